Background: an optimization exercise with open tools, aiming at small area. Do not read the settings as production practice. At most, simulation tests tie the RTL to the original design; equivalence was not proved. Order is by start time. A run may have started before the one above it ended, and the first run may already hold edits. Not every run is shown, and edits may drop behaviour that the tests do not exercise. The RTL of runs 3 and 4 was laid out without a check of its function.

## flow/config.mk

```make
export PLATFORM = sky130hd
export DESIGN_NAME = calc_top
export DESIGN_NICKNAME = calc_top
export VERILOG_FILES = /design/flow/design.v
export SDC_FILE = /design/flow/constraint.sdc
export NUM_CORES = 4
export LEC_CHECK = 0
export CAP_MARGIN = 20
export CORE_MARGIN = 2
export CORE_UTILIZATION = 40
export SLEW_MARGIN = 20
```

## flow/design.v

```verilog
`default_nettype none
package calc_pkg;
    localparam int NUM_DIGITS = 6;
    localparam int BCD_W      = 24;
    localparam int BIN_W      = 20;        
    localparam int MAX_VALUE  = 999999;
    localparam int MAX_NEG    = 99999;     
    localparam logic [7:0] SC_0     = 8'h70;
    localparam logic [7:0] SC_1     = 8'h69;
    localparam logic [7:0] SC_2     = 8'h72;
    localparam logic [7:0] SC_3     = 8'h7A;
    localparam logic [7:0] SC_4     = 8'h6B;
    localparam logic [7:0] SC_5     = 8'h73;
    localparam logic [7:0] SC_6     = 8'h74;
    localparam logic [7:0] SC_7     = 8'h6C;
    localparam logic [7:0] SC_8     = 8'h75;
    localparam logic [7:0] SC_9     = 8'h7D;
    localparam logic [7:0] SC_ADD   = 8'h79;
    localparam logic [7:0] SC_SUB   = 8'h7B;
    localparam logic [7:0] SC_MUL   = 8'h7C;
    localparam logic [7:0] SC_DIV   = 8'h4A;
    localparam logic [7:0] SC_BACK  = 8'h66;
    localparam logic [7:0] SC_SPACE = 8'h29;
    localparam logic [7:0] SC_ENTER = 8'h5A;
    localparam logic [7:0] SC_BREAK = 8'hF0;    
    localparam logic [3:0] NIB_ERR   = 4'hE;
    localparam logic [3:0] NIB_MINUS = 4'hF;
    typedef enum logic [2:0] {
        KEY_DIGIT, KEY_ADD, KEY_SUB, KEY_MUL, KEY_DIV, KEY_BACK, KEY_SPACE, KEY_ENTER
    } key_kind_e;
    typedef enum logic [1:0] {OP_ADD, OP_SUB, OP_MUL, OP_DIV} op_e;
    typedef enum logic [1:0] {ST_IDLE, ST_FIRST, ST_SECOND, ST_RESULT} entry_state_e;
    typedef logic [BCD_W-1:0] bcd_num_t;             
    typedef logic [NUM_DIGITS-1:0][6:0] seg_digits_t;
    typedef struct packed {
        logic      valid;
        key_kind_e kind;
        logic [3:0] digit;
    } key_event_t;
    typedef struct packed {
        logic             start;
        op_e              op;
        logic [BIN_W-1:0] a;
        logic [BIN_W-1:0] b;
    } alu_req_t;
    typedef struct packed {
        bcd_num_t result;      
        bcd_num_t remainder;
        logic     error;
        logic     negative;
    } alu_res_t;
    typedef struct packed {
        entry_state_e state;
        bcd_num_t     first;
        bcd_num_t     second;
        logic         is_div;
        logic         show_rem;
    } entry_status_t;
    function automatic logic [BIN_W-1:0] bcd_to_bin(input bcd_num_t bcd);
        logic [BIN_W-1:0] acc;
        acc = '0;
        for (int i = NUM_DIGITS - 1; i >= 0; i--) begin
            acc = acc * BIN_W'(10) + BIN_W'(bcd[i*4 +: 4]);
        end
        bcd_to_bin = acc;
    endfunction
    function automatic bcd_num_t bin_to_bcd(input logic [BIN_W-1:0] bin);
        bcd_num_t bcd;
        bcd = '0;
        for (int i = BIN_W - 1; i >= 0; i--) begin
            for (int d = 0; d < NUM_DIGITS; d++) begin
                if (bcd[d*4 +: 4] >= 4'd5)
                    bcd[d*4 +: 4] = bcd[d*4 +: 4] + 4'd3;
            end
            bcd = {bcd[BCD_W-2:0], bin[i]};
        end
        bin_to_bcd = bcd;
    endfunction
    function automatic logic [6:0] seg7_of(input logic [3:0] nib);
        case (nib)
            4'h0:      seg7_of = 7'b1000000;
            4'h1:      seg7_of = 7'b1111001;
            4'h2:      seg7_of = 7'b0100100;
            4'h3:      seg7_of = 7'b0110000;
            4'h4:      seg7_of = 7'b0011001;
            4'h5:      seg7_of = 7'b0010010;
            4'h6:      seg7_of = 7'b0000010;
            4'h7:      seg7_of = 7'b1111000;
            4'h8:      seg7_of = 7'b0000000;
            4'h9:      seg7_of = 7'b0010000;
            NIB_ERR:   seg7_of = 7'b0000110;
            NIB_MINUS: seg7_of = 7'b0111111;    
            default:   seg7_of = 7'b1111111;    
        endcase
    endfunction
endpackage
`default_nettype wire
`default_nettype none
module key_filter
(
    input  logic       clk,
    input  logic       iRST_n,
    input  logic [7:0] key_byte,
    input  logic       key_valid,
    output calc_pkg::key_event_t key_evt
);
    logic       skip_next;    
    calc_pkg::key_event_t dec;
    always_comb begin
        dec.valid = 1'b1;
        dec.kind  = calc_pkg::KEY_DIGIT;
        dec.digit = 4'd0;
        case (key_byte)
            calc_pkg::SC_0:     dec.digit = 4'd0;
            calc_pkg::SC_1:     dec.digit = 4'd1;
            calc_pkg::SC_2:     dec.digit = 4'd2;
            calc_pkg::SC_3:     dec.digit = 4'd3;
            calc_pkg::SC_4:     dec.digit = 4'd4;
            calc_pkg::SC_5:     dec.digit = 4'd5;
            calc_pkg::SC_6:     dec.digit = 4'd6;
            calc_pkg::SC_7:     dec.digit = 4'd7;
            calc_pkg::SC_8:     dec.digit = 4'd8;
            calc_pkg::SC_9:     dec.digit = 4'd9;
            calc_pkg::SC_ADD:   dec.kind  = calc_pkg::KEY_ADD;
            calc_pkg::SC_SUB:   dec.kind  = calc_pkg::KEY_SUB;
            calc_pkg::SC_MUL:   dec.kind  = calc_pkg::KEY_MUL;
            calc_pkg::SC_DIV:   dec.kind  = calc_pkg::KEY_DIV;
            calc_pkg::SC_BACK:  dec.kind  = calc_pkg::KEY_BACK;
            calc_pkg::SC_SPACE: dec.kind  = calc_pkg::KEY_SPACE;
            calc_pkg::SC_ENTER: dec.kind  = calc_pkg::KEY_ENTER;
            default:  dec.valid = 1'b0;      
        endcase
    end
    always_ff @(posedge clk or negedge iRST_n) begin
        if (!iRST_n) begin
            skip_next <= 1'b0;
            key_evt   <= '0;
        end else begin
            key_evt.valid <= 1'b0;
            if (key_valid) begin
                if (key_byte == calc_pkg::SC_BREAK) begin
                    skip_next <= 1'b1;
                end else if (skip_next) begin
                    skip_next <= 1'b0;       
                end else begin
                    key_evt <= dec;
                end
            end
        end
    end
endmodule
`default_nettype wire
`default_nettype none
module entry_fsm
(
    input  logic          clk,
    input  logic          iRST_n,
    input  calc_pkg::key_event_t    key_evt,
    output calc_pkg::alu_req_t      alu_req,
    output calc_pkg::entry_status_t status
);
    calc_pkg::entry_state_e state;
    calc_pkg::bcd_num_t     first_num;
    calc_pkg::bcd_num_t     second_num;
    calc_pkg::op_e          op;
    logic         is_div;
    logic         show_rem;
    logic         start_pulse;
    function automatic calc_pkg::bcd_num_t push_digit(input calc_pkg::bcd_num_t num, input logic [3:0] dig);
        if (num[calc_pkg::BCD_W-1 -: 4] != 4'h0)
            push_digit = num;
        else
            push_digit = {num[calc_pkg::BCD_W-5:0], dig};
    endfunction
    function automatic calc_pkg::bcd_num_t pop_digit(input calc_pkg::bcd_num_t num);
        pop_digit = {4'h0, num[calc_pkg::BCD_W-1:4]};
    endfunction
    function automatic calc_pkg::op_e op_of(input calc_pkg::key_kind_e kind);
        case (kind)
            calc_pkg::KEY_SUB: op_of = calc_pkg::OP_SUB;
            calc_pkg::KEY_MUL: op_of = calc_pkg::OP_MUL;
            calc_pkg::KEY_DIV: op_of = calc_pkg::OP_DIV;
            default: op_of = calc_pkg::OP_ADD;
        endcase
    endfunction
    always_ff @(posedge clk or negedge iRST_n) begin
        if (!iRST_n) begin
            state       <= calc_pkg::ST_IDLE;
            first_num   <= '0;
            second_num  <= '0;
            op          <= calc_pkg::OP_ADD;
            is_div      <= 1'b0;
            show_rem    <= 1'b0;
            start_pulse <= 1'b0;
        end else begin
            start_pulse <= 1'b0;
            if (key_evt.valid) begin
                case (key_evt.kind)
                    calc_pkg::KEY_DIGIT: begin
                        case (state)
                            calc_pkg::ST_IDLE: begin
                                first_num <= calc_pkg::BCD_W'(key_evt.digit);
                                state     <= calc_pkg::ST_FIRST;
                            end
                            calc_pkg::ST_FIRST:  first_num  <= push_digit(first_num, key_evt.digit);
                            calc_pkg::ST_SECOND: second_num <= push_digit(second_num, key_evt.digit);
                            default:   ;             
                        endcase
                    end
                    calc_pkg::KEY_ADD, calc_pkg::KEY_SUB, calc_pkg::KEY_MUL, calc_pkg::KEY_DIV: begin
                        if (state == calc_pkg::ST_FIRST) begin
                            op     <= op_of(key_evt.kind);
                            is_div <= (key_evt.kind == calc_pkg::KEY_DIV);
                            state  <= calc_pkg::ST_SECOND;
                        end
                    end
                    calc_pkg::KEY_BACK: begin
                        if (state == calc_pkg::ST_FIRST) begin
                            first_num <= pop_digit(first_num);
                            if (first_num[calc_pkg::BCD_W-1:4] == '0)
                                state <= calc_pkg::ST_IDLE;
                        end else if (state == calc_pkg::ST_SECOND) begin
                            second_num <= pop_digit(second_num);
                            if (second_num[calc_pkg::BCD_W-1:4] == '0) begin
                                state  <= calc_pkg::ST_FIRST;
                                op     <= calc_pkg::OP_ADD;
                                is_div <= 1'b0;
                            end
                        end
                    end
                    calc_pkg::KEY_SPACE: begin
                        if (state == calc_pkg::ST_RESULT && is_div)
                            show_rem <= ~show_rem;   
                    end
                    calc_pkg::KEY_ENTER: begin
                        if (state == calc_pkg::ST_SECOND) begin
                            start_pulse <= 1'b1;
                            show_rem    <= 1'b0;
                            state       <= calc_pkg::ST_RESULT;
                        end else begin
                            state      <= calc_pkg::ST_IDLE;   
                            first_num  <= '0;
                            second_num <= '0;
                            op         <= calc_pkg::OP_ADD;
                            is_div     <= 1'b0;
                            show_rem   <= 1'b0;
                        end
                    end
                endcase
            end
        end
    end
    always_comb begin
        alu_req.start = start_pulse;
        alu_req.op    = op;
        alu_req.a     = calc_pkg::bcd_to_bin(first_num);
        alu_req.b     = calc_pkg::bcd_to_bin(second_num);
    end
    always_comb begin
        status.state    = state;
        status.first    = first_num;
        status.second   = second_num;
        status.is_div   = is_div;
        status.show_rem = show_rem;
    end
endmodule
`default_nettype wire
`default_nettype none
module calc_alu
(
    input  logic     clk,
    input  logic     iRST_n,
    input  calc_pkg::alu_req_t alu_req,
    output calc_pkg::alu_res_t alu_res
);
    logic [calc_pkg::BIN_W-1:0]   a;
    logic [calc_pkg::BIN_W-1:0]   b;
    logic [calc_pkg::BIN_W:0]     sum;         
    logic [2*calc_pkg::BIN_W-1:0] prod;        
    logic [calc_pkg::BIN_W-1:0]   value;
    logic [calc_pkg::BIN_W-1:0]   rem_val;
    logic               err;
    logic               neg;
    calc_pkg::bcd_num_t res_q;
    calc_pkg::bcd_num_t rem_q;
    logic     err_q;
    logic     neg_q;
    assign a = alu_req.a;
    assign b = alu_req.b;
    always_comb begin
        sum     = {1'b0, a} + {1'b0, b};
        prod    = {{calc_pkg::BIN_W{1'b0}}, a} * {{calc_pkg::BIN_W{1'b0}}, b};
        value   = '0;
        rem_val = '0;
        err     = 1'b0;
        neg     = 1'b0;
        case (alu_req.op)
            calc_pkg::OP_ADD: begin
                value = sum[calc_pkg::BIN_W-1:0];
                err   = sum > (calc_pkg::BIN_W+1)'(calc_pkg::MAX_VALUE);
            end
            calc_pkg::OP_SUB: begin
                if (a >= b) begin
                    value = a - b;
                end else begin
                    value = b - a;               
                    neg   = 1'b1;
                    err   = value > calc_pkg::BIN_W'(calc_pkg::MAX_NEG);
                end
            end
            calc_pkg::OP_MUL: begin
                value = prod[calc_pkg::BIN_W-1:0];
                err   = prod > (2*calc_pkg::BIN_W)'(calc_pkg::MAX_VALUE);
            end
            calc_pkg::OP_DIV: begin
                if (b == '0) begin
                    err = 1'b1;
                end else begin
                    value   = a / b;
                    rem_val = a % b;
                end
            end
        endcase
    end
    always_ff @(posedge clk or negedge iRST_n) begin
        if (!iRST_n) begin
            err_q <= 1'b0;
            neg_q <= 1'b0;
        end else if (alu_req.start) begin
            err_q <= err;
            neg_q <= neg & ~err;
        end
    end
    always_ff @(posedge clk) begin
        if (alu_req.start) begin
            res_q <= err ? '0 : calc_pkg::bin_to_bcd(value);
            rem_q <= err ? '0 : calc_pkg::bin_to_bcd(rem_val);
        end
    end
    always_comb begin
        alu_res.result    = res_q;
        alu_res.remainder = rem_q;
        alu_res.error     = err_q;
        alu_res.negative  = neg_q;
    end
endmodule
`default_nettype wire
`default_nettype none
module display_sel
(
    input  calc_pkg::entry_status_t status,
    input  calc_pkg::alu_res_t      alu_res,
    output logic [41:0]             seg,      
    output calc_pkg::bcd_num_t      display_bcd
);
    calc_pkg::bcd_num_t shown;
    always_comb begin
        case (status.state)
            calc_pkg::ST_RESULT: begin
                if (alu_res.error) begin
                    shown = calc_pkg::BCD_W'(calc_pkg::NIB_ERR);             
                end else if (alu_res.negative) begin
                    shown = {calc_pkg::NIB_MINUS, alu_res.result[calc_pkg::BCD_W-5:0]};
                end else if (status.is_div && status.show_rem) begin
                    shown = alu_res.remainder;
                end else begin
                    shown = alu_res.result;
                end
            end
            calc_pkg::ST_SECOND: shown = status.second;
            default:   shown = status.first;    
        endcase
    end
    assign display_bcd = shown;
    always_comb begin
        for (int i = 0; i < calc_pkg::NUM_DIGITS; i++) begin
            seg[i*7 +: 7] = calc_pkg::seg7_of(shown[i*4 +: 4]);
        end
    end
endmodule
`default_nettype wire
`default_nettype none
module calc_top
(
    input  logic        clk,
    input  logic        iRST_n,
    input  logic [7:0]  key_byte,      
    input  logic        key_valid,     
    output logic [41:0] seg,           
    output logic [23:0] display_bcd
);
    calc_pkg::key_event_t    key_evt;
    calc_pkg::alu_req_t      alu_req;
    calc_pkg::alu_res_t      alu_res;
    calc_pkg::entry_status_t status;
    logic [41:0]             seg_d;
    calc_pkg::bcd_num_t      bcd_d;
    key_filter u_key_filter (
        .clk       (clk),
        .iRST_n    (iRST_n),
        .key_byte  (key_byte),
        .key_valid (key_valid),
        .key_evt   (key_evt)
    );
    entry_fsm u_entry_fsm (
        .clk     (clk),
        .iRST_n  (iRST_n),
        .key_evt (key_evt),
        .alu_req (alu_req),
        .status  (status)
    );
    calc_alu u_calc_alu (
        .clk     (clk),
        .iRST_n  (iRST_n),
        .alu_req (alu_req),
        .alu_res (alu_res)
    );
    display_sel u_display_sel (
        .status      (status),
        .alu_res     (alu_res),
        .seg         (seg_d),
        .display_bcd (bcd_d)
    );
    assign seg         = seg_d;
    assign display_bcd = bcd_d;
endmodule
`default_nettype wire
```

## flow/constraint.sdc

```tcl
create_clock -name core_clock -period 80.0 [get_ports {clk}]
set_input_delay 16.0000 -clock core_clock [delete_from_list [all_inputs] [get_ports {clk}]]
set_output_delay 16.0000 -clock core_clock [all_outputs]
set_load 0.01 [all_outputs]
```

## flow/run.sh

```bash
#!/bin/bash
# synth_recipe.tcl (not shown) runs the flow's synth.tcl, then flattens the netlist and writes it again
# the make line also repeats each setting of config.mk as NAME=value (left out here)
make -C /OpenROAD-flow-scripts/flow DESIGN_CONFIG=/design/flow/config.mk WORK_HOME=/design/flow/orfs CLKGATE_MAP_FILE= SYNTH_SCRIPT=/design/flow/synth_recipe.tcl finish
```

==> impl_results.md, run 1 <==
* YS warnings at 4
* Most common cell after layout, fill and taps aside: ha_1
* DR WL/cell at around 21 um
* Core area at 146000 um^2
* Most frequent cells in the layout: 876 x ha_1, 799 x inv_1, 769 x nor2_1
* Most used routing layer: met2
* Layout area overhead at 7.40%
* Clk buf depth at 2
* 1st-pass router iterations at 6
* Cell Area, Synth at 58700 um^2
* Largest net degree at the start of global routing at 67
* Design area at 63100 um^2
* Worst EP required at 80230 ps
* Crit-path max FO at 28
* Setup Total Neg Slack at 0 ps
* Cts-stage hold buffer count at 0
* Initial antenna violation count at 1
* Hold path depth at 2
* Post-synth EDFFs at 48
* Tmin final at 74260 ps
* Die area at 150000 um^2
* # IOs at 77
* Vias post-DR at 58400
* Depth of the worst register-to-register path at about 340
* Cell Area, Placed at 62200 um^2
* Top FF cell, synth: dfrtp_1
* Root buf cell: clkbuf_16
* Cell taking the most area after synthesis: ha_1
* Status: finished clean
* Dpl hpwl at 164000 um
* Chip Height at 387 um
* Final hold violations at 0
* Vias per cell at 5.97
* Number of buffers created by CTS at 17
* Clk_skew at 10.2 ps
* Min-delay worst type: flip-flop to flip-flop
* Vias in the first global route at 55500
* Nets at 9073
* Synth area leaders: ha_1 19%, fa_1 12%, inv_1 5.1%, nor2_1 5.0%, a21oi_1 4.6%
* IO Port Bufs at 76
* Final period util at 0.928
* CP arrival at 74490 ps
* Sequential area share after synthesis at 0.0527
* Drt total wl at 204000 um
* Worst setup margin at 5740 ps
* Gr usage total at 0.261
* Setup crit start kind: flip-flop
* Slowest cell on the critical path: o32ai_1
* Tightest Pin Transition at between 1000 and 1500 ps
* Cells after synthesis at 7825
* Final Slew Violations at 0
* Initial Util at 0.403
* Clock tree sinks at 114
* Met2 GRT Util at 0.412
* DRC Markers at 0
* Placement Rows at 140
* Initial drt markers at 4945
* Ant. Diodes at 0
* Placer Congestion at roughly 1.0
* Antenna-violating nets left at 0
* Share of layout cells above drive strength 1 at 0.0648
* Distinct cell type count after synthesis at 140
* Ys async rst share at 0.579
* Clock latency (worst-skew pair) at 410 ps
* Post-synthesis register bit count at 114
* MaxCap Viol Count at 0
* Fmax at approximately 13 MHz
* Mapped Avg Cell Area at ~7.5 um^2
* Met3 Resource Use GR at 0.0376
* CTS tree: built
* Crit path kind: flip-flop to flip-flop
* First-pass GRT wire length at 316000 um
* Die Wd at 387 um
* Most frequent CP cell: ha_1
* Top cell type's share of synthesized area at 0.187
* Setup-failing EPs final at 0
* Slew headroom at 0.133
* Final Util at 0.433
* Max stage delay on crit path at 650 ps
* Crit end category: flip-flop
* H-tree Lvls at 4
* Place WS at 2180 ps
* Total gr overflow at 0
* Met1 usage at 0.367
* Clk slew on worst S/H paths at 60 ps
## routing by layer
layer  wire length [um]  share of wire  up-vias
met1              92900           0.46    28000
met2              88000           0.43     2085
met3              15800          0.078      292
li1                   -              -    28000
met5                  0              0        -
met4               7000          0.034        0
## worst paths after layout
path	from	end	slack [ps]
setup / recovery	u_entry_fsm.second_num[23]$_DFFE_PN0P_	u_calc_alu.rem_q[2]$_SDFFCE_PP0P_	5740
hold / removal	u_key_filter.skip_next$_DFFE_PN0P_	u_key_filter.skip_next$_DFFE_PN0P_	520
setup reg to reg	u_entry_fsm.second_num[23]$_DFFE_PN0P_	u_calc_alu.rem_q[2]$_SDFFCE_PP0P_	5740
hold reg to reg	u_key_filter.skip_next$_DFFE_PN0P_	u_key_filter.skip_next$_DFFE_PN0P_	520
max in group asynchronous	iRST_n	u_entry_fsm.start_pulse$_DFF_PN0_	63550
min in group asynchronous	iRST_n	u_entry_fsm.state[1]$_DFFE_PN0P_	15800
## stage by stage
stage                     instances  hold slack (ps)
after floorplan                7826              471
after global placement         9732              506
after detailed placement       9732              510
after CTS                      9764              524
after global routing           9772              596
final                          9772              519
## cell families after synthesis
logic type | count (synthesis) | share of synthesized area
xor+xnor | 464 | 0.0713
compound gates | 2161 | 0.250
fa+ha+maj | 1220 | 0.304
flops | 114 | 0.0527
buf+inv | 1066 | 0.0691
other cells | 1 | 0.0000639
simple gates | 2509 | 0.201
mux | 290 | 0.0523
## flip-flops by register name, summed over array words and instances (netlist names), 2 cells and up
name                    count
u_entry_fsm.state           2
u_key_filter.key_evt        8
u_entry_fsm.op              2
u_entry_fsm.second_num     24
u_calc_alu.res_q           24
u_calc_alu.rem_q           24
u_entry_fsm.first_num      24
## what timing repair did
action,CTS,global route
setup buffers,0,8
gates resized for setup,0,47
endpoints found under the setup margin,0,23
hold endpoints to repair,0,0
## layout make-up
class	instances	area (um^2)
clock inverters	15	159
clock buffers	17	425
repair buffers	216	1820
flip-flops and latches	114	3100
inverters	847	3180
multi-input cells	6646	52000
fillers	14900	82700
well taps	1917	2400
## Yosys cell counts (all sizes together), types with 45 or more instances
| master | n |
|---|---|
| clkbuf | 183 |
| nand3 | 154 |
| fa | 344 |
| nor3 | 213 |
| nand2b | 96 |
| or2 | 45 |
| edfxtp | 48 |
| a21o | 127 |
| nand4 | 54 |
| and2 | 73 |
| nor2b | 93 |
| o22ai | 52 |
| inv | 826 |
| a211oi | 80 |
| o21bai | 81 |
| o211ai | 95 |
| o21ai | 434 |
| mux2 | 114 |
| o21a | 126 |
| and3 | 48 |
| a22oi | 46 |
| o31ai | 63 |
| a31oi | 66 |
| dfrtp | 66 |
| a21oi | 550 |
| nor4 | 64 |
| nand2 | 717 |
| nor2 | 778 |
| xor2 | 165 |
| ha | 876 |
| xnor2 | 295 |
| or3 | 70 |
| mux2i | 176 |
## critical path, delay by kind of cell (launching register included)
family                   cells  cell delay, ps
AO/OA/AOI/OAI              162           36580
XOR/XNOR                     9            1840
adder cells (fa/ha/maj)     44           12410
buffers and inverters       29            4090
flip-flops                   1             570
multiplexers                 5            1370
AND/OR/NAND/NOR             87           17060
Power of run 1 is left out: the tool's default activity adds up to more than one toggle a clock period on the data nets, which glitch-free logic cannot reach.
==> run 2, diff against run 1 <==
==> flow/design.v (replaced) <==
`default_nettype none
package calc_pkg;
    localparam logic [1:0] OP_ADD = 2'd0;
    localparam logic [1:0] OP_SUB = 2'd1;
    localparam logic [1:0] OP_MUL = 2'd2;
    localparam logic [1:0] OP_DIV = 2'd3;
    localparam logic [1:0] ST_IDLE   = 2'd0;
    localparam logic [1:0] ST_FIRST  = 2'd1;
    localparam logic [1:0] ST_SECOND = 2'd2;
    localparam logic [1:0] ST_RESULT = 2'd3;
endpackage
`default_nettype wire
`default_nettype none
module key_filter
(
    input  logic [7:0] key_byte,
    output logic       is_digit,
    output logic [3:0] digit,
    output logic       is_op,
    output logic [1:0] op,
    output logic       is_back,
    output logic       is_space,
    output logic       is_enter
);
    always_comb begin
        is_digit = 1'b0;
        digit    = 4'd0;
        is_op    = 1'b0;
        op       = 2'd0;
        is_back  = 1'b0;
        is_space = 1'b0;
        is_enter = 1'b0;
        case (key_byte)
            8'h70: begin is_digit = 1'b1; digit = 4'd0; end
            8'h69: begin is_digit = 1'b1; digit = 4'd1; end
            8'h72: begin is_digit = 1'b1; digit = 4'd2; end
            8'h7A: begin is_digit = 1'b1; digit = 4'd3; end
            8'h6B: begin is_digit = 1'b1; digit = 4'd4; end
            8'h73: begin is_digit = 1'b1; digit = 4'd5; end
            8'h74: begin is_digit = 1'b1; digit = 4'd6; end
            8'h6C: begin is_digit = 1'b1; digit = 4'd7; end
            8'h75: begin is_digit = 1'b1; digit = 4'd8; end
            8'h7D: begin is_digit = 1'b1; digit = 4'd9; end
            8'h79: begin is_op = 1'b1; op = calc_pkg::OP_ADD; end
            8'h7B: begin is_op = 1'b1; op = calc_pkg::OP_SUB; end
            8'h7C: begin is_op = 1'b1; op = calc_pkg::OP_MUL; end
            8'h4A: begin is_op = 1'b1; op = calc_pkg::OP_DIV; end
            8'h66: is_back  = 1'b1;
            8'h29: is_space = 1'b1;
            8'h5A: is_enter = 1'b1;
            default: ;
        endcase
    end
endmodule
`default_nettype wire
`default_nettype none
module bcd_add
(
    input  logic [3:0] a,
    input  logic [3:0] b,
    input  logic       ci,
    output logic [3:0] s,
    output logic       co
);
    logic [4:0] t;
    always_comb begin
        t  = {1'b0, a} + {1'b0, b} + {4'd0, ci};
        co = (t > 5'd9);
        s  = co ? (t[3:0] + 4'd6) : t[3:0];
    end
endmodule
module bcd_dbl
(
    input  logic [3:0] a,
    input  logic       ci,
    output logic [3:0] s,
    output logic       co
);
    logic [4:0] t;
    always_comb begin
        t  = {a, ci};
        co = (a > 4'd4);
        s  = co ? (t[3:0] + 4'd6) : t[3:0];
    end
endmodule
module bcd_half
(
    input  logic [3:0] a,
    input  logic       up_odd,
    output logic [3:0] s
);
    always_comb s = {1'b0, a[3:1]} + (up_odd ? 4'd5 : 4'd0);
endmodule
module bcd_nines
(
    input  logic [3:0] a,
    output logic [3:0] s
);
    always_comb s = 4'd9 - a;
endmodule
`default_nettype wire
`default_nettype none
module display_sel
(
    input  logic [23:0] shown,
    output logic [41:0] seg
);
    function automatic logic [6:0] seg7_of(input logic [3:0] nib);
        case (nib)
            4'h0:    seg7_of = 7'b1000000;
            4'h1:    seg7_of = 7'b1111001;
            4'h2:    seg7_of = 7'b0100100;
            4'h3:    seg7_of = 7'b0110000;
            4'h4:    seg7_of = 7'b0011001;
            4'h5:    seg7_of = 7'b0010010;
            4'h6:    seg7_of = 7'b0000010;
            4'h7:    seg7_of = 7'b1111000;
            4'h8:    seg7_of = 7'b0000000;
            4'h9:    seg7_of = 7'b0010000;
            4'hE:    seg7_of = 7'b0000110;
            4'hF:    seg7_of = 7'b0111111;
            default: seg7_of = 7'b1111111;
        endcase
    endfunction
    always_comb begin
        for (int i = 0; i < 6; i++)
            seg[i*7 +: 7] = seg7_of(shown[i*4 +: 4]);
    end
endmodule
`default_nettype wire
`default_nettype none
module calc_top
(
    input  logic        clk,
    input  logic        iRST_n,
    input  logic [7:0]  key_byte,
    input  logic        key_valid,
    output logic [41:0] seg,
    output logic [23:0] display_bcd
);
    localparam logic [3:0] SQ_NONE  = 4'd0;
    localparam logic [3:0] SQ_ROT5  = 4'd1;    
    localparam logic [3:0] SQ_OPER  = 4'd2;    
    localparam logic [3:0] SQ_MOVE  = 4'd3;    
    localparam logic [3:0] SQ_CLEAR = 4'd4;    
    localparam logic [3:0] SQ_SWAP  = 4'd5;    
    localparam logic [3:0] SQ_SETUP = 4'd6;    
    localparam logic [3:0] SQ_P1    = 4'd7;    
    localparam logic [3:0] SQ_P2F   = 4'd8;    
    localparam logic [3:0] SQ_P2    = 4'd9;    
    localparam logic [3:0] SQ_FIN   = 4'd10;   
    localparam logic [3:0] SQ_A1    = 4'd11;   
    localparam logic [3:0] SQ_NEG   = 4'd12;   
    localparam logic [3:0] SQ_MUL   = 4'd13;   
    localparam logic [3:0] SQ_FMT   = 4'd14;   
    logic [23:0] dr, er, fr;
    logic [2:0]  ph;
    logic        act;
    logic [3:0]  seq;
    logic [1:0]  state;
    logic [1:0]  op;
    logic        skip;
    logic        err, sgn, movf, odd_q;
    logic        c_add, c_dbl, c_cmp;
    logic [4:0]  cnt;
    wire [3:0] d0 = dr[3:0];
    wire [3:0] d1 = dr[7:4];
    wire [3:0] e0 = er[3:0];
    wire [3:0] e1 = er[7:4];
    wire [3:0] f0 = fr[3:0];
    wire [3:0] f1 = fr[7:4];
    wire       st0 = (ph == 3'd0);
    wire       st5 = (ph == 3'd5);
    wire       running = (seq != SQ_NONE) && (st0 || act);
    logic       k_dig, k_op, k_back, k_space, k_enter;
    logic [3:0] k_digit;
    logic [1:0] k_opc;
    key_filter u_key_filter (
        .key_byte (key_byte),
        .is_digit (k_dig),
        .digit    (k_digit),
        .is_op    (k_op),
        .op       (k_opc),
        .is_back  (k_back),
        .is_space (k_space),
        .is_enter (k_enter)
    );
    wire take = key_valid && !skip && (key_byte != 8'hF0);
    wire d_hi_zero = (dr[23:20] == 4'd0);
    wire d_up_zero = (dr[23:4] == 20'd0);
    wire d_zero    = d_up_zero && (dr[3:0] == 4'd0);
    wire in_first  = (state == calc_pkg::ST_FIRST);
    wire in_second = (state == calc_pkg::ST_SECOND);
    wire in_result = (state == calc_pkg::ST_RESULT);
    wire ev_digit = take && k_dig && !in_result && d_hi_zero;
    wire ev_back  = take && k_back && (in_first || in_second);
    logic [3:0] ax, ay, a_s;
    logic       a_ci, a_co;
    logic [3:0] e0_n, f0_n;
    bcd_nines u_ne (.a(e0), .s(e0_n));
    bcd_nines u_nf (.a(f0), .s(f0_n));
    bcd_add   u_add (.a(ax), .b(ay), .ci(a_ci), .s(a_s), .co(a_co));
    logic [3:0] fd_s, dd_s, fh_s, dh_s, eh_s;
    logic       fd_co, dd_co, dd_ci;
    bcd_dbl  u_fd (.a(f0), .ci(st0 ? 1'b0 : c_dbl), .s(fd_s), .co(fd_co));
    bcd_dbl  u_dd (.a(d0), .ci(dd_ci), .s(dd_s), .co(dd_co));
    bcd_half u_fh (.a(f0), .up_odd(!st5 && f1[0]), .s(fh_s));
    bcd_half u_dh (.a(d0), .up_odd(!st5 && d1[0]), .s(dh_s));
    bcd_half u_eh (.a(e0), .up_odd(!st5 && e1[0]), .s(eh_s));
    logic       d_en;
    logic [3:0] d_in, e_in, f_in;
    logic       odd;
    logic       cmp_bo;
    logic       cmp_bi;
    assign odd   = st0 ? d0[0] : odd_q;
    assign cmp_bi = st0 ? 1'b0 : c_cmp;
    assign cmp_bo = ({1'b0, eh_s} < ({1'b0, f_in} + {4'd0, cmp_bi}));
    always_comb begin
        d_en = 1'b0;
        d_in = 4'd0;
        e_in = e0;
        f_in = f0;
        ax   = e0;
        ay   = f0;
        a_ci = st0 ? 1'b0 : c_add;
        dd_ci = st0 ? 1'b0 : c_dbl;
        if (running) begin
            case (seq)
                SQ_ROT5: begin
                    d_en = !st0;
                    d_in = d0;
                end
                SQ_OPER: begin
                    e_in = d0;
                    d_en = 1'b1;
                end
                SQ_MOVE: begin
                    d_en = 1'b1;
                    d_in = e0;
                end
                SQ_CLEAR: d_en = 1'b1;
                SQ_SWAP: begin
                    d_en = 1'b1;
                    d_in = e0;
                    e_in = d0;
                end
                SQ_SETUP: begin
                    f_in = d0;
                    if (op == calc_pkg::OP_MUL) begin
                        d_en = 1'b1;
                        d_in = e0;
                        e_in = 4'd0;
                    end else if (op == calc_pkg::OP_DIV) begin
                        d_en = 1'b1;
                    end else begin
                        d_en = 1'b1;
                        d_in = d0;
                    end
                end
                SQ_P1: f_in = fd_s;
                SQ_P2F, SQ_P2: begin
                    ay   = sgn ? f0 : f0_n;
                    a_ci = st0 ? !sgn : c_add;
                    e_in = a_s;
                    f_in = (cnt == 5'd0) ? f0 : fh_s;
                    if (seq == SQ_P2) begin
                        d_en  = 1'b1;
                        d_in  = dd_s;
                        dd_ci = st0 ? !sgn : c_dbl;
                    end
                end
                SQ_FIN: begin
                    ay    = sgn ? f0 : 4'd0;
                    e_in  = a_s;
                    d_en  = 1'b1;
                    d_in  = dd_s;
                    dd_ci = st0 ? !sgn : c_dbl;
                end
                SQ_A1: begin
                    if (op == calc_pkg::OP_SUB) begin
                        ay   = f0_n;
                        a_ci = st0 ? 1'b1 : c_add;
                    end
                    e_in = a_s;
                end
                SQ_NEG: begin
                    ax   = e0_n;
                    ay   = 4'd0;
                    a_ci = st0 ? 1'b1 : c_add;
                    e_in = a_s;
                end
                SQ_MUL: begin
                    ay   = odd ? f0 : 4'd0;
                    e_in = a_s;
                    f_in = fd_s;
                    d_en = 1'b1;
                    d_in = dh_s;
                end
                SQ_FMT: begin
                    d_en = 1'b1;
                    if (err)
                        d_in = st0 ? 4'hE : 4'h0;
                    else if (sgn && st5)
                        d_in = 4'hF;
                    else
                        d_in = e0;
                end
                default: ;
            endcase
        end else begin
            if (ev_back) begin
                d_en = 1'b1;             
                d_in = 4'd0;
            end else if (ev_digit) begin
                d_in = k_digit;          
            end
        end
    end
    always_ff @(posedge clk) begin
        er <= {e_in, er[23:4]};
        fr <= {f_in, fr[23:4]};
        if (d_en)
            dr <= {d_in, dr[23:4]};
        else if (!running && ev_digit)
            dr[23:20] <= d_in;
    end
    always_ff @(posedge clk or negedge iRST_n) begin
        if (!iRST_n) begin
            ph    <= 3'd0;
            act   <= 1'b0;
            seq   <= SQ_CLEAR;
            state <= calc_pkg::ST_IDLE;
            op    <= calc_pkg::OP_ADD;
            skip  <= 1'b0;
        end else begin
            ph  <= st5 ? 3'd0 : ph + 3'd1;
            act <= running && !st5;
            if (key_valid) begin
                if (key_byte == 8'hF0)
                    skip <= 1'b1;
                else
                    skip <= 1'b0;
            end
            if (running) begin
                if (st5) begin
                    case (seq)
                        SQ_SETUP: begin
                            case (op)
                                calc_pkg::OP_MUL: seq <= SQ_MUL;
                                calc_pkg::OP_DIV: seq <= err ? SQ_FMT : (!cmp_bo ? SQ_P1 : SQ_P2F);
                                default: seq <= SQ_A1;
                            endcase
                        end
                        SQ_P1:  seq <= !cmp_bo ? SQ_P1 : SQ_P2F;
                        SQ_P2F, SQ_P2: seq <= (cnt == 5'd0) ? SQ_FIN : SQ_P2;
                        SQ_A1:  seq <= (op == calc_pkg::OP_SUB && !a_co) ? SQ_NEG : SQ_FMT;
                        SQ_NEG: seq <= SQ_FMT;
                        SQ_MUL: seq <= (cnt == 5'd19) ? SQ_FMT : SQ_MUL;
                        default: seq <= SQ_NONE;
                    endcase
                end
            end else if (take) begin
                if (k_dig) begin
                    if (!in_result && d_hi_zero) begin
                        seq <= SQ_ROT5;
                        if (state == calc_pkg::ST_IDLE)
                            state <= calc_pkg::ST_FIRST;
                    end
                end else if (k_op) begin
                    if (in_first) begin
                        op    <= k_opc;
                        state <= calc_pkg::ST_SECOND;
                        seq   <= SQ_OPER;
                    end
                end else if (k_back) begin
                    if (in_first && d_up_zero)
                        state <= calc_pkg::ST_IDLE;
                    if (in_second && d_up_zero) begin
                        state <= calc_pkg::ST_FIRST;
                        op    <= calc_pkg::OP_ADD;
                        seq   <= SQ_MOVE;
                    end
                end else if (k_space) begin
                    if (in_result && op == calc_pkg::OP_DIV && !err)
                        seq <= SQ_SWAP;
                end else if (k_enter) begin
                    if (in_second) begin
                        state <= calc_pkg::ST_RESULT;
                        seq   <= SQ_SETUP;
                    end else begin
                        state <= calc_pkg::ST_IDLE;
                        op    <= calc_pkg::OP_ADD;
                        seq   <= SQ_CLEAR;
                    end
                end
            end
        end
    end
    always_ff @(posedge clk) begin
        if (!running) begin
            if (take && k_enter && in_second) begin
                err  <= (op == calc_pkg::OP_DIV) && d_zero;
                sgn  <= 1'b0;
                movf <= 1'b0;
                cnt  <= 5'd0;
            end
        end else begin
            c_add <= a_co;
            c_cmp <= cmp_bo;
            if (st0)
                odd_q <= d0[0];
            case (seq)
                SQ_P1, SQ_MUL: c_dbl <= fd_co;
                default:       c_dbl <= dd_co;
            endcase
            if (st5) begin
                case (seq)
                    SQ_P1: cnt <= cnt + 5'd1;
                    SQ_P2F, SQ_P2: begin
                        sgn <= !a_co;
                        if (cnt != 5'd0)
                            cnt <= cnt - 5'd1;
                    end
                    SQ_A1: begin
                        if (op == calc_pkg::OP_SUB)
                            sgn <= !a_co;
                        else
                            err <= a_co;
                    end
                    SQ_NEG: err <= (a_s != 4'd0);
                    SQ_MUL: begin
                        cnt <= cnt + 5'd1;
                        if (a_co || (odd && movf))
                            err <= 1'b1;
                        if (fd_co)
                            movf <= 1'b1;
                    end
                    default: ;
                endcase
            end
        end
    end
    display_sel u_display_sel (
        .shown (dr),
        .seg   (seg)
    );
    assign display_bcd = dr;
endmodule
`default_nettype wire
==> impl_results.md, run 2 <==
* Cells after synthesis at 823
* Hold Startpoint: er[17]$_DFF_P_
* Clk_skew at 9.94 ps
* Synth area leaders: dfxtp_1 22%, edfxtp_1 13%, ha_1 9.9%, mux2i_1 4.1%, dfrtp_1 3.7%
* Hold path depth at 0
* Status: finished clean
* Dpl hpwl at 14000 um
* Initial antenna violation count at 0
* Tightest Pin Transition at 1010 ps
* Drt total wl at 19300 um
* Vias per cell at 5.44
* CP arrival at roughly 20000 ps
* Tmin final at approximately 19000 ps
* Setup-failing EPs final at 0
* Cell Area, Synth at 8050 um^2
* Min-delay worst type: flip-flop to flip-flop
* Worst r2r dst: err$_DFFE_PP_
* Post-synth EDFFs at 36
* Top FF cell, synth: dfxtp_1
* Largest net degree at the start of global routing at 38
* IO Port Bufs at 76
* Cts-stage hold buffer count at 0
* Final hold violations at 0
* MaxCap Viol Count at 0
* Sequential area share after synthesis at 0.399
* Crit path kind: input port to flip-flop
* CTS tree: built
* DR WL/cell at 16.5 um
* H-tree Lvls at 4
* Setup Total Neg Slack at 0 ps
* Reg2reg start: seq[3]$_DFFE_PN0P_
* Setup crit start kind: input port
* Max reg flops at 42
* DRC Markers at 0
* First-pass GRT wire length at 31800 um
* Chip Height at roughly 150 um
* Placer Congestion at 0.908
* FF-to-FF setup slack at 74190 ps
* Core area at 19600 um^2
* YS warnings at 7
* Die Wd at 146 um
* Clock tree sinks at 139
* Crit-path max FO at 37
* Clk slew on worst S/H paths at approximately 60 ps
* Final Slew Violations at 0
* Vias post-DR at 6352
* Nets at roughly 970
* # resized after CTS at 0
* Final Util at 0.488
* Placed insts at about 1100
* 1st-pass router iterations at 5
* Gr usage total at 0.185
* Setup bufs post-CTS at 0
* Cell taking the most area after synthesis: dfxtp_1
* Slew headroom at 0.309
* Antenna-violating nets left at 0
* Final period util at 0.242
* Die area at 21300 um^2
* Clk buf depth at 2
* Mapped Avg Cell Area at 9.78 um^2
* Distinct cell type count after synthesis at 87
* Depth of the worst register-to-register path at 15
* Root buf cell: clkbuf_16
* Worst EP required at 80340 ps
* Post-synth top cells: 90 x dfxtp_1, 80 x nand2_1, 64 x ha_1
* Most frequent cells in the layout: 90 x dfxtp_1, 80 x nand2_1, 76 x clkdlybuf4s50_1
* Number of buffers created by CTS at 17
* Share of layout cells above drive strength 1 at 0.0854
* RSZ-0062 raised after global routing: no
* Ys async rst share at 0.0935
* Ant. Diodes at 0
* Vias in the first global route at just over 6000
* Crit end category: flip-flop
* Initial Util at 0.411
* Layout Cells excl Fill at 1167
* Post-synthesis register bit count at approximately 140
* Initial drt markers at 370
* Placement Rows at between 50 and 60
* Total gr overflow at 0
* Most frequent cell after synthesis: dfxtp_1
* Min-Delay Endpoint: er[13]$_DFF_P_
* Layout area overhead at 18.7%
* Most common cell after layout, fill and taps aside: dfxtp_1
* Top cell type's share of synthesized area at 0.224
* Clock latency (worst-skew pair) at 420 ps
* Fmax at 51.8 MHz
* # IOs at 77
run 2: cell count changes after synthesis, moves of 199 or more:
cell,delta
o21ai_0,-343
ha_1,-812
nand2_1,-635
nor2_1,-730
nor3_1,-199
fa_1,-341
a21oi_1,-499
inv_1,-761
xnor2_1,-279
run 2: worst max-delay path by stage:
stage / slack, ps / cells past startpoint / from / endpoint
4_1_cts: 60710 / 11 / key_byte[4] / seg[8]$_DFF_P_
5_1_grt: 60370 / 11 / key_byte[4] / seg[8]$_DFF_P_
6_report: 60680 / 11 / key_byte[4] / seg[8]$_DFF_P_
3_3_place_gp: 60380 / 11 / key_byte[4] / seg[8]$_DFF_P_
2_1_floorplan: 61250 / 12 / key_byte[3] / seg[8]$_DFF_P_
3_5_place_dp: 60300 / 11 / key_byte[4] / seg[8]$_DFF_P_
run 2: per-stage QoR:
stage	setup WS (ps)	instance area, um^2	hold WS, ps
2_1_floorplan	61250	8050	310
3_3_place_gp	60380	9000	310
3_5_place_dp	60300	9000	312
4_1_cts	60710	9550	325
5_1_grt	60370	9560	329
6_report	60680	9560	324
run 2: cell families (layout without fill, tap and decap cells):
group | count (synthesis) | after routing | share of synthesized area
compound gates | 200 | 200 | 0.170
fa+ha+maj | 67 | 67 | 0.107
flops | 139 | 139 | 0.399
mux | 52 | 52 | 0.0852
buf+inv | 78 | 157 | 0.0441
xor+xnor | 17 | 17 | 0.0185
simple gates | 270 | 270 | 0.177
run 2: final cells by class:
type / count / area (um^2)
fill: 1837 / 10000
inverter: 44 / 173
clock inverter: 13 / 114
timing repair buffer: 81 / 798
multi-input combinational: 606 / 4500
tap: 265 / 332
clock buffer: 19 / 433
sequential: 139 / 3210
run 2: routing by layer:
layer	global-route usage	wire, um	vias up
met5	0	0	-
met4	0.0627	321	0
met3	0.0401	948	22
met2	0.290	8920	150
met1	0.252	9100	3024
li1	-	-	3156
run 2: worst max-delay path, stage by stage:
cell and delay (ps):
clkdlybuf4s50_1 670, or3b_2 570, nor4_1 260, a32oi_2 150
buf_4 260, inv_8 250, mux2i_1 550, inv_1 140
ha_1 330, or3_1 370, o21ai_1 70
Power of run 2 is not shown: the default activity estimate is doubtful for this run.
==> run 3, diff against run 2 <==
==> flow/design.v (replaced) <==
`default_nettype none
package calc_pkg;
    localparam logic [1:0] OP_ADD = 2'd0;
    localparam logic [1:0] OP_SUB = 2'd1;
    localparam logic [1:0] OP_MUL = 2'd2;
    localparam logic [1:0] OP_DIV = 2'd3;
    localparam logic [1:0] ST_IDLE   = 2'b00;
    localparam logic [1:0] ST_FIRST  = 2'b10;
    localparam logic [1:0] ST_SECOND = 2'b11;
    localparam logic [1:0] ST_RESULT = 2'b01;
endpackage
`default_nettype wire
`default_nettype none
module key_filter
(
    input  logic [7:0] key_byte,
    output logic       is_digit,
    output logic [3:0] digit,
    output logic       is_op,
    output logic [1:0] op,
    output logic       is_back,
    output logic       is_space,
    output logic       is_enter
);
    always_comb begin
        is_digit = 1'b0;
        digit    = 4'd0;
        is_op    = 1'b0;
        op       = 2'd0;
        is_back  = 1'b0;
        is_space = 1'b0;
        is_enter = 1'b0;
        case (key_byte)
            8'h70: begin is_digit = 1'b1; digit = 4'd0; end
            8'h69: begin is_digit = 1'b1; digit = 4'd1; end
            8'h72: begin is_digit = 1'b1; digit = 4'd2; end
            8'h7A: begin is_digit = 1'b1; digit = 4'd3; end
            8'h6B: begin is_digit = 1'b1; digit = 4'd4; end
            8'h73: begin is_digit = 1'b1; digit = 4'd5; end
            8'h74: begin is_digit = 1'b1; digit = 4'd6; end
            8'h6C: begin is_digit = 1'b1; digit = 4'd7; end
            8'h75: begin is_digit = 1'b1; digit = 4'd8; end
            8'h7D: begin is_digit = 1'b1; digit = 4'd9; end
            8'h79: begin is_op = 1'b1; op = calc_pkg::OP_ADD; end
            8'h7B: begin is_op = 1'b1; op = calc_pkg::OP_SUB; end
            8'h7C: begin is_op = 1'b1; op = calc_pkg::OP_MUL; end
            8'h4A: begin is_op = 1'b1; op = calc_pkg::OP_DIV; end
            8'h66: is_back  = 1'b1;
            8'h29: is_space = 1'b1;
            8'h5A: is_enter = 1'b1;
            default: ;
        endcase
    end
endmodule
`default_nettype wire
`default_nettype none
module bcd_add
(
    input  logic [3:0] a,
    input  logic [3:0] b,
    input  logic       ci,
    output logic [3:0] s,
    output logic       co
);
    logic [4:0] t;
    always_comb begin
        t  = {1'b0, a} + {1'b0, b} + {4'd0, ci};
        co = t[4] | (t[3] & (t[2] | t[1]));
        s  = co ? (t[3:0] + 4'd6) : t[3:0];
    end
endmodule
module bcd_dbl
(
    input  logic [3:0] a,
    input  logic       ci,
    output logic [3:0] s,
    output logic       co
);
    always_comb begin
        co   = a[3] | (a[2] & (a[1] | a[0]));
        s[0] = ci;
        s[3] = a[3] ? a[0] : (a[2] & ~a[1] & ~a[0]);
        s[2] = a[3] ? ~a[0] : (a[1] & (~a[2] | a[0]));
        s[1] = a[3] ? ~a[0] : (a[2] ? (a[1] & ~a[0]) : a[0]);
    end
endmodule
module bcd_half
(
    input  logic [3:0] a,
    input  logic       up,
    output logic [3:0] s
);
    always_comb begin
        s[3] = up & (a[3] | (a[2] & a[1]));
        s[2] = up ? ~(a[3] | (a[2] & a[1])) : a[3];
        s[1] = up ? (a[2] ^ a[1]) : a[2];
        s[0] = up ^ a[1];
    end
endmodule
module bcd_nines
(
    input  logic [3:0] a,
    output logic [3:0] s
);
    always_comb begin
        s[0] = ~a[0];
        s[1] = a[1];
        s[2] = a[2] ^ a[1];
        s[3] = ~(a[3] | a[2] | a[1]);
    end
endmodule
module bcd_cmp
(
    input  logic [3:0] a,
    input  logic [3:0] b,
    input  logic       bi,
    output logic       bo
);
    always_comb bo = (a < b) | ((a == b) & bi);
endmodule
`default_nettype wire
`default_nettype none
module display_sel
(
    input  logic [23:0] shown,
    output logic [41:0] seg
);
    wire [3:0] n0 = shown[3:0];
    wire [3:0] n1 = shown[7:4];
    wire [3:0] n2 = shown[11:8];
    wire [3:0] n3 = shown[15:12];
    wire [3:0] n4 = shown[19:16];
    wire [3:0] n5 = shown[23:20];
    assign seg[0] = (~n0[0] & ~n0[1] & n0[2]) | (n0[0] & ~n0[1] & ~n0[2] & ~n0[3]);
    assign seg[1] = (n0[0] & ~n0[1] & n0[2]) | (~n0[0] & n0[1] & n0[2]);
    assign seg[2] = (~n0[0] & n0[1] & ~n0[2]) | (n0[1] & n0[3]);
    assign seg[3] = (~n0[0] & ~n0[1] & n0[2]) | (n0[0] & n0[1] & n0[2]) | (n0[0] & ~n0[1] & ~n0[2] & ~n0[3]);
    assign seg[4] = (n0[0]) | (~n0[1] & n0[2]);
    assign seg[5] = (n0[0] & n0[1]) | (n0[1] & ~n0[2]) | (n0[0] & ~n0[2] & ~n0[3]);
    assign seg[6] = (n0[0] & n0[1] & n0[2]) | (~n0[1] & ~n0[2] & ~n0[3]);
    assign seg[7] = (~n1[0] & ~n1[1] & n1[2]) | (n1[0] & ~n1[1] & ~n1[2] & ~n1[3]);
    assign seg[8] = (n1[0] & ~n1[1] & n1[2]) | (~n1[0] & n1[1] & n1[2]);
    assign seg[9] = (~n1[0] & n1[1] & ~n1[2]);
    assign seg[10] = (~n1[0] & ~n1[1] & n1[2]) | (n1[0] & n1[1] & n1[2]) | (n1[0] & ~n1[1] & ~n1[2] & ~n1[3]);
    assign seg[11] = (n1[0]) | (~n1[1] & n1[2]);
    assign seg[12] = (n1[0] & n1[1]) | (n1[1] & ~n1[2]) | (n1[0] & ~n1[2] & ~n1[3]);
    assign seg[13] = (n1[0] & n1[1] & n1[2]) | (~n1[1] & ~n1[2] & ~n1[3]);
    assign seg[14] = (~n2[0] & ~n2[1] & n2[2]) | (n2[0] & ~n2[1] & ~n2[2] & ~n2[3]);
    assign seg[15] = (n2[0] & ~n2[1] & n2[2]) | (~n2[0] & n2[1] & n2[2]);
    assign seg[16] = (~n2[0] & n2[1] & ~n2[2]);
    assign seg[17] = (~n2[0] & ~n2[1] & n2[2]) | (n2[0] & n2[1] & n2[2]) | (n2[0] & ~n2[1] & ~n2[2] & ~n2[3]);
    assign seg[18] = (n2[0]) | (~n2[1] & n2[2]);
    assign seg[19] = (n2[0] & n2[1]) | (n2[1] & ~n2[2]) | (n2[0] & ~n2[2] & ~n2[3]);
    assign seg[20] = (n2[0] & n2[1] & n2[2]) | (~n2[1] & ~n2[2] & ~n2[3]);
    assign seg[21] = (~n3[0] & ~n3[1] & n3[2]) | (n3[0] & ~n3[1] & ~n3[2] & ~n3[3]);
    assign seg[22] = (n3[0] & ~n3[1] & n3[2]) | (~n3[0] & n3[1] & n3[2]);
    assign seg[23] = (~n3[0] & n3[1] & ~n3[2]);
    assign seg[24] = (~n3[0] & ~n3[1] & n3[2]) | (n3[0] & n3[1] & n3[2]) | (n3[0] & ~n3[1] & ~n3[2] & ~n3[3]);
    assign seg[25] = (n3[0]) | (~n3[1] & n3[2]);
    assign seg[26] = (n3[0] & n3[1]) | (n3[1] & ~n3[2]) | (n3[0] & ~n3[2] & ~n3[3]);
    assign seg[27] = (n3[0] & n3[1] & n3[2]) | (~n3[1] & ~n3[2] & ~n3[3]);
    assign seg[28] = (~n4[0] & ~n4[1] & n4[2]) | (n4[0] & ~n4[1] & ~n4[2] & ~n4[3]);
    assign seg[29] = (n4[0] & ~n4[1] & n4[2]) | (~n4[0] & n4[1] & n4[2]);
    assign seg[30] = (~n4[0] & n4[1] & ~n4[2]);
    assign seg[31] = (~n4[0] & ~n4[1] & n4[2]) | (n4[0] & n4[1] & n4[2]) | (n4[0] & ~n4[1] & ~n4[2] & ~n4[3]);
    assign seg[32] = (n4[0]) | (~n4[1] & n4[2]);
    assign seg[33] = (n4[0] & n4[1]) | (n4[1] & ~n4[2]) | (n4[0] & ~n4[2] & ~n4[3]);
    assign seg[34] = (n4[0] & n4[1] & n4[2]) | (~n4[1] & ~n4[2] & ~n4[3]);
    assign seg[35] = (~n5[0] & ~n5[1] & n5[2]) | (n5[1] & n5[3]) | (n5[0] & ~n5[1] & ~n5[2] & ~n5[3]);
    assign seg[36] = ~((~n5[0] & ~n5[1]) | (~n5[2]) | (n5[0] & n5[1] & ~n5[3]));
    assign seg[37] = (~n5[0] & n5[1] & ~n5[2]) | (n5[1] & n5[3]);
    assign seg[38] = (~n5[0] & ~n5[1] & n5[2]) | (n5[0] & n5[1] & n5[2]) | (n5[0] & ~n5[1] & ~n5[2] & ~n5[3]);
    assign seg[39] = (n5[0]) | (~n5[1] & n5[2]);
    assign seg[40] = (n5[0] & n5[1]) | (n5[1] & ~n5[2]) | (n5[0] & ~n5[2] & ~n5[3]);
    assign seg[41] = (~n5[1] & ~n5[2] & ~n5[3]) | (n5[0] & n5[1] & n5[2] & ~n5[3]);
endmodule
`default_nettype wire
`default_nettype none
module calc_top
(
    input  logic        clk,
    input  logic        iRST_n,
    input  logic [7:0]  key_byte,
    input  logic        key_valid,
    output logic [41:0] seg,
    output logic [23:0] display_bcd
);
    localparam logic [3:0] SQ_NONE  = 4'd0;
    localparam logic [3:0] SQ_ROT5  = 4'd1;    
    localparam logic [3:0] SQ_OPER  = 4'd2;    
    localparam logic [3:0] SQ_MOVE  = 4'd3;    
    localparam logic [3:0] SQ_CLEAR = 4'd4;    
    localparam logic [3:0] SQ_SWAP  = 4'd5;    
    localparam logic [3:0] SQ_SETUP = 4'd6;    
    localparam logic [3:0] SQ_P1    = 4'd7;    
    localparam logic [3:0] SQ_P2F   = 4'd8;    
    localparam logic [3:0] SQ_P2    = 4'd9;    
    localparam logic [3:0] SQ_FIN   = 4'd10;   
    localparam logic [3:0] SQ_A1    = 4'd11;   
    localparam logic [3:0] SQ_MUL   = 4'd13;   
    localparam logic [3:0] SQ_FMT   = 4'd14;   
    logic [23:0] dr, er, fr;
    logic [2:0]  ph;
    logic        act;
    logic [3:0]  seq;
    logic [1:0]  state;
    logic [1:0]  op;
    logic        skip;
    logic        err, sgn, movf, odd_q;
    logic        c_q, c_dbl;
    logic [4:0]  cnt;
    wire [3:0] d0 = dr[3:0];
    wire [3:0] e0 = er[3:0];
    wire [3:0] f0 = fr[3:0];
    wire [3:0] f1 = fr[7:4];
    wire       st0 = (ph == 3'd0);
    wire       st5 = (ph == 3'd5);
    wire       running = (seq != SQ_NONE) && (st0 || act);
    wire       cnt_zero = (cnt == 5'd0);
    wire is_sub = (op == calc_pkg::OP_SUB);
    wire is_mul = (op == calc_pkg::OP_MUL);
    wire is_div = (op == calc_pkg::OP_DIV);
    logic       k_dig, k_op, k_back, k_space, k_enter;
    logic [3:0] k_digit;
    logic [1:0] k_opc;
    key_filter u_key_filter (
        .key_byte (key_byte),
        .is_digit (k_dig),
        .digit    (k_digit),
        .is_op    (k_op),
        .op       (k_opc),
        .is_back  (k_back),
        .is_space (k_space),
        .is_enter (k_enter)
    );
    wire take = key_valid && !skip && (key_byte != 8'hF0);
    wire d_hi_zero = (dr[23:20] == 4'd0);
    wire d_up_zero = d_hi_zero && (dr[19:4] == 16'd0);
    wire d_zero    = d_up_zero && (dr[3:0] == 4'd0);
    wire in_entry  = state[1];                   
    wire in_idle   = !state[1] && !state[0];
    wire in_first  = state[1] && !state[0];
    wire in_second = state[1] && state[0];
    wire in_result = !state[1] && state[0];
    wire ev_digit = take && k_dig && !in_result && d_hi_zero;
    wire ev_back  = take && k_back && in_entry;
    logic       x_inv, x_zero, y_src_d, y_inv, y_zero;
    logic [3:0] y_src, ax, ay, a_s, e0_n, y_n;
    logic       a_ci, a_co;
    logic [3:0] dd_s, fh_s;
    logic       dd_ci, dd_co;
    logic       cmp_bo;
    assign y_src = y_src_d ? d0 : f0;
    bcd_nines u_nx (.a(e0), .s(e0_n));
    bcd_nines u_ny (.a(y_src), .s(y_n));
    assign ax = x_zero ? 4'd0 : (x_inv ? e0_n : e0);
    assign ay = y_zero ? 4'd0 : (y_inv ? y_n : y_src);
    bcd_add  u_add (.a(ax), .b(ay), .ci(a_ci), .s(a_s), .co(a_co));
    bcd_dbl  u_dd (.a(d0), .ci(dd_ci), .s(dd_s), .co(dd_co));
    bcd_half u_fh (.a(f0), .up(!st5 && f1[0]), .s(fh_s));
    bcd_cmp  u_cmp (.a(e0), .b(dd_s), .bi(st0 ? 1'b0 : c_q), .bo(cmp_bo));
    logic       d_en;
    logic [3:0] d_in, e_in, f_in;
    logic       odd;
    logic       ci0;
    assign odd  = st0 ? f0[0] : odd_q;
    wire more = !cmp_bo && !dd_co;
    assign a_ci = st0 ? ci0 : c_q;
    always_comb begin
        d_en    = 1'b0;
        d_in    = 4'd0;
        e_in    = e0;
        f_in    = f0;
        x_inv   = 1'b0;
        x_zero  = 1'b0;
        y_src_d = 1'b0;
        y_inv   = 1'b0;
        y_zero  = 1'b0;
        ci0     = 1'b0;
        dd_ci   = st0 ? 1'b0 : c_dbl;
        if (running) begin
            case (seq)
                SQ_ROT5: begin
                    d_en = !st0;
                    d_in = d0;
                end
                SQ_OPER: begin
                    e_in = d0;
                    d_en = 1'b1;
                end
                SQ_MOVE: begin
                    d_en = 1'b1;
                    d_in = e0;
                end
                SQ_CLEAR: d_en = 1'b1;
                SQ_SWAP: begin
                    d_en = 1'b1;
                    d_in = e0;
                    e_in = d0;
                end
                SQ_SETUP: begin
                    f_in    = d0;
                    d_en    = 1'b1;
                    y_src_d = 1'b1;
                    y_inv   = 1'b1;
                    ci0     = 1'b1;
                    if (is_mul) begin
                        d_in = e0;           
                        e_in = 4'd0;
                    end else if (is_div) begin
                        d_in = dd_s;         
                    end else begin
                        d_in = d0;
                    end
                end
                SQ_P1: begin
                    f_in = d0;               
                    d_en = 1'b1;
                    d_in = dd_s;             
                end
                SQ_P2F, SQ_P2: begin
                    y_inv = !sgn;
                    ci0   = !sgn;
                    e_in  = a_s;
                    f_in  = cnt_zero ? f0 : fh_s;
                    d_en  = 1'b1;
                    if (seq == SQ_P2) begin
                        d_in  = dd_s;
                        dd_ci = st0 ? !sgn : c_dbl;
                    end
                end
                SQ_FIN: begin
                    y_zero = !sgn;
                    e_in   = a_s;
                    d_en   = 1'b1;
                    d_in   = dd_s;
                    dd_ci  = st0 ? !sgn : c_dbl;
                end
                SQ_A1: begin
                    if (is_sub) begin
                        x_inv = sgn;
                        y_inv = !sgn;
                        ci0   = 1'b1;
                    end
                    e_in = a_s;
                end
                SQ_MUL: begin
                    y_src_d = 1'b1;
                    y_zero  = !odd;
                    e_in    = a_s;
                    f_in    = fh_s;
                    d_en    = 1'b1;
                    d_in    = dd_s;
                end
                SQ_FMT: begin
                    d_en = 1'b1;
                    if (err)
                        d_in = st0 ? 4'hE : 4'h0;
                    else if (sgn && st5)
                        d_in = 4'hF;
                    else
                        d_in = e0;
                end
                default: ;
            endcase
        end else begin
            if (ev_back) begin
                d_en = 1'b1;             
            end else if (ev_digit) begin
                d_in = k_digit;          
            end
        end
    end
    always_ff @(posedge clk) begin
        er <= {e_in, er[23:4]};
        fr <= {f_in, fr[23:4]};
        if (d_en)
            dr <= {d_in, dr[23:4]};
        else if (!running && ev_digit)
            dr[23:20] <= d_in;
    end
    always_ff @(posedge clk or negedge iRST_n) begin
        if (!iRST_n) begin
            ph    <= 3'd0;
            act   <= 1'b0;
            seq   <= SQ_CLEAR;
            state <= calc_pkg::ST_IDLE;
            op    <= calc_pkg::OP_ADD;
            skip  <= 1'b0;
        end else begin
            ph  <= st5 ? 3'd0 : ph + 3'd1;
            act <= running && !st5;
            if (key_valid)
                skip <= (key_byte == 8'hF0);
            if (running) begin
                if (st5) begin
                    case (seq)
                        SQ_SETUP: begin
                            if (is_mul)
                                seq <= SQ_MUL;
                            else if (is_div)
                                seq <= err ? SQ_FMT : (more ? SQ_P1 : SQ_P2F);
                            else
                                seq <= SQ_A1;
                        end
                        SQ_P1:  seq <= more ? SQ_P1 : SQ_P2F;
                        SQ_P2F, SQ_P2: seq <= cnt_zero ? SQ_FIN : SQ_P2;
                        SQ_A1:  seq <= SQ_FMT;
                        SQ_MUL: seq <= cnt_zero ? SQ_FMT : SQ_MUL;
                        default: seq <= SQ_NONE;
                    endcase
                end
            end else if (take) begin
                if (k_dig) begin
                    if (!in_result && d_hi_zero) begin
                        seq <= SQ_ROT5;
                        if (in_idle)
                            state <= calc_pkg::ST_FIRST;
                    end
                end else if (k_op) begin
                    if (in_first) begin
                        op    <= k_opc;
                        state <= calc_pkg::ST_SECOND;
                        seq   <= SQ_OPER;
                    end
                end else if (k_back) begin
                    if (in_first && d_up_zero)
                        state <= calc_pkg::ST_IDLE;
                    if (in_second && d_up_zero) begin
                        state <= calc_pkg::ST_FIRST;
                        op    <= calc_pkg::OP_ADD;
                        seq   <= SQ_MOVE;
                    end
                end else if (k_space) begin
                    if (in_result && is_div && !err)
                        seq <= SQ_SWAP;
                end else if (k_enter) begin
                    if (in_second) begin
                        state <= calc_pkg::ST_RESULT;
                        seq   <= SQ_SETUP;
                    end else begin
                        state <= calc_pkg::ST_IDLE;
                        op    <= calc_pkg::OP_ADD;
                        seq   <= SQ_CLEAR;
                    end
                end
            end
        end
    end
    always_ff @(posedge clk) begin
        if (!running) begin
            if (take && k_enter && in_second) begin
                err  <= is_div && d_zero;
                movf <= 1'b0;
                cnt  <= is_mul ? 5'd19 : 5'd0;
            end
        end else begin
            c_q   <= (seq == SQ_P1 || (seq == SQ_SETUP && is_div)) ? cmp_bo : a_co;
            c_dbl <= dd_co;
            if (st0)
                odd_q <= f0[0];
            if (st5) begin
                case (seq)
                    SQ_SETUP: sgn <= is_sub && !a_co;
                    SQ_P1: cnt <= cnt + 5'd1;
                    SQ_P2F, SQ_P2: begin
                        sgn <= !a_co;
                        if (!cnt_zero)
                            cnt <= cnt - 5'd1;
                    end
                    SQ_A1: begin
                        if (is_sub)
                            err <= sgn && (a_s != 4'd0);
                        else
                            err <= a_co;
                    end
                    SQ_MUL: begin
                        cnt <= cnt - 5'd1;
                        if (a_co || (odd && movf))
                            err <= 1'b1;
                        if (dd_co)
                            movf <= 1'b1;
                    end
                    default: ;
                endcase
            end
        end
    end
    display_sel u_display_sel (
        .shown (dr),
        .seg   (seg)
    );
    assign display_bcd = dr;
endmodule
`default_nettype wire
==> impl_results.md, run 3 <==
* Status: finished clean
* First-pass GRT wire length at around 23000 um
* Setup-failing EPs final at 0
* Ys async rst share at 0.135
* Share of layout cells above drive strength 1 at 0.0605
* Total gr overflow at 0
* Vias post-DR at 4736
* YS warnings at 7
* Core area at 13200 um^2
* Cell taking the most area after synthesis: edfxtp_1
* Distinct cell type count after synthesis at 66
* Largest net degree at the start of global routing at 23
* Top cell type's share of synthesized area at 0.194
* Hold Startpoint: fr[9]$_DFF_P_
* Crit-path max FO at 12
* Min-Delay Endpoint: fr[5]$_DFF_P_
* Crit path kind: input port to flip-flop
* Cts-stage hold buffer count at 0
* Final Slew Violations at 0
* CTS tree: built
* Initial Util at 0.410
* H-tree Lvls at 3
* Min-delay worst type: flip-flop to flip-flop
* Clk slew on worst S/H paths at 70 ps
* Initial drt markers at 319
* # IOs at 77
* Drt total wl at 14500 um
* Nets at 683
* Die area at 14500 um^2
* Die Wd at 120 um
* Clk buf depth at 2
* CP arrival at 18860 ps
* FF-to-FF setup slack at 74630 ps
* Placed insts at roughly 820
* Number of buffers created by CTS at 9
* Mapped Avg Cell Area at 8.98 um^2
* Tmin final at 18620 ps
* Worst EP required at 80240 ps
* Top flop regs: dr x24, er x24, fr x24
* Post-synthesis register bit count at 96
* Post-synth EDFFs at 35
* Clk_skew at ~6 ps
* Synth area leaders: edfxtp_1 19%, dfxtp_1 18%, dfrtp_1 5.5%, a21oi_1 4.4%, nand2_1 3.9%
* MaxCap Viol Count at 0
* DRC Markers at 0
* Most frequent cells in the layout: 76 x clkdlybuf4s50_1, 57 x nand2_1, 48 x a21oi_1, 48 x dfxtp_1, 44 x nor2_1
* CP Cell Sequence: clkdlybuf4s50_1 > nor4bb_1 > nand2_1 > o32ai_1 > nand4_1 > a31o_4 > mux2_4
* Clock latency (worst-skew pair) at between 300 and 400 ps
* Reg2reg start: seq[3]$_DFFE_PN0P_
* Placer Congestion at 0.903
* Gr usage total at 0.201
* Vias per cell at ~5.7
* Worst r2r dst: err$_DFFE_PP_
* Top FF cell, synth: dfxtp_1
* Root buf cell: clkbuf_16
* Depth of the worst register-to-register path at 19
* Ant. Diodes at 0
* Cells after synthesis at 604
* Vias in the first global route at 4336
* Layout area overhead at 21.3%
* Max stage delay on crit path at 690 ps
* Cell Area, Synth at around 5400 um^2
* Dpl hpwl at about 11000 um
* Setup bufs post-CTS at 0
* # resized after CTS at 0
* Final hold violations at 0
* Fmax at 53.7 MHz
* Sequential area share after synthesis at 0.431
* 1st-pass router iterations at 5
* DR WL/cell at 17.3 um
* Final period util at 0.233
* Antenna-violating nets left at 0
* Layout Cells excl Fill at 837
* Slowest cell on the critical path: clkdlybuf4s50_1
* Tightest Pin Transition at 1030 ps
* Placement Rows at 42
* Most common cell after layout, fill and taps aside: clkdlybuf4s50_1
* Slew headroom at 0.312
* Setup crit start kind: input port
* Crit end category: flip-flop
* Chip Height at around 120 um
* RSZ-0062 raised after global routing: no
* Initial antenna violation count at 0
* Post-synth top cells: 57 x nand2_1, 48 x a21oi_1, 48 x dfxtp_1
* Hold path depth at 0
* Setup Total Neg Slack at 0 ps
* Most frequent cell after synthesis: nand2_1
* IO Port Bufs at 76
* Clock tree sinks at 96
run 3: changes by cell type after synthesis, moves of 13 or more:
cell	change
mux2i_1	-21
clkbuf_1	+13
ha_1	-51
inv_1	-15
dfxtp_1	-42
nand2_1	-23
run 3: worst max path at each step:
stage	start	end	slack [ps]	depth (start not counted)
6_report	key_byte[5]	seq[3]$_DFFE_PN0P_	61380	7
4_1_cts	key_byte[5]	seq[3]$_DFFE_PN0P_	61380	7
2_1_floorplan	key_byte[1]	dr[20]$_DFFE_PP_	61780	6
3_5_place_dp	key_byte[5]	seq[3]$_DFFE_PN0P_	61010	7
3_3_place_gp	key_byte[5]	seq[3]$_DFFE_PN0P_	61050	7
5_1_grt	key_byte[5]	seq[3]$_DFFE_PN0P_	61050	7
run 3: stage by stage:
stage	instance area, um^2	util	setup slack (ps)	hold WS (ps)
2_1_floorplan	5430	-	61780	310
3_3_place_gp	6280	0.474	61050	310
3_5_place_dp	6280	0.474	61010	312
4_1_cts	6580	0.497	61380	327
5_1_grt	6580	0.497	61050	330
6_report	6580	0.497	61380	324
run 3: final cells by class:
cell class	instances	area, um^2
fillers	1272	6660
clock buffers	9	225
multi-input cells	444	2850
inverters	28	105
flip-flops and latches	96	2340
well taps	176	220
repair buffers	77	768
clock inverters	7	76.3
run 3: kinds of logic after synthesis:
| group | Yosys count | synth area share |
|---|---|---|
| AND/OR/NAND/NOR | 221 | 0.214 |
| flip-flops | 96 | 0.431 |
| adder cells (fa/ha/maj) | 16 | 0.0411 |
| multiplexers | 19 | 0.0374 |
| buffers and inverters | 64 | 0.0445 |
| AO/OA/AOI/OAI | 170 | 0.203 |
| XOR/XNOR | 18 | 0.0291 |
run 3: routing by layer:
metal  global-route usage  share of wire
met4               0.0523         0.0090
met5                    0              0
met1                0.278           0.47
met3               0.0401          0.051
met2                0.322           0.47
run 3: critical path: cells and delay by family:
kind,cells,cell delay (ps)
simple gates,3,1190
mux,1,290
compound gates,2,680
buf+inv,1,690
Power of run 3 is not shown: the default activity estimate is doubtful for this run.
==> run 4, diff against run 3 <==
==> flow/flow/run.sh (new file) <==
#!/bin/bash
# Own layout flow: the standard flow, with
#  - ports buffered with the smallest buffer;
#  - a clock tree of smaller buffers without dummy loads.
# Each tool's output goes to a log file of its own in this folder.
set -euo pipefail
HERE=$(pwd)
R=$HERE/orfs/results/$FLOW_PLATFORM/calc_top/base
LIB=$FLOW_HOME/platforms/$FLOW_PLATFORM/lib/sky130_fd_sc_hd__tt_025C_1v80.lib
DONT_USE=$(sed -n '/DONT_USE_CELLS += /,/^$/p' $FLOW_HOME/platforms/$FLOW_PLATFORM/config.mk \
           | tr -d '\\' | sed 's/export DONT_USE_CELLS += //' | tr -s ' \n' ' ')

# 1. standard synthesis
bash standard.sh synth > 1_standard_synth.log 2>&1

# 2. area re-mapping of the combinational logic, kept only if proven equal
cp $R/1_2_yosys.v $HERE/synth_standard.v
export RS_LIB=$LIB RS_TOP=$FLOW_TOP RS_DONT_USE="$DONT_USE"
best=""
best_area=""
for s in $(ls $HERE/flow/*.abc | sort); do
  n=$(basename $s .abc)
  if RS_IN=$HERE/synth_standard.v RS_OUT=$HERE/resyn_$n.v RS_SCRIPT=$s \
       yosys -c $HERE/flow/resyn.tcl > 2_resyn_$n.log 2>&1 &&
     EQ_A=$HERE/synth_standard.v EQ_B=$HERE/resyn_$n.v \
       yosys -c $HERE/flow/eqv.tcl > 2_equiv_$n.log 2>&1; then
    a=$(awk '/Chip area/ {print $NF}' $HERE/resyn_$n.v.stat)
    echo "$n $a" >> 2_resyn_areas.log
    if [[ -z "$best" ]] || awk -v a="$a" -v b="$best_area" 'BEGIN {exit !(a < b)}'; then
      best=$n; best_area=$a
    fi
  else
    echo "$n failed" >> 2_resyn_areas.log
  fi
done
std_area=$(awk '/Chip area/ {print $NF}' $R/../../../../reports/$FLOW_PLATFORM/calc_top/base/synth_stat.txt)
echo "standard $std_area, best ${best:-none} ${best_area:-}" >> 2_resyn_areas.log
if [[ -n "$best" ]] && awk -v a="$best_area" -v b="$std_area" 'BEGIN {exit !(a < b)}'; then
  cp $HERE/resyn_$best.v $R/1_2_yosys.v
  touch $R/1_2_yosys.v
fi

# 3. the rest of the standard flow
export BUFFER_PORTS_ARGS="-buffer_cell sky130_fd_sc_hd__buf_1"
export CTS_ARGS="$(cat $HERE/flow/cts_args.txt)"
bash standard.sh finish > 3_standard_finish.log 2>&1
==> flow/flow/cts_args.txt (new file) <==
-sink_clustering_enable -repair_clock_nets -dont_use_dummy_load -buf_list sky130_fd_sc_hd__clkbuf_8
==> flow/flow/eqv.tcl (new file) <==
yosys -import
set lib $::env(RS_LIB)
read_liberty -ignore_miss_func $lib
read_verilog $::env(EQ_A)
yosys rename $::env(RS_TOP) gold
read_verilog $::env(EQ_B)
yosys rename $::env(RS_TOP) gate
flatten gold gate
yosys rename -hide w:_*
opt_clean
async2sync
equiv_make gold gate equiv
hierarchy -top equiv
equiv_simple -seq 2
equiv_induct -seq 2
equiv_status -assert
==> flow/flow/resyn.tcl (new file) <==
# Re-map the combinational logic of a mapped sky130hd netlist for area.
# Flip-flops (and every other sequential cell) stay as they are, by name.
# usage: yosys -c resyn.tcl  (env: RS_IN, RS_OUT, RS_LIB, RS_TOP, RS_SCRIPT)
yosys -import
set lib $::env(RS_LIB)
set dont_use {}
foreach c [split $::env(RS_DONT_USE)] { if {$c ne ""} { lappend dont_use -dont_use $c } }
read_liberty -ignore_miss_func $lib
# sequential cells and tie cells stay black boxes
read_verilog $::env(RS_IN)
hierarchy -top $::env(RS_TOP)
set seq {}
foreach m [split [string trim [tee -q -s result.string select -list-mod =*]] "\n"] {
  if {$m eq $::env(RS_TOP)} continue
  if {[regexp {conb|dfxtp|dfrtp|dfstp|edfxtp|dfrbp|dfsbp|dfbbp|dfbbn|dfrtn|dfxbp|edfxbp|dlx|dlr|dlclkp|sdlclkp|sdf|sedf} $m]} { lappend seq $m }
}
foreach m $seq { blackbox =$m }
flatten
opt -purge
abc -script $::env(RS_SCRIPT) -liberty $lib {*}$dont_use
opt_clean -purge
hilomap -singleton -hicell sky130_fd_sc_hd__conb_1 HI -locell sky130_fd_sc_hd__conb_1 LO
splitnets
opt_clean -purge
tee -o $::env(RS_OUT).stat stat -liberty $lib
write_verilog -noattr -noexpr -nohex -nodec $::env(RS_OUT)
==> flow/flow/s1.abc (new file) <==
strash; dc2; balance; rewrite -z; refactor -z; rewrite -z; dch -f; map -a; strash; dc2; balance; rewrite -z; refactor -z; rewrite -z; dch -f; map -a; topo
==> flow/flow/s2.abc (new file) <==
strash; dc2; balance; rewrite -z; refactor -z; rewrite -z; dch -f; amap; strash; strash; dc2; balance; rewrite -z; refactor -z; rewrite -z; dch -f; amap; topo
==> flow/flow/s3.abc (new file) <==
strash; dc2; balance; rewrite -z; refactor -z; rewrite -z; &get -n; &st; &dch -f; &nf -a -R 100; &put; topo
==> flow/flow/s4.abc (new file) <==
strash; dc2; balance; rewrite -z; refactor -z; rewrite -z; dch -f; amap; topo
==> flow/standard.sh (new file) <==
#!/bin/bash
# synth_recipe.tcl (not shown) runs the flow's synth.tcl, then flattens the netlist and writes it again
# the make line also repeats each setting of config.mk as NAME=value (left out here)
make -C /OpenROAD-flow-scripts/flow DESIGN_CONFIG=/design/flow/config.mk WORK_HOME=/design/flow/orfs CLKGATE_MAP_FILE= SYNTH_SCRIPT=/design/flow/synth_recipe.tcl "${@:-finish}"
--- a/flow/config.mk
+++ b/flow/config.mk
@@ -8,4 +8,4 @@
 export CAP_MARGIN = 20
 export CORE_MARGIN = 2
-export CORE_UTILIZATION = 40
+export CORE_UTILIZATION = 60
 export SLEW_MARGIN = 20
removed: flow/run.sh
==> impl_results.md, run 4 <==
* Nets at 688
* Clock tree sinks at 96
* Clock latency (worst-skew pair) at 360 ps
* Ant. Diodes at 0
* Cts-stage hold buffer count at 0
* FF-to-FF setup slack at 74790 ps
* Number of buffers created by CTS at 9
* Seq. cell area at 2340 um^2
* Total gr overflow at 0
* Worst EP required at 80240 ps
* CP arrival at between 15000 and 20000 ps
* Most common cell after layout, fill and taps aside: nor2_1
* YS warnings at 7
* First-pass GRT wire length at 20100 um
* Mapped Avg Cell Area at roughly 8 um^2
* Hold path depth at 0
* Drt total wl at 12400 um
* CP bufs+invs at 3
* Tmin final at around 19000 ps
* Setup-failing EPs final at 0
* Setup Total Neg Slack at 0 ps
* Clk_skew at 22.9 ps
* Antenna-violating nets left at 0
* MaxCap Viol Count at 0
* Vias post-DR at 4728
* Delay-heaviest family, CP: compound AO/OA/AOI/OAI gates
* Final period util at 0.232
* Initial drt markers at 384
* CTS tree: built
* Dpl hpwl at between 9000 and 10000 um
* Slew headroom at 0.335
* Final Slew Violations at 0
* Core area at 7730 um^2
* Slowest cell on the critical path: nor4_1
* Setup bufs post-CTS at 0
* Setup crit start kind: input port
* Initial Util at 0.620
* Most frequent cells in the layout: 136 x nor2_1, 79 x clkinv_1, 76 x buf_1
* Die area at 8720 um^2
* Share of layout cells above drive strength 1 at 0.0178
* Vias per cell at 6.08
* Chip Height at 93.4 um
* Tightest Pin Transition at 998 ps
* CP Cell Sequence: buf_1 > clkinv_1 > nor2_1 > o21ai_0 > a31oi_1 > nand2_1 > nor4_1 > nor3_1 > a31oi_1 > clkinv_1 > o32ai_1
* Cell Area, Synth at ~4800 um^2
* Vias in the first global route at ~4300
* Root buf cell: clkbuf_8
* Crit-path max FO at 11
* Clk slew on worst S/H paths at around 90 ps
* Clk buf depth at 2
* Fmax at ~54 MHz
* Initial antenna violation count at 0
* Crit path kind: input port to flip-flop
* RSZ-0062 raised after global routing: no
* Worst r2r dst: err$_DFFE_PP_
* Reg2reg start: ph[1]$_DFF_PN0_
* Placer Congestion at 1.00
* Multi-input logic area at 2160 um^2
* Final hold violations at 0
* Max stage delay on crit path at about 380 ps
* 1st-pass router iterations at 5
* DR WL/cell at 16.0 um
* Die Wd at slightly above 90 um
* Layout area overhead at 11.4%
* Depth of the worst register-to-register path at 19
* Top flop regs: dr x24, er x24, fr x24
* # resized after CTS at 0
* Crit end category: flip-flop
* Largest net degree at the start of global routing at 22
* Min-delay worst type: flip-flop to flip-flop
* # IOs at 77
* Hold Startpoint: fr[22]$_DFF_P_
* Placement Rows at 32
* IO Port Bufs at 76
* H-tree Lvls at 3
* DRC Markers at 0
* Min-Delay Endpoint: fr[18]$_DFF_P_
* Cells after synthesis at 589
* Gr usage total at 0.295
* FILL cells at 678
* Status: finished clean
## run 4: worst max path at each step
stage | from | end | slack, ps | cells after the start
after floorplan | key_byte[3] | dr[20]$_DFFE_PP_ | 61500 | 8
after global placement | key_byte[0] | dr[20]$_DFFE_PP_ | 61470 | 9
after detailed placement | key_byte[0] | seq[3]$_DFFE_PN0P_ | 61260 | 11
after CTS | key_byte[0] | seq[3]$_DFFE_PN0P_ | 61600 | 11
after global routing | key_byte[0] | seq[3]$_DFFE_PN0P_ | 61340 | 11
final | key_byte[0] | seq[3]$_DFFE_PN0P_ | 61460 | 11
## run 4: layout make-up
class	instances	share of cell area
Sequential cell	96	0.438
Multi-Input combinational cell	414	0.405
Inverter	79	0.0555
Timing Repair Buffer	77	0.0548
Tap cell	102	0.0239
Clock buffer	9	0.0232
## run 4: layer usage
layer  vias to the layer above  global-route usage  wire (um)
met3                        41              0.0580        956
li1                       2277                   -          -
met4                         0               0.100        346
met1                      2161               0.401       5420
met2                       249               0.474       5680
met5                         -                   0          0
## run 4: metrics by stage
stage | instances | setup slack, ps | utilization | cell area, um^2 | hold slack (ps)
2_1_floorplan | 589 | 61500 | - | 4790 | 310
3_3_place_gp | 768 | 61470 | 0.675 | 5220 | 310
3_5_place_dp | 768 | 61260 | 0.675 | 5220 | 312
4_1_cts | 777 | 61600 | 0.691 | 5340 | 322
5_1_grt | 777 | 61340 | 0.691 | 5340 | 322
6_report | 777 | 61460 | 0.691 | 5340 | 319
Power of run 4 is not shown: the default activity estimate is doubtful for this run.
==> run 5, diff against run 4 <==
--- a/flow/design.v
+++ b/flow/design.v
@@ -207,5 +207,5 @@
     logic [1:0]  op;
     logic        skip;
-    logic        err, sgn, movf, odd_q;
+    logic        err, sgn, odd_q;    
     logic        c_q, c_dbl;
     logic [4:0]  cnt;
@@ -214,6 +214,6 @@
     wire [3:0] f0 = fr[3:0];
     wire [3:0] f1 = fr[7:4];
-    wire       st0 = (ph == 3'd0);
-    wire       st5 = (ph == 3'd5);
+    wire       st0 = !ph[2] && !ph[0];
+    wire       st5 = ph[2] && !ph[1];
     wire       running = (seq != SQ_NONE) && (st0 || act);
     wire       cnt_zero = (cnt == 5'd0);
@@ -357,5 +357,5 @@
                     if (err)
                         d_in = st0 ? 4'hE : 4'h0;
-                    else if (sgn && st5)
+                    else if (sgn && is_sub && st5)
                         d_in = 4'hF;
                     else
@@ -389,5 +389,5 @@
             skip  <= 1'b0;
         end else begin
-            ph  <= st5 ? 3'd0 : ph + 3'd1;
+            ph  <= {ph[1:0], !ph[2]};
             act <= running && !st5;
             if (key_valid)
@@ -449,18 +449,20 @@
     end
     always_ff @(posedge clk) begin
+        c_q   <= (seq == SQ_P1 || (seq == SQ_SETUP && is_div)) ? cmp_bo : a_co;
+        c_dbl <= dd_co;
+    end
+    always_ff @(posedge clk) begin
         if (!running) begin
             if (take && k_enter && in_second) begin
                 err  <= is_div && d_zero;
-                movf <= 1'b0;
+                sgn  <= 1'b0;
                 cnt  <= is_mul ? 5'd19 : 5'd0;
             end
         end else begin
-            c_q   <= (seq == SQ_P1 || (seq == SQ_SETUP && is_div)) ? cmp_bo : a_co;
-            c_dbl <= dd_co;
             if (st0)
                 odd_q <= f0[0];
             if (st5) begin
                 case (seq)
-                    SQ_SETUP: sgn <= is_sub && !a_co;
+                    SQ_SETUP: if (is_sub) sgn <= !a_co;
                     SQ_P1: cnt <= cnt + 5'd1;
                     SQ_P2F, SQ_P2: begin
@@ -477,8 +479,8 @@
                     SQ_MUL: begin
                         cnt <= cnt - 5'd1;
-                        if (a_co || (odd && movf))
+                        if (a_co || (odd && sgn))
                             err <= 1'b1;
                         if (dd_co)
-                            movf <= 1'b1;
+                            sgn <= 1'b1;
                     end
                     default: ;
==> impl_results.md, run 5 <==
* Setup bufs post-CTS at 0
* Core area at 7690 um^2
* Placer Congestion at 0.999
* WL met3 at 992 um
* Fmax at 53.6 MHz
* Min-delay worst type: flip-flop to flip-flop
* # IOs at 77
* Vias post-DR at about 4900
* Die area at ~8700 um^2
* Placement Rows at 32
* Top flop regs: dr x24, er x24, fr x24
* Cells after synthesis at 604
* Status: finished clean
* Final Slew Violations at 0
* Most common cell after layout, fill and taps aside: nor2_1
* Worst r2r dst: err$_DFFE_PP_
* Share of layout cells above drive strength 1 at 0.0174
* Clk_skew at 32.4 ps
* 1st-pass router iterations at 6
* Layout area overhead at 11.6%
* Met2 WL at 6600 um
* Tmin final at between 15000 and 20000 ps
* Mapped Avg Cell Area at 7.88 um^2
* Wire length on met1 at 5460 um
* Die Wd at 93.1 um
* CTS tree: built
* FF-to-FF setup slack at 74560 ps
* MaxCap Viol Count at 0
* Chip Height at 93.1 um
* Vias per cell at 6.18
* DRC Markers at 0
* Slowest cell on the critical path: nor4_1
* Setup-failing EPs final at 0
* Clock tree sinks at 95
* Final period util at 0.233
* Initial antenna violation count at 0
* Worst EP required at ~80000 ps
* Min-Delay Endpoint: er[15]$_DFF_P_
* Hold Startpoint: er[19]$_DFF_P_
* Total gr overflow at 0
* Setup Total Neg Slack at 0 ps
* Final hold violations at 0
* Cell Area, Synth at between 4000 and 5000 um^2
* Initial Util at 0.619
* Vias in the first global route at 4430
* Top routing layer used: met4
* Nets at 704
* Setup crit start kind: input port
* Tightest Pin Transition at 883 ps
* Clk buf depth at 2
* H-tree Lvls at 3
* Crit-path max FO at 21
* CP arrival at roughly 19000 ps
* CP Cell Sequence: buf_1 > clkinv_1 > or2_0 > nor3_1 > clkinv_1 > nor4_1 > nand3_1 > a222oi_1 > buf_4 > or2_0
* Root buf cell: clkbuf_8
* IO Port Bufs at 76
* Initial drt markers at 389
* First-pass GRT wire length at approximately 22000 um
* Most frequent cells in the layout: 139 x nor2_1, 81 x clkinv_1, 76 x buf_1
* Hold path depth at 0
* Crit path kind: input port to flip-flop
* Antenna-violating nets left at 0
* Largest net degree at the start of global routing at 22
* Depth of the worst register-to-register path at 22
* Slew headroom at 0.405
* Clk slew on worst S/H paths at 100 ps
* Reg2reg start: seq[1]$_DFFE_PN0P_
* DR WL/cell at 17.1 um
* RSZ-0062 raised after global routing: no
* Gr usage total at 0.319
* Number of buffers created by CTS at 9
* Ant. Diodes at 0
* Clock latency (worst-skew pair) at 370 ps
* YS warnings at 7
* Dpl hpwl at 10300 um
* Max stage delay on crit path at around 600 ps
* Crit end category: flip-flop
* Drt total wl at 13500 um
* Cts-stage hold buffer count at 0
* # resized after CTS at 0
[run 5: worst max path at each step]
stage / from / depth (start not counted) / slack, ps / end
detailed placement: key_byte[5] / 10 / 61060 / dr[20]$_DFFE_PP_
global placement: key_byte[5] / 10 / 61130 / dr[20]$_DFFE_PP_
finish: key_byte[5] / 10 / 61360 / dr[22]$_DFFE_PP_
global route: key_byte[5] / 10 / 61040 / dr[22]$_DFFE_PP_
CTS: key_byte[5] / 10 / 61380 / dr[22]$_DFFE_PP_
floorplan: key_byte[5] / 8 / 60330 / dr[20]$_DFFE_PP_
[run 5: layout make-up]
cell class              count  area, um^2
well taps                 102         128
inverters                  81         304
flip-flops and latches     95        2290
multi-input cells         428        2170
clock buffers               9         124
repair buffers             78         300
fillers                   633        2380
[run 5: routing by layer]
| metal | vias to the layer above | GRT usage |
|---|---|---|
| li1 | 2301 | - |
| met1 | 2261 | 0.410 |
| met2 | 277 | 0.533 |
| met3 | 63 | 0.0653 |
| met4 | 0 | 0.120 |
| met5 | - | 0 |
[run 5: critical path, delay by kind of cell]
family / cells / cell delay [ps]
AOI/OAI and AO/OA: 1 / 380
and+or+nand+nor: 5 / 1620
buffers and inverters: 4 / 660
[run 5: through the flow]
stage	utilization	worst slack, ps	cells	hold slack (ps)	cell area (um^2)
final	0.691	61360	793	308	5310
after global placement	0.675	61130	784	310	5190
after CTS	0.691	61380	793	307	5310
after global routing	0.691	61040	793	307	5310
after detailed placement	0.675	61060	784	312	5190
after floorplan	-	60330	604	310	4760
Power of run 5 is not shown: the default activity estimate is doubtful for this run.
==> run 6, diff against run 5 <==
==> flow/flow/cts_args.txt (replaced) <==
-sink_clustering_enable -repair_clock_nets -dont_use_dummy_load -buf_list sky130_fd_sc_hd__clkbuf_8 -sink_clustering_size 24 -sink_clustering_max_diameter 120
==> impl_results.md, run 6 <==
* Layout area overhead at 11.6%
* Die area at 8660 um^2
* Mapped Avg Cell Area at a little under 8 um^2
* CTS tree: built
* Root buf cell: clkbuf_8
* RSZ-0062 raised after global routing: no
* First-pass GRT wire length at 21600 um
* Vias post-DR at 4902
* Share of layout cells above drive strength 1 at 0.0174
* FILL cells at 633
* Clock latency (worst-skew pair) at 370 ps
* Worst EP required at 80020 ps
* Ant. Diodes at 0
* Clk_skew at 32.4 ps
* Most common cell after layout, fill and taps aside: nor2_1
* Final period util at 0.233
* Largest net degree at the start of global routing at 22
* # IOs at 77
* Dpl hpwl at 10300 um
* Crit end category: flip-flop
* Fmax at 53.6 MHz
* Setup crit start kind: input port
* Top flop regs: dr x24, er x24, fr x24
* Core area at around 7700 um^2
* Number of buffers created by CTS at 9
* Final Slew Violations at 0
* Initial Util at 0.619
* DR WL/cell at 17.1 um
* Min-delay worst type: flip-flop to flip-flop
* Setup-failing EPs final at 0
* Clk slew on worst S/H paths at approximately 100 ps
* Crit-path max FO at 21
* Vias in the first global route at 4430
* Vias per cell at 6.18
* Cts-stage hold buffer count at 0
* Cell Area, Synth at 4760 um^2
* # resized after CTS at 0
* H-tree Lvls at 3
* Drt total wl at 13500 um
* Total gr overflow at 0
* Final hold violations at 0
* Tightest Pin Transition at 883 ps
* Final Util at 0.691
* Die Wd at 93.1 um
* YS warnings at 7
* Chip Height at ~93 um
* Setup bufs post-CTS at 0
* Placement Rows at 32
* CP arrival at 18660 ps
* Antenna-violating nets left at 0
* Cells after synthesis at 604
* Crit path kind: input port to flip-flop
* Tmin final at 18640 ps
* Initial drt markers at 389
* FF-to-FF setup slack at 74560 ps
* Slew headroom at 0.405
* IO Port Bufs at 76
* Most frequent cells in the layout: 139 x nor2_1, 81 x clkinv_1, 76 x buf_1
* Clock tree sinks at 95
* Gr usage total at 0.319
* Clk buf depth at 2
* DRC Markers at 0
* Initial antenna violation count at 0
* Status: finished clean
* Setup Total Neg Slack at 0 ps
* Placer Congestion at about 1
* MaxCap Viol Count at 0
* Nets at 704
* 1st-pass router iterations at 6
[run 6: area by class of cell]
class | instances | area, um^2 | share of cell area
clock buffers | 9 | 124 | 0.0233
inverters | 81 | 304 | 0.0573
multi-input cells | 428 | 2170 | 0.408
flip-flops and latches | 95 | 2290 | 0.431
well taps | 102 | 128 | 0.0240
repair buffers | 78 | 300 | 0.0566
[run 6: worst max-delay path, stage by stage]
cell	delay [ps]
buf_1	90
clkinv_1	80
or2_0	240
nor3_1	300
clkinv_1	150
nor4_1	600
nand3_1	160
a222oi_1	380
buf_4	340
or2_0	320
[run 6: per-layer routing]
| metal | part of all wire | up-vias | GRT usage |
|---|---|---|---|
| li1 | - | 2301 | - |
| met1 | 0.40 | 2261 | 0.410 |
| met2 | 0.49 | 277 | 0.533 |
| met3 | 0.073 | 63 | 0.0653 |
| met4 | 0.035 | 0 | 0.120 |
| met5 | 0 | - | 0 |
[run 6: through the flow]
stage / cell area, um^2 / worst slack (ps) / hold WS (ps) / cells
2_1_floorplan: 4760 / 60330 / 310 / 604
3_3_place_gp: 5190 / 61130 / 310 / 784
3_5_place_dp: 5190 / 61060 / 312 / 784
4_1_cts: 5310 / 61380 / 307 / 793
5_1_grt: 5310 / 61040 / 307 / 793
6_report: 5310 / 61360 / 308 / 793
[run 6: worst paths after layout]
check	start	end	cells after the start
max in group asynchronous	iRST_n	op[0]$_DFFE_PN0P_	1
worst max register to register	seq[1]$_DFFE_PN0P_	err$_DFFE_PP_	22
worst max-delay path	key_byte[5]	dr[22]$_DFFE_PP_	10
worst min-delay path	er[19]$_DFF_P_	er[15]$_DFF_P_	0
min in group asynchronous	iRST_n	ph[2]$_DFF_PN0_	1
worst min register to register	er[19]$_DFF_P_	er[15]$_DFF_P_	0
Power of run 6 is not shown: the default activity estimate is doubtful for this run.
==> run 7, diff against run 6 <==
--- a/flow/flow/run.sh
+++ b/flow/flow/run.sh
@@ -21,8 +21,14 @@
 for s in $(ls $HERE/flow/*.abc | sort); do
   n=$(basename $s .abc)
-  if RS_IN=$HERE/synth_standard.v RS_OUT=$HERE/resyn_$n.v RS_SCRIPT=$s \
-       yosys -c $HERE/flow/resyn.tcl > 2_resyn_$n.log 2>&1 &&
-     EQ_A=$HERE/synth_standard.v EQ_B=$HERE/resyn_$n.v \
-       yosys -c $HERE/flow/eqv.tcl > 2_equiv_$n.log 2>&1; then
+  ( RS_IN=$HERE/synth_standard.v RS_OUT=$HERE/resyn_$n.v RS_SCRIPT=$s \
+      timeout 1200 yosys -c $HERE/flow/resyn.tcl > 2_resyn_$n.log 2>&1 &&
+    EQ_A=$HERE/synth_standard.v EQ_B=$HERE/resyn_$n.v \
+      timeout 1200 yosys -c $HERE/flow/eqv.tcl > 2_equiv_$n.log 2>&1 &&
+    touch $HERE/resyn_$n.ok ) || true &
+done
+wait
+for s in $(ls $HERE/flow/*.abc | sort); do
+  n=$(basename $s .abc)
+  if [[ -f $HERE/resyn_$n.ok ]]; then
     a=$(awk '/Chip area/ {print $NF}' $HERE/resyn_$n.v.stat)
     echo "$n $a" >> 2_resyn_areas.log
==> flow/flow/cts_args.txt (replaced) <==
-repair_clock_nets -dont_use_dummy_load -buf_list sky130_fd_sc_hd__clkbuf_8
==> flow/flow/s1.abc (replaced) <==
strash; &get -n; &deepsyn -T 60 -S 1; &put; dch -f; amap; strash; &get -n; &deepsyn -T 60 -S 2; &put; dch -f; amap; topo
==> flow/flow/s2.abc (replaced) <==
strash; &get -n; &deepsyn -T 60 -S 3; &put; dch -f; amap; strash; &get -n; &deepsyn -T 60 -S 4; &put; dch -f; map -a; topo
==> flow/flow/s3.abc (replaced) <==
strash; dc2; &get -n; &deepsyn -T 60 -S 5; &put; dch -f; amap; strash; &get -n; &deepsyn -T 60 -S 6; &put; &get -n; &st; &dch -f; &nf -a -R 100; &put; topo
==> flow/flow/s4.abc (replaced) <==
strash; dc2; balance; rewrite -z; refactor -z; rewrite -z; dch -f; amap; strash; dc2; balance; rewrite -z; refactor -z; rewrite -z; dch -f; amap; topo
==> impl_results.md, run 7 <==
* Max stage delay on crit path at approximately 570 ps
* Tmin final at 18050 ps
* Most common cell after layout, fill and taps aside: buf_1
* RSZ-0062 raised after global routing: no
* Final hold violations at 0
* Setup bufs post-CTS at 0
* MaxCap Viol Count at 0
* Final Slew Violations at 0
* Reg2reg start: ph[2]$_DFF_PN0_
* Slowest cell on the critical path: edfxtp_1
* CTS tree: built
* Crit end category: output port
* Worst EP required at 64000 ps
* Initial antenna violation count at 0
* First-pass GRT wire length at 17700 um
* Hold Startpoint: er[13]$_DFF_P_
* Final period util at 0.226
* Dpl hpwl at 7970 um
* Placer Congestion at 0.954
* IO Port Bufs at 76
* Cells after synthesis at about 480
* Clock latency (worst-skew pair) at 370 ps
* Clk buf depth at 2
* Gr usage total at 0.271
* Vias in the first global route at 3642
* CP Cell Sequence: clkinv_1 > or3_1 > a21oi_1 > nand2b_1 > buf_1
* Root buf cell: clkbuf_8
* Largest net degree at the start of global routing at 22
* Vias post-DR at roughly 3900
* Clk_skew at 32.3 ps
* Crit-path max FO at 8
* Crit path kind: flip-flop to output port
* Share of layout cells above drive strength 1 at 0.0196
* Placement Rows at 31
* Top flop regs: dr x24, er x24, fr x24
* DRC Markers at 0
* CP arrival at 2050 ps
* Total gr overflow at 0
* Layout area overhead at 12.2%
* Chip Height at 89.8 um
* DR WL/cell at 16.1 um
* Cts-stage hold buffer count at 0
* 1st-pass router iterations at 5
* Number of buffers created by CTS at 9
* Min-delay worst type: flip-flop to flip-flop
* Vias per cell at between 5 and 6
* Clock tree sinks at 95
* Status: finished clean
* Crit path launch: dr[0]$_DFFE_PP_
* Antenna-violating nets left at 0
* Slew headroom at 0.451
* Die Wd at 89.8 um
* Cell Area, Synth at 4420 um^2
* Setup Total Neg Slack at 0 ps
* Initial drt markers at 365
* Tightest Pin Transition at 816 ps
* Most frequent cells in the layout: 76 x buf_1, 65 x nand2_1, 58 x nor2_1
* Fmax at about 55 MHz
* Initial Util at 0.616
* Core area at 7180 um^2
* Nets at roughly 580
* Hold WS at roughly 300 ps
* Ant. Diodes at 0
* Mapped Avg Cell Area at 9.28 um^2
* H-tree Lvls at 3
* Setup-failing EPs final at 0
* Die area at 8070 um^2
* YS warnings at 7
* Setup crit start kind: flip-flop
* Clk slew on worst S/H paths at 110 ps
* Drt total wl at 10600 um
* # IOs at 77
* # resized after CTS at 0
==> run 7: metal layers <==
layer / vias up / routed length, um / track usage / part of all wire
li1: 1909 / - / - / -
met3: 16 / 687 / 0.0478 / 0.065
met2: 159 / 4930 / 0.430 / 0.46
met5: - / 0 / 0 / 0
met1: 1813 / 4830 / 0.377 / 0.45
met4: 0 / 203 / 0.100 / 0.019
==> run 7: cell type report <==
| class | count | area (um^2) |
|---|---|---|
| tap | 99 | 124 |
| multi-input combinational | 364 | 2070 |
| clock buffer | 9 | 124 |
| inverter | 17 | 63.8 |
| sequential | 95 | 2290 |
| timing repair buffer | 77 | 293 |
| fill | 579 | 2220 |
==> run 7: stage by stage <==
stage                     worst slack, ps   util  instance area (um^2)  std cells
after detailed placement            61750  0.674                  4840        652
after global placement              61810  0.674                  4840        652
after global routing                61730  0.691                  4960        661
after CTS                           61950  0.691                  4960        661
final                               61950  0.691                  4960        661
after floorplan                     62390      -                  4420        476
==> run 7: final timing paths <==
kind / end / slack, ps / cells after the start
max in group asynchronous: op[0]$_DFFE_PN0P_ / 63840 / 1
max: seg[3] / 61950 / 5
max reg2reg: err$_DFFE_PP_ / 75100 / 16
min reg2reg: er[9]$_DFF_P_ / 300 / 0
min in group asynchronous: ph[2]$_DFF_PN0_ / 15680 / 1
min: er[9]$_DFF_P_ / 300 / 0
==> run 7: critical path: cells and delay by family (launching register included) <==
family | cells | cell delay, ps
buf+inv | 2 | 390
simple gates | 2 | 530
flops | 1 | 570
compound gates | 1 | 230
Power of run 7 is not shown: the default activity estimate is doubtful for this run.
==> run 8, diff against run 7 <==
==> flow/flow/cts_args.txt (replaced) <==
-sink_clustering_enable -repair_clock_nets -dont_use_dummy_load -buf_list sky130_fd_sc_hd__clkbuf_8
==> impl_results.md, run 8 <==
* Cell Area, Synth at 4420 um^2
* 1st-pass router iterations at 5
* DR WL/cell at 16.1 um
* Status: finished clean
* Clk_skew at approximately 32 ps
* Gr usage total at 0.271
* First-pass GRT wire length at ~18000 um
* CP arrival at 2050 ps
* MaxCap Viol Count at 0
* Placement Rows at 31
* H-tree Lvls at 3
* Slowest cell on the critical path: edfxtp_1
* Cells after synthesis at between 400 and 500
* Tightest Pin Transition at 816 ps
* Initial Util at 0.616
* YS warnings at 7
* Crit-path max FO at 8
* Worst EP required at 64000 ps
* Worst setup margin at 61950 ps
* Reg2reg start: ph[2]$_DFF_PN0_
* Place WS at slightly above 60000 ps
* Vias post-DR at between 3000 and 4000
* Placer Congestion at around 0.95
* Crit end category: output port
* Setup bufs post-CTS at 0
* Placed insts at between 600 and 700
* Cts-stage hold buffer count at 0
* Core area at 7180 um^2
* Clock tree sinks at 95
* Max stage delay on crit path at ~570 ps
* Clock latency (worst-skew pair) at 370 ps
* CP Cell Sequence: clkinv_1 > or3_1 > a21oi_1 > nand2b_1 > buf_1
* Share of layout cells above drive strength 1 at 0.0196
* # resized after CTS at 0
* Vias in the first global route at roughly 3600
* Drt total wl at around 11000 um
* Number of buffers created by CTS at 9
* Initial antenna violation count at 0
* Mapped Avg Cell Area at 9.28 um^2
* # IOs at 77
* Clk buf depth at 2
* Crit path launch: dr[0]$_DFFE_PP_
* Most common cell after layout, fill and taps aside: buf_1
* Setup crit start kind: flip-flop
* Final Slew Violations at 0
* Clk slew on worst S/H paths at 110 ps
* Initial drt markers at around 370
* Hold Startpoint: er[13]$_DFF_P_
* IO Port Bufs at 76
* Layout Cells excl Fill at 661
* Largest net degree at the start of global routing at 22
* Die area at ~8100 um^2
* Ant. Diodes at 0
* RSZ-0062 raised after global routing: no
* Die Wd at around 90 um
* Dpl hpwl at between 7000 and 8000 um
* Nets at 575
* Layout area overhead at 12.2%
* Final hold violations at 0
* Root buf cell: clkbuf_8
* DRC Markers at 0
* Total gr overflow at 0
* Min-delay worst type: flip-flop to flip-flop
* Slew headroom at 0.451
* CTS tree: built
* Fmax at 55.4 MHz
* Chip Height at 89.8 um
* Setup-failing EPs final at 0
* Setup Total Neg Slack at 0 ps
* Tmin final at 18050 ps
* Top flop regs: dr x24, er x24, fr x24
* Antenna-violating nets left at 0
* Final period util at 0.226
* Vias per cell at 5.90
* Most frequent cells in the layout: 76 x buf_1, 65 x nand2_1, 58 x nor2_1
* FILL cells at 579
* Crit path kind: flip-flop to output port
-- run 8: metrics by stage --
step / hold slack [ps] / utilization / cell area [um^2]
after floorplan: 310 / - / 4420
after global placement: 310 / 0.674 / 4840
after detailed placement: 312 / 0.674 / 4840
after CTS: 307 / 0.691 / 4960
after global routing: 313 / 0.691 / 4960
final: 305 / 0.691 / 4960
-- run 8: worst max-delay path: cells and delay by family (launching register included) --
family | cells | cell delay, ps
AOI/OAI and AO/OA | 1 | 230
buffers and inverters | 2 | 390
DFF | 1 | 570
and+or+nand+nor | 2 | 530
-- run 8: area by class of cell --
type	instances	area [um^2]	area share
clock buffer	9	124	0.0250
sequential	95	2290	0.461
tap	99	124	0.0250
timing repair buffer	77	293	0.0590
inverter	17	63.8	0.0129
multi-input combinational	364	2070	0.417
-- run 8: path summary, 6_finish.rpt --
path | to | slack [ps] | cells past startpoint
hold reg to reg | er[9]$_DFF_P_ | 300 | 0
max in group asynchronous | op[0]$_DFFE_PN0P_ | 63840 | 1
setup / recovery | seg[3] | 61950 | 5
hold / removal | er[9]$_DFF_P_ | 300 | 0
setup reg to reg | err$_DFFE_PP_ | 75100 | 16
min in group asynchronous | ph[2]$_DFF_PN0_ | 15680 | 1
-- run 8: layer usage --
metal	vias to the layer above	global-route usage	share of wire
met2	159	0.430	0.46
li1	1909	-	-
met3	16	0.0478	0.065
met1	1813	0.377	0.45
met5	-	0	0
met4	0	0.100	0.019
Power of run 8 is not shown: the default activity estimate is doubtful for this run.
==> run 9, diff against run 8 <==
--- a/flow/design.v
+++ b/flow/design.v
@@ -245,11 +245,10 @@
     wire ev_digit = take && k_dig && !in_result && d_hi_zero;
     wire ev_back  = take && k_back && in_entry;
-    logic       x_inv, x_zero, y_src_d, y_inv, y_zero;
+    logic       x_inv, x_zero, y_src_d, y_src_dd, y_inv, y_zero;
     logic [3:0] y_src, ax, ay, a_s, e0_n, y_n;
     logic       a_ci, a_co;
     logic [3:0] dd_s, fh_s;
     logic       dd_ci, dd_co;
-    logic       cmp_bo;
-    assign y_src = y_src_d ? d0 : f0;
+    assign y_src = y_src_dd ? dd_s : (y_src_d ? d0 : f0);
     bcd_nines u_nx (.a(e0), .s(e0_n));
     bcd_nines u_ny (.a(y_src), .s(y_n));
@@ -259,5 +258,4 @@
     bcd_dbl  u_dd (.a(d0), .ci(dd_ci), .s(dd_s), .co(dd_co));
     bcd_half u_fh (.a(f0), .up(!st5 && f1[0]), .s(fh_s));
-    bcd_cmp  u_cmp (.a(e0), .b(dd_s), .bi(st0 ? 1'b0 : c_q), .bo(cmp_bo));
     logic       d_en;
     logic [3:0] d_in, e_in, f_in;
@@ -265,5 +263,5 @@
     logic       ci0;
     assign odd  = st0 ? f0[0] : odd_q;
-    wire more = !cmp_bo && !dd_co;
+    wire more = a_co && !dd_co;
     assign a_ci = st0 ? ci0 : c_q;
     always_comb begin
@@ -275,4 +273,5 @@
         x_zero  = 1'b0;
         y_src_d = 1'b0;
+        y_src_dd = 1'b0;
         y_inv   = 1'b0;
         y_zero  = 1'b0;
@@ -309,5 +308,6 @@
                         e_in = 4'd0;
                     end else if (is_div) begin
-                        d_in = dd_s;         
+                        d_in     = dd_s;     
+                        y_src_dd = 1'b1;
                     end else begin
                         d_in = d0;
@@ -315,4 +315,7 @@
                 end
                 SQ_P1: begin
+                    y_src_dd = 1'b1;         
+                    y_inv    = 1'b1;
+                    ci0      = 1'b1;
                     f_in = d0;               
                     d_en = 1'b1;
@@ -449,5 +452,5 @@
     end
     always_ff @(posedge clk) begin
-        c_q   <= (seq == SQ_P1 || (seq == SQ_SETUP && is_div)) ? cmp_bo : a_co;
+        c_q   <= a_co;
         c_dbl <= dd_co;
     end
==> flow/flow/s5.abc (new file) <==
strash; &get -n; &deepsyn -T 60 -S 21; &put; dch -f; amap; strash; &get -n; &deepsyn -T 60 -S 22; &put; dch -f; amap; topo
==> flow/flow/s6.abc (new file) <==
strash; dc2; &get -n; &deepsyn -T 60 -S 25; &put; dch -f; amap; strash; &get -n; &deepsyn -T 60 -S 26; &put; dch -f; amap; topo
==> flow/flow/s7.abc (new file) <==
strash; &get -n; &deepsyn -T 120 -S 31; &put; dch -f; amap; topo
==> impl_results.md, run 9 <==
* Layout area overhead at 12.7%
* Gr usage total at 0.294
* Min-delay worst type: flip-flop to flip-flop
* Clock tree sinks at 95
* Met2 GRT Util at 0.498
* Placer Congestion at 1.02
* Cts-stage hold buffer count at 0
* Number of buffers created by CTS at 9
* Crit path launch: dr[0]$_DFFE_PP_
* # resized after CTS at 0
* Worst setup margin at 61950 ps
* Vias post-DR at 4198
* Fmax at 55.4 MHz
* Most common cell after layout, fill and taps aside: nor2_1
* CP arrival at 2050 ps
* RSZ-0062 raised after global routing: no
* Setup Total Neg Slack at 0 ps
* Vias per cell at ~5.9
* Final Util at 0.689
* YS warnings at 6
* Clk buf depth at 2
* Most used routing layer: met2
* Cells after synthesis at around 520
* # IOs at 77
* Setup crit start kind: flip-flop
* Final period util at 0.226
* Initial Util at 0.612
* Clk_skew at roughly 28 ps
* Crit path kind: flip-flop to output port
* Drt total wl at 11500 um
* Met3 Resource Use GR at 0.0637
* Status: finished clean
* Place WS at ~62000 ps
* Clk slew on worst S/H paths at around 90 ps
* First-pass GRT wire length at ~18000 um
* Initial antenna violation count at 0
* Crit-path max FO at 8
* Largest net degree at the start of global routing at 22
* Root buf cell: clkbuf_8
* Ant. Diodes at 0
* Tightest Pin Transition at 882 ps
* Tmin final at 18050 ps
* Die Wd at 89.3 um
* Met1 usage at 0.376
* Die area at 7970 um^2
* Chip Height at ~89 um
* Crit end category: output port
* Core area at just over 7000 um^2
* Total gr overflow at 0
* IO Port Bufs at 76
* Slew headroom at 0.407
* Dpl hpwl at 8920 um
* Final Slew Violations at 0
* H-tree Lvls at 3
* Initial drt markers at about 350
* Reg2reg start: seq[2]$_DFFE_PN1P_
* Top flop regs: dr x24, er x24, fr x24
* Antenna-violating nets left at 0
* Clock latency (worst-skew pair) at 360 ps
* Hold Startpoint: er[23]$_DFF_P_
* MaxCap Viol Count at 0
* CTS tree: built
* Final hold violations at 0
* Share of layout cells above drive strength 1 at 0.0214
* Mapped Avg Cell Area at 8.38 um^2
* Worst EP required at 64000 ps
* Placement Rows at 31
* 1st-pass router iterations at 5
* Cell Area, Synth at 4360 um^2
* DRC Markers at 0
* DR WL/cell at 16.3 um
* Nets at roughly 620
* Most frequent cells in the layout: 103 x nor2_1, 86 x clkinv_1, 76 x buf_1
* Vias in the first global route at around 3700
* FILL cells at 582
* Setup bufs post-CTS at 0
* Setup-failing EPs final at 0
-- run 9: routing by layer --
layer  part of all wire  routed length [um]
met3              0.077                 884
met5                  0                   0
met4              0.022                 258
met2               0.49                5600
met1               0.41                4760
-- run 9: final timing paths --
check / endpoint / slack (ps) / depth (start not counted)
max: seg[6] / 61950 / 5
min reg2reg: er[19]$_DFF_P_ / 310 / 0
max in group asynchronous: seq[1]$_DFFE_PN0P_ / 63890 / 1
min in group asynchronous: act$_DFF_PN0_ / 15650 / 1
max reg2reg: err$_DFFE_PP_ / 73790 / 27
min: er[19]$_DFF_P_ / 310 / 0
-- run 9: cell type report --
class | count | area [um^2] | share of cell area
Timing Repair Buffer | 78 | 300 | 0.0610
Inverter | 86 | 323 | 0.0656
Sequential cell | 95 | 2290 | 0.465
Clock buffer | 9 | 124 | 0.0252
Tap cell | 99 | 124 | 0.0252
Multi-Input combinational cell | 340 | 1760 | 0.358
-- run 9: metrics by stage --
step | cells | hold WS [ps] | area [um^2]
after floorplan | 521 | 310 | 4360
after global placement | 698 | 310 | 4800
after detailed placement | 698 | 313 | 4800
after CTS | 707 | 312 | 4920
after global routing | 707 | 324 | 4920
final | 707 | 312 | 4920
-- run 9: critical path: stages, from the launching register on --
cell and delay [ps]:
edfxtp_1 560, clkinv_1 350, nor2_1 250, clkinv_1 150, o21ai_0 180, buf_1 200
Power of run 9 is not shown: the default activity estimate is doubtful for this run.
==> run 10, diff against run 9 <==
--- a/flow/design.v
+++ b/flow/design.v
@@ -188,16 +188,14 @@
     localparam logic [3:0] SQ_NONE  = 4'd0;
     localparam logic [3:0] SQ_ROT5  = 4'd1;    
-    localparam logic [3:0] SQ_OPER  = 4'd2;    
-    localparam logic [3:0] SQ_MOVE  = 4'd3;    
-    localparam logic [3:0] SQ_CLEAR = 4'd4;    
-    localparam logic [3:0] SQ_SWAP  = 4'd5;    
-    localparam logic [3:0] SQ_SETUP = 4'd6;    
-    localparam logic [3:0] SQ_P1    = 4'd7;    
+    localparam logic [3:0] SQ_CLEAR = 4'd5;    
+    localparam logic [3:0] SQ_SWAP  = 4'd3;    
+    localparam logic [3:0] SQ_SETUP = 4'd7;    
+    localparam logic [3:0] SQ_P1    = 4'd10;   
     localparam logic [3:0] SQ_P2F   = 4'd8;    
-    localparam logic [3:0] SQ_P2    = 4'd9;    
-    localparam logic [3:0] SQ_FIN   = 4'd10;   
-    localparam logic [3:0] SQ_A1    = 4'd11;   
-    localparam logic [3:0] SQ_MUL   = 4'd13;   
-    localparam logic [3:0] SQ_FMT   = 4'd14;   
+    localparam logic [3:0] SQ_P2    = 4'd12;    
+    localparam logic [3:0] SQ_FIN   = 4'd13;   
+    localparam logic [3:0] SQ_A1    = 4'd9;   
+    localparam logic [3:0] SQ_MUL   = 4'd14;   
+    localparam logic [3:0] SQ_FMT   = 4'd6;   
     logic [23:0] dr, er, fr;
     logic [2:0]  ph;
@@ -284,13 +282,8 @@
                     d_in = d0;
                 end
-                SQ_OPER: begin
-                    e_in = d0;
-                    d_en = 1'b1;
-                end
-                SQ_MOVE: begin
+                SQ_CLEAR: begin
                     d_en = 1'b1;
-                    d_in = e0;
+                    e_in = 4'd0;
                 end
-                SQ_CLEAR: d_en = 1'b1;
                 SQ_SWAP: begin
                     d_en = 1'b1;
@@ -307,7 +300,4 @@
                         d_in = e0;           
                         e_in = 4'd0;
-                    end else if (is_div) begin
-                        d_in     = dd_s;     
-                        y_src_dd = 1'b1;
                     end else begin
                         d_in = d0;
@@ -402,6 +392,4 @@
                             if (is_mul)
                                 seq <= SQ_MUL;
-                            else if (is_div)
-                                seq <= err ? SQ_FMT : (more ? SQ_P1 : SQ_P2F);
                             else
                                 seq <= SQ_A1;
@@ -425,5 +413,5 @@
                         op    <= k_opc;
                         state <= calc_pkg::ST_SECOND;
-                        seq   <= SQ_OPER;
+                        seq   <= SQ_SWAP;      
                     end
                 end else if (k_back) begin
@@ -433,5 +421,5 @@
                         state <= calc_pkg::ST_FIRST;
                         op    <= calc_pkg::OP_ADD;
-                        seq   <= SQ_MOVE;
+                        seq   <= SQ_SWAP;      
                     end
                 end else if (k_space) begin
@@ -441,5 +429,5 @@
                     if (in_second) begin
                         state <= calc_pkg::ST_RESULT;
-                        seq   <= SQ_SETUP;
+                        seq   <= !is_div ? SQ_SETUP : (d_zero ? SQ_FMT : SQ_P1);
                     end else begin
                         state <= calc_pkg::ST_IDLE;
@@ -460,5 +448,5 @@
                 err  <= is_div && d_zero;
                 sgn  <= 1'b0;
-                cnt  <= is_mul ? 5'd19 : 5'd0;
+                cnt  <= is_mul ? 5'd19 : 5'd31;      
             end
         end else begin
==> flow/flow/s2.abc (replaced) <==
strash; &get -n; &deepsyn -T 60 -S 41; &put; dch -f; amap; strash; &get -n; &deepsyn -T 60 -S 42; &put; dch -f; amap; topo
==> flow/flow/s4.abc (replaced) <==
strash; dc2; &get -n; &deepsyn -T 60 -S 45; &put; dch -f; amap; strash; &get -n; &deepsyn -T 60 -S 46; &put; &get -n; &st; &dch -f; &nf -a -R 100; &put; topo
==> flow/flow/s7.abc (replaced) <==
strash; &get -n; &deepsyn -T 60 -S 51; &put; dch -f; amap; strash; &get -n; &deepsyn -T 60 -S 52; &put; dch -f; amap; topo
==> impl_results.md, run 10 <==
* Status: finished clean
* Depth of the worst register-to-register path at 27
* Chip Height at 89.2 um
* DRC Markers at 0
* IO Port Bufs at 76
* Vias in the first global route at 3571
* RSZ-0062 raised after global routing: no
* Die Wd at 89.2 um
* Tightest Pin Transition at 1250 ps
* Drt total wl at 11300 um
* DR WL/cell at 16.3 um
* Final period util at 0.228
* Vias per cell at 5.95
* Initial drt markers at roughly 290
* Top flop regs: dr x24, er x24, fr x24
* Initial antenna violation count at 0
* YS warnings at 6
* Clk_skew at 26.1 ps
* Die area at 7960 um^2
* Setup bufs post-CTS at 0
* Cts-stage hold buffer count at 0
* Setup crit start kind: input port
* # IOs at 77
* Slew headroom at 0.143
* Ant. Diodes at 0
* Root buf cell: clkbuf_8
* Fmax at about 55 MHz
* Gr usage total at 0.290
* Initial Util at 0.611
* Seq. cell area at around 2300 um^2
* Crit-path max FO at 7
* Mapped Avg Cell Area at 8.58 um^2
* Antenna-violating nets left at 0
* Clk slew on worst S/H paths at 90 ps
* Share of layout cells above drive strength 1 at 0.0219
* Number of buffers created by CTS at 9
* Tmin final at ~18000 ps
* First-pass GRT wire length at 17500 um
* Clock latency (worst-skew pair) at 370 ps
* Dpl hpwl at 8650 um
* Most frequent cells in the layout: 91 x nor2_1, 83 x clkinv_1, 76 x buf_1
* Crit path kind: input port to flip-flop
* Final hold violations at 0
* Multi-input logic area at 1760 um^2
* Most common cell after layout, fill and taps aside: nor2_1
* 1st-pass router iterations at 5
* Vias post-DR at a little over 4000
* CTS tree: built
* Worst EP required at 80240 ps
* MaxCap Viol Count at 0
* FILL cells at 640
* Placement Rows at 31
* H-tree Lvls at 3
* Setup-failing EPs final at 0
* Cells after synthesis at 508
* Clk buf depth at 2
* Clock tree sinks at 95
* Min-delay worst type: flip-flop to flip-flop
* Crit end category: flip-flop
* Core area at just over 7000 um^2
* Hold WS at between 300 and 400 ps
* Layout area overhead at 12.5%
* Total gr overflow at 0
* Nets at 607
* CP arrival at 18450 ps
* Placer Congestion at 0.939
* Cell Area, Synth at 4360 um^2
* Setup Total Neg Slack at 0 ps
* Hold path depth at 0
* Largest net degree at the start of global routing at 22
* Final Slew Violations at 0
* # resized after CTS at 0
-- run 10: final timing paths --
kind	startpoint	endpoint	slack [ps]
max	key_byte[0]	seq[3]$_DFFE_PN0P_	61790
max in group asynchronous	iRST_n	seq[1]$_DFFE_PN0P_	63830
max reg2reg	seq[2]$_DFFE_PN1P_	err$_DFFE_PP_	73660
min in group asynchronous	iRST_n	skip$_DFFE_PN0P_	15690
min reg2reg	er[18]$_DFF_P_	er[14]$_DFF_P_	310
min	er[18]$_DFF_P_	er[14]$_DFF_P_	310
-- run 10: metal layers --
| layer | part of all wire | GRT usage | vias up |
|---|---|---|---|
| met2 | 0.47 | 0.466 | 169 |
| met5 | 0 | 0 | - |
| li1 | - | - | 1994 |
| met3 | 0.060 | 0.0582 | 28 |
| met4 | 0.024 | 0.0977 | 0 |
| met1 | 0.45 | 0.394 | 1929 |
-- run 10: metrics by stage --
step	setup slack (ps)	std cells	area, um^2	util
floorplan	61170	508	4360	-
global placement	61560	684	4780	0.670
finish	61790	693	4900	0.687
global route	61460	693	4900	0.687
detailed placement	61430	684	4780	0.670
CTS	61800	693	4900	0.687
-- run 10: layout make-up --
cell class | instances | share of cell area
clock buffer | 9 | 0.0253
inverter | 83 | 0.0635
multi-input combinational | 330 | 0.359
sequential | 95 | 0.467
tap | 99 | 0.0253
timing repair buffer | 77 | 0.0597
-- run 10: worst max-delay path: stages --
cell	delay [ps]
buf_1	230
nor2_1	110
clkinv_1	70
o41ai_1	80
nor3_1	350
clkinv_1	160
or2_0	330
o21ai_0	130
o21ai_0	250
nand4_1	270
o21ai_0	160
o32a_1	320
Power of run 10 is not shown: the default activity estimate is doubtful for this run.
==> run 11, diff against run 10 <==
--- a/flow/design.v
+++ b/flow/design.v
@@ -195,5 +195,6 @@
     localparam logic [3:0] SQ_P2    = 4'd12;    
     localparam logic [3:0] SQ_FIN   = 4'd13;   
-    localparam logic [3:0] SQ_A1    = 4'd9;   
+    localparam logic [3:0] SQ_A1    = 4'd9;    
+    localparam logic [3:0] SQ_NEG   = 4'd11;   
     localparam logic [3:0] SQ_MUL   = 4'd14;   
     localparam logic [3:0] SQ_FMT   = 4'd6;   
@@ -292,15 +293,8 @@
                 end
                 SQ_SETUP: begin
-                    f_in    = d0;
-                    d_en    = 1'b1;
-                    y_src_d = 1'b1;
-                    y_inv   = 1'b1;
-                    ci0     = 1'b1;
-                    if (is_mul) begin
-                        d_in = e0;           
-                        e_in = 4'd0;
-                    end else begin
-                        d_in = d0;
-                    end
+                    f_in = d0;
+                    d_en = 1'b1;
+                    d_in = e0;
+                    e_in = 4'd0;
                 end
                 SQ_P1: begin
@@ -331,11 +325,19 @@
                 end
                 SQ_A1: begin
+                    d_en    = 1'b1;
+                    d_in    = d0;
+                    y_src_d = 1'b1;
                     if (is_sub) begin
-                        x_inv = sgn;
-                        y_inv = !sgn;
+                        y_inv = 1'b1;
                         ci0   = 1'b1;
                     end
                     e_in = a_s;
                 end
+                SQ_NEG: begin
+                    x_inv  = 1'b1;
+                    y_zero = 1'b1;
+                    ci0    = 1'b1;
+                    e_in   = a_s;
+                end
                 SQ_MUL: begin
                     y_src_d = 1'b1;
@@ -379,5 +381,4 @@
             seq   <= SQ_CLEAR;
             state <= calc_pkg::ST_IDLE;
-            op    <= calc_pkg::OP_ADD;
             skip  <= 1'b0;
         end else begin
@@ -389,13 +390,9 @@
                 if (st5) begin
                     case (seq)
-                        SQ_SETUP: begin
-                            if (is_mul)
-                                seq <= SQ_MUL;
-                            else
-                                seq <= SQ_A1;
-                        end
+                        SQ_SETUP: seq <= SQ_MUL;
                         SQ_P1:  seq <= more ? SQ_P1 : SQ_P2F;
                         SQ_P2F, SQ_P2: seq <= cnt_zero ? SQ_FIN : SQ_P2;
-                        SQ_A1:  seq <= SQ_FMT;
+                        SQ_A1:  seq <= (is_sub && !a_co) ? SQ_NEG : SQ_FMT;
+                        SQ_NEG: seq <= SQ_FMT;
                         SQ_MUL: seq <= cnt_zero ? SQ_FMT : SQ_MUL;
                         default: seq <= SQ_NONE;
@@ -411,5 +408,4 @@
                 end else if (k_op) begin
                     if (in_first) begin
-                        op    <= k_opc;
                         state <= calc_pkg::ST_SECOND;
                         seq   <= SQ_SWAP;      
@@ -420,5 +416,4 @@
                     if (in_second && d_up_zero) begin
                         state <= calc_pkg::ST_FIRST;
-                        op    <= calc_pkg::OP_ADD;
                         seq   <= SQ_SWAP;      
                     end
@@ -429,8 +424,12 @@
                     if (in_second) begin
                         state <= calc_pkg::ST_RESULT;
-                        seq   <= !is_div ? SQ_SETUP : (d_zero ? SQ_FMT : SQ_P1);
+                        if (is_mul)
+                            seq <= SQ_SETUP;
+                        else if (is_div)
+                            seq <= d_zero ? SQ_FMT : SQ_P1;
+                        else
+                            seq <= SQ_A1;
                     end else begin
                         state <= calc_pkg::ST_IDLE;
-                        op    <= calc_pkg::OP_ADD;
                         seq   <= SQ_CLEAR;
                     end
@@ -440,4 +439,8 @@
     end
     always_ff @(posedge clk) begin
+        if (take && k_op && in_first)
+            op <= k_opc;
+    end
+    always_ff @(posedge clk) begin
         c_q   <= a_co;
         c_dbl <= dd_co;
@@ -455,5 +458,4 @@
             if (st5) begin
                 case (seq)
-                    SQ_SETUP: if (is_sub) sgn <= !a_co;
                     SQ_P1: cnt <= cnt + 5'd1;
                     SQ_P2F, SQ_P2: begin
@@ -464,8 +466,9 @@
                     SQ_A1: begin
                         if (is_sub)
-                            err <= sgn && (a_s != 4'd0);
+                            sgn <= !a_co;
                         else
                             err <= a_co;
                     end
+                    SQ_NEG: err <= (a_s != 4'd0);
                     SQ_MUL: begin
                         cnt <= cnt - 5'd1;
==> impl_results.md, run 11 <==
* Drt total wl at 10500 um
* Crit path kind: input port to flip-flop
* Antenna-violating nets left at 0
* Clock tree sinks at 95
* Share of layout cells above drive strength 1 at 0.0223
* Setup-failing EPs final at 0
* Slowest cell on the critical path: o311ai_0
* Place WS at 61150 ps
* Tmin final at 18590 ps
* Crit path depth at 13
* Slew headroom at 0.456
* Status: finished clean
* DR WL/cell at around 15 um
* Nets at 597
* MaxCap Viol Count at 0
* Final Slew Violations at 0
* CTS tree: built
* FF-to-FF setup slack at 73590 ps
* Number of buffers created by CTS at 9
* 1st-pass router iterations at 5
* Initial antenna violation count at 0
* IO Port Bufs at 76
* Initial drt markers at slightly above 300
* Hold path depth at 0
* Setup Total Neg Slack at 0 ps
* Core area at 6910 um^2
* Tightest Pin Transition at 806 ps
* Hold Startpoint: fr[13]$_DFF_P_
* Vias in the first global route at 3455
* Worst setup margin at 61410 ps
* Top flop regs: dr x24, er x24, fr x24
* Delay-heaviest family, CP: compound AO/OA/AOI/OAI gates
* # resized after CTS at 0
* Final period util at 0.232
* Largest net degree at the start of global routing at 22
* Die area at between 7000 and 8000 um^2
* Root buf cell: clkbuf_8
* DRC Markers at 0
* H-tree Lvls at 3
* First-pass GRT wire length at around 17000 um
* Chip Height at 89.0 um
* Dpl hpwl at 8110 um
* Setup crit start kind: input port
* Most frequent cells in the layout: 80 x nor2_1, 76 x buf_1, 73 x clkinv_1
* Min-Delay Endpoint: fr[9]$_DFF_P_
* Fmax at 53.8 MHz
* Clk slew on worst S/H paths at 100 ps
* CP arrival at 18800 ps
* Cell Area, Synth at roughly 4300 um^2
* Mapped Avg Cell Area at slightly below 9 um^2
* Final hold violations at 0
* Placer Congestion at 0.962
* Worst r2r dst: seq[0]$_DFFE_PN1P_
* Crit-path max FO at 4
* YS warnings at 6
* Total gr overflow at 0
* Die Wd at 89.0 um
* Cts-stage hold buffer count at 0
* Vias post-DR at 4007
* Worst EP required at between 80000 and 90000 ps
* Gr usage total at 0.273
* Min-delay worst type: flip-flop to flip-flop
* RSZ-0062 raised after global routing: no
* Clk buf depth at 2
* Depth of the worst register-to-register path at 28
* # IOs at 77
* Ant. Diodes at 0
* Cells after synthesis at 498
* Final Util at 0.706
* Setup bufs post-CTS at 0
* Placement Rows at 30
* Clock latency (worst-skew pair) at 360 ps
* CP Cell Sequence: buf_1 > clkinv_1 > nor3_1 > nand4_1 > o32ai_1 > nand2_1 > nor2_1 > nor3_1 > o311ai_0 > clkinv_1 > nor2_1 > o21a_1 > o21ai_0
* Initial Util at 0.627
* Clk_skew at 35.1 ps
* Layout area overhead at 12.6%
* Crit end category: flip-flop
* Vias per cell at 5.89
* Reg2reg start: ph[0]$_DFF_PN0_
* Most common cell after layout, fill and taps aside: nor2_1
* CP bufs+invs at 3
* Max stage delay on crit path at 680 ps
[run 11: routing by layer]
metal,up-vias,global-route usage,routed length [um]
met5,-,0,0
met4,0,0.0855,171
met3,18,0.0683,707
met2,155,0.435,5030
met1,1869,0.371,4620
li1,1965,-,-
[run 11: layout make-up]
class	instances	area, um^2
Sequential cell	95	2300
Fill cell	536	2030
Multi-Input combinational cell	330	1770
Timing Repair Buffer	77	293
Inverter	73	274
Clock buffer	9	124
Tap cell	96	120
[run 11: worst register-to-register path: cells and delay by family (launching register included)]
family	cells	cell delay, ps
buffers and inverters	4	710
AND/OR/NAND/NOR	14	2810
flip-flops	1	380
AO/OA/AOI/OAI	10	2410
[run 11: per-stage QoR]
step           std cells  instance area (um^2)  hold slack, ps
2_1_floorplan        498                  4330             310
3_3_place_gp         671                  4750             309
3_5_place_dp         671                  4750             312
4_1_cts              680                  4880             309
5_1_grt              680                  4880             315
6_report             680                  4880             311
[run 11: how the worst max path moves through the flow]
stage / to / slack (ps) / start
finish: seq[1]$_DFFE_PN0P_ / 61410 / key_byte[3]
global route: seq[1]$_DFFE_PN0P_ / 61130 / key_byte[3]
CTS: seq[1]$_DFFE_PN0P_ / 61500 / key_byte[3]
detailed placement: seq[1]$_DFFE_PN0P_ / 61150 / key_byte[3]
global placement: seq[1]$_DFFE_PN0P_ / 61290 / key_byte[3]
floorplan: dr[20]$_DFFE_PP_ / 61180 / key_valid
Power of run 11 is not shown: the default activity estimate is doubtful for this run.

port drivers added, routing unchanged:
The flow's constraints put no driver on any port. The routed layouts listed below were extracted and timed again, unchanged, in two steps. Step 1 (the two cells are an assumption about what drives the block):
set clk [get_ports {clk}]
set_driving_cell -lib_cell sky130_fd_sc_hd__clkbuf_16 $clk
set_driving_cell -lib_cell sky130_fd_sc_hd__buf_2 [delete_from_list [all_inputs] $clk]
Step 2, shift: input delay + t, output delay - t, t = (earliest + latest rising clock arrival at the registers) / 2. This alone moves slack from input paths to output paths. a / b / c = no drivers / after step 1 / after step 2; a / b = the first two.
run	t, ns	slack for setup (ns)	hold WS [ns]	pins driven straight from the clock port
run 1	0.442	5.745 / 5.745 / 5.745	0.519 / 0.519 / 0.519	1
run 2	0.458	60.677 / 60.701 / 60.243	0.324 / 0.324 / 0.324	1
run 3	0.391	61.375 / 61.391 / 61.000	0.324 / 0.324 / 0.324	1
run 4	0.386	61.463 / 61.474 / 61.088	0.319 / 0.319 / 0.319	1
run 5	0.390	61.356 / 61.366 / 60.976	0.308 / 0.308 / 0.308	1
run 6	0.390	61.356 / 61.366 / 60.976	0.308 / 0.308 / 0.308	1
run 7	0.386	61.946 / 61.909 / 61.692	0.305 / 0.305 / 0.305	1
run 8	0.386	61.946 / 61.909 / 61.692	0.305 / 0.305 / 0.305	1
run 9	0.385	61.949 / 61.915 / 61.754	0.312 / 0.312 / 0.312	1
run 10	0.387	61.786 / 61.799 / 61.412	0.314 / 0.314 / 0.314	1
run 11	0.372	61.414 / 61.419 / 61.047	0.311 / 0.311 / 0.311	1
After both steps setup and hold are still met in every run listed. For run 2, which loses most, drivers alone change the setup slack by +0.024 ns; drivers and shift together by -0.434 ns.
